What follows belongs to an exercise in optimizing a design on an open flow for small area, a short achievable clock period and few clock cycles; a production flow would make more cautious choices. Only simulation tests tie the RTL to the original design; equivalence was not proved. Runs are listed by start time; runs that overlapped did not see each other's results, and the first one shown may already differ from the original design. Some runs may be left out. An edit can pass the tests and still lose a function that they never use.

==> flow/design.v <==
package bra_pkg;
	localparam int VALUE_WIDTH = 50;
	localparam int DEN_WIDTH   = 32;
	localparam logic [49:0]          SCALE      = 50'd1000000000000;
	localparam logic [49:0]          HALF_SCALE = 50'd500000000000;
	localparam logic [DEN_WIDTH-1:0] MAXD_RESET = 32'd1000000;
endpackage
import bra_pkg::*;
module best_rational_approximation (
	input  logic                 clk,
	input  logic                 arst_n,
	input  logic                 in_valid,
	output logic                 in_ready,
	input  logic [50:0]          in_data,
	output logic                 out_valid,
	input  logic                 out_ready,
	output logic [82:0]          out_data,
	input  logic                 cfg_wen,
	input  logic [bra_pkg::DEN_WIDTH-1:0] cfg_wdata
);
	localparam logic [2:0] S_IDLE  = 3'd0;
	localparam logic [2:0] S_SETUP = 3'd1;
	localparam logic [2:0] S_BIT   = 3'd2;
	localparam logic [2:0] S_FIN   = 3'd3;
	localparam logic [2:0] S_PSET  = 3'd4;
	localparam logic [2:0] S_PBIT  = 3'd5;
	function automatic logic [5:0] bitlen50(input logic [49:0] x);
		integer i;
		begin
			bitlen50 = 6'd0;
			for (i = 0; i < 50; i = i + 1) begin
				if (x[i]) bitlen50 = i + 1;
			end
		end
	endfunction
	function automatic logic [5:0] bitlen32(input logic [31:0] x);
		integer i;
		begin
			bitlen32 = 6'd0;
			for (i = 0; i < 32; i = i + 1) begin
				if (x[i]) bitlen32 = i + 1;
			end
		end
	endfunction
	logic [2:0]  state_q;
	logic [31:0] lim_q;
	logic [5:0]  blim_q;
	logic        out_valid_q;
	logic [49:0] n_q, ds_q, p0_q;
	logic [51:0] ps_q;
	logic [31:0] q0_q, qs_q;
	logic [50:0] r2_q;
	logic [5:0]  j_q;
	logic        first_q, neg_cur_q, neg_out_q;
	logic [51:0] P1;
	logic [31:0] Q1;
	logic [5:0]  bl_n, bl_d, bl_q1, bl_q0;
	logic [6:0]  jn;
	logic [5:0]  jq, jset, sh_amt;
	logic [49:0] ds_shl;
	assign P1    = first_q ? 52'd1 : ps_q;
	assign Q1    = first_q ? 32'd0 : qs_q;
	assign bl_n  = bitlen50(n_q);
	assign bl_d  = bitlen50(ds_q);
	assign bl_q1 = bitlen32(Q1);
	assign bl_q0 = bitlen32(q0_q);
	assign jn    = {1'b0, bl_n} - {1'b0, bl_d};
	assign jq    = blim_q - bl_q1;
	assign jset  = jn[6] ? 6'd0 : ((Q1 != 32'd0 && jq < jn[5:0]) ? jq : jn[5:0]);
	assign sh_amt = (state_q == S_PSET) ? (bl_q0 - 6'd1) : jset;
	assign ds_shl = ds_q << sh_amt;
	logic        nok, nok2, qok, acc, brk;
	logic [32:0] qsum;
	logic [49:0] nsub, n1, p01, psum;
	logic [31:0] q01;
	logic [50:0] r2sub, r21;
	assign nok   = n_q >= ds_q;
	assign nok2  = {1'b0, n_q} >= {ds_q, 1'b0};
	assign qsum  = {1'b0, q0_q} + {1'b0, qs_q};
	assign qok   = qsum <= {1'b0, lim_q};
	assign acc   = nok & qok;
	assign brk   = acc ? nok2 : nok;
	assign nsub  = n_q - ds_q;
	assign psum  = p0_q + ps_q[49:0];
	assign r2sub = r2_q - {ds_q, 1'b0};
	assign n1    = acc ? nsub : n_q;
	assign p01   = acc ? psum : p0_q;
	assign q01   = acc ? qsum[31:0] : q0_q;
	assign r21   = acc ? r2sub : r2_q;
	logic r2_ge_d, big_prod, pbit;
	assign r2_ge_d  = !r2_q[50] && (r2_q[49:0] >= ds_q);
	assign big_prod = ({1'b0, bl_d} + {1'b0, bl_q0}) >= 7'd41;
	assign pbit     = q0_q[j_q[4:0]];
	logic done_conv, done_semi;
	always_comb begin
		done_conv = 1'b0;
		done_semi = 1'b0;
		case (state_q)
			S_SETUP: done_conv = !(first_q && out_valid_q) && !first_q && (ds_q == 50'd0);
			S_FIN:   begin
				done_semi = r2_q[50];
				done_conv = r2_ge_d;
			end
			S_PSET:  done_semi = big_prod;
			S_PBIT:  begin
				done_semi = pbit && !nok;
				done_conv = !(pbit && !nok) && (j_q == 6'd0);
			end
			default: ;
		endcase
	end
	assign in_ready  = state_q == S_IDLE;
	assign out_valid = out_valid_q;
	assign out_data  = {neg_out_q, ps_q[49:0], qs_q};
	always_ff @(posedge clk or negedge arst_n) begin
		if (!arst_n) begin
			state_q     <= S_IDLE;
			lim_q       <= MAXD_RESET;
			blim_q      <= 6'd20;
			out_valid_q <= 1'b0;
		end else begin
			if (cfg_wen) begin
				lim_q <= (cfg_wdata == 32'd0) ? 32'd1 : cfg_wdata;
			end
			blim_q <= bitlen32(lim_q);
			if (done_conv || done_semi) begin
				out_valid_q <= 1'b1;
			end else if (out_ready) begin
				out_valid_q <= 1'b0;
			end
			case (state_q)
				S_IDLE:  if (in_valid) state_q <= S_SETUP;
				S_SETUP: begin
					if (done_conv) state_q <= S_IDLE;
					else if (!(first_q && out_valid_q)) state_q <= S_BIT;
				end
				S_BIT:   if (j_q == 6'd0) state_q <= brk ? S_FIN : S_SETUP;
				S_FIN:   state_q <= (done_conv || done_semi) ? S_IDLE : S_PSET;
				S_PSET:  state_q <= done_semi ? S_IDLE : S_PBIT;
				S_PBIT:  if (done_conv || done_semi) state_q <= S_IDLE;
				default: state_q <= S_IDLE;
			endcase
		end
	end
	always_ff @(posedge clk) begin
		if (done_conv || done_semi) begin
			neg_out_q <= neg_cur_q;
		end
		if (done_semi) begin
			ps_q <= {2'b0, p0_q};
			qs_q <= q0_q;
		end
		case (state_q)
			S_IDLE: begin
				if (in_valid) begin
					n_q       <= in_data[49:0];
					ds_q      <= SCALE;
					neg_cur_q <= in_data[50];
					first_q   <= 1'b1;
				end
			end
			S_SETUP: begin
				if (!(first_q && out_valid_q) && !done_conv) begin
					ds_q    <= ds_shl;
					qs_q    <= Q1 << jset;
					ps_q    <= P1 << jset;
					p0_q    <= first_q ? 50'd0 : p0_q;
					q0_q    <= first_q ? 32'd1 : q0_q;
					r2_q    <= {1'b0, n_q};
					j_q     <= jset;
					first_q <= 1'b0;
				end
			end
			S_BIT: begin
				if (j_q != 6'd0) begin
					n_q  <= n1;
					p0_q <= p01;
					q0_q <= q01;
					r2_q <= r21;
					ds_q <= ds_q >> 1;
					qs_q <= qs_q >> 1;
					ps_q <= ps_q >> 1;
					j_q  <= j_q - 6'd1;
				end else if (brk) begin
					n_q  <= n1;
					p0_q <= p01;
					q0_q <= q01;
					r2_q <= r21;
				end else begin
					n_q  <= ds_q;
					ds_q <= n1;
					p0_q <= ps_q[49:0];
					ps_q <= {2'b0, p01};
					q0_q <= qs_q;
					qs_q <= q01;
				end
			end
			S_PSET: begin
				if (!big_prod) begin
					ds_q <= ds_shl;
					n_q  <= HALF_SCALE;
					j_q  <= bl_q0 - 6'd1;
				end
			end
			S_PBIT: begin
				if (pbit && nok) n_q <= nsub;
				ds_q <= ds_q >> 1;
				j_q  <= j_q - 6'd1;
			end
			default: ;
		endcase
	end
endmodule
==> flow/run.sh <==
#!/bin/bash
# synth_recipe.tcl (not shown) runs the flow's synth.tcl, then flattens the netlist and writes it again
# the make line also repeats each setting of config.mk as NAME=value (left out here)
make -C /OpenROAD-flow-scripts/flow DESIGN_CONFIG=/design/flow/config.mk WORK_HOME=/design/flow/orfs CLKGATE_MAP_FILE= SYNTH_SCRIPT=/design/flow/synth_recipe.tcl finish
==> flow/config.mk <==
export PLATFORM = sky130hd
export DESIGN_NAME = best_rational_approximation
export DESIGN_NICKNAME = best_rational_approximation
export VERILOG_FILES = /design/flow/design.v
export SDC_FILE = /design/flow/constraint.sdc
export NUM_CORES = 4
export LEC_CHECK = 0
export CAP_MARGIN = 20
export CORE_MARGIN = 2
export CORE_UTILIZATION = 40
export SLEW_MARGIN = 20
==> flow/constraint.sdc <==
create_clock -name core_clock -period 10.0 [get_ports {clk}]
set_input_delay 2.0000 -clock core_clock [delete_from_list [all_inputs] [get_ports {clk}]]
set_output_delay 2.0000 -clock core_clock [all_outputs]
set_load 0.01 [all_outputs]
==> impl_metrics.py, run 1 <==
metrics = {
    "global_routing": {
        "grt_first_pass_wirelength_um": 295600,
        "top_usage_layer": "met2",
        "grtUsageMet1_pct": 47.75,
        "grt_max_degree": 152,
        "use_met3_pct": 7.689,
        "grt_pass1_vias": 44050,
        "grt_remaining_overflow": 0,
        "grt_use_total_pct": 34.62,
        "antenna_found_initial": 5,
        "use_met2_pct": 51.09,
    },
    "placed_design": {
        "io_buffers": 172,
        "dp_hpwl_um": 150000,
        "dp_slack_ns": 0.6591,
        "routabilityCongestion": 1.036,
        "place_area_um2": 46600,
    },
    "floorplanning": {
        "die-area_um2": 111500,
        "row_count": 121,
        "core_um2": 108400,
        "dieHeight_um": 333.9,
        "initial_core_util_pct": 40.16,
        "pin_count": 173,
        "die_w_um": 333.9,
    },
    "sta": {
        "min_period_over_period_pct": 93.58,
        "worstMarginPinSlew_ns": 1.191,
        "period_needed_ns": 9.358,
        "maxSlewHeadroom_pct": 20.57,
        "fin_hold_ws_ns": 0.4268,
        "skew_ns": 0.03945,
        "fmax_ghz": 0.1069,
        "finalHoldViolations": 0,
        "rsz0062_at_grt": "false",
        "final_max_slew_viol_count": 0,
        "setup_tns_ns": 0,
        "finalWorstSetupSlack_ns": 0.6421,
        "setup_viol": 0,
    },
    "worst_setup_path": {
        "cpMaxStageDelayCell": "or4b_2",
        "cp_common_cell": "o311ai_0",
        "cpPeakStageDelay_ns": 0.62,
        "path_class": "register to register",
        "critPathRequiredTime_ns": 10.51,
        "crit_path_start_kind": "register",
        "critPathCaptureType": "register",
        "arrival_ns": 9.86,
        "cp_max_fo": 28,
    },
    "detailed_routing": {
        "firstDrtPassIters": 6,
        "drc": 0,
        "wl_per_cell_um": 28.93,
        "drt_iter0_drc": 6828,
        "drt_wl_total_um": 201400,
        "postRouteAntennaNets": 0,
        "vias": 47060,
        "vias_per_cell": 6.759,
    },
    "synth": {
        "synth_area_per_cell_um2": 7.847,
        "synthCells": 5547,
        "netlist_area_um2": 43530,
        "yosysSeqAreaShare_pct": 23.00,
        "yosysWarnings": 1,
        "synthFlopType": "edfxtp_1",
        "synth_seq_cells": 368,
        "synth_nets": 5977,
        "synth-async-reset-ratio_pct": 11.41,
        "synth-edff-count": 242,
        "synth_cell_types": 103,
    },
    "layout": {
        "layout_commonest_cell": "nand2_1",
        "design_area_um2": 48410,
        "final_cell_mix": "nand2_1, a21oi_1, nor2_1",
        "area_delta_synth_final_pct": 11.20,
        "drive_gt1_share_pct": 7.590,
        "fin_nets": 5936,
    },
    "run": {
        "cap_violations": 0,
    },
    "clocking": {
        "clock_sinks": 368,
        "cts_setup_buffers": 0,
        "clkTransAtPathRegs_ns": 0.06,
        "cts_buffer_depth": 3,
        "cts_tree": "built",
        "clk_latency_ns": 0.67,
        "cts_root_buffer": "clkbuf_16",
        "htreeDepth": 2,
        "numCtsBuffers": 51,
    },
    "outcome": {
        "status": "timing/DRC/antenna clean",
    },
    "hold_path": {
        "min_path_type": "register to register",
    },
}
==> timing repair <==
action	4_1_cts	5_1_grt
setup endpoints to repair	0	4
hold buffers	0	0
gates resized for setup	0	2
==> synthesized netlist by cell type, types with 17 or more instances <==
library cell / instances / area (µm²)
o21a_1: 59 / 442.9
nor2_1: 497 / 1866
ha_1: 335 / 4192
buf_2: 46 / 230.2
or3_1: 31 / 193.9
nand2_1: 552 / 2072
xnor2_1: 101 / 884.6
nor4_1: 59 / 369.1
edfxtp_1: 242 / 7267
a221o_1: 28 / 280.3
xor2_1: 75 / 656.9
a21o_1: 135 / 1013
or4_1: 17 / 127.6
buf_4: 59 / 442.9
a31oi_1: 40 / 250.2
o221ai_1: 49 / 429.2
a221oi_1: 58 / 508.0
o21ai_0: 425 / 2127
mux2_2: 64 / 720.7
dfxtp_1: 84 / 1682
and3_1: 21 / 131.4
o31ai_1: 52 / 390.4
clkbuf_1: 270 / 1013
a211oi_1: 109 / 818.3
a21oi_1: 504 / 2522
a22oi_1: 46 / 345.3
o21ai_1: 44 / 220.2
and2_1: 28 / 175.2
nor3_1: 97 / 485.5
o211ai_1: 107 / 803.3
o22ai_1: 67 / 419.2
nand2b_1: 50 / 312.8
a22o_1: 23 / 201.4
nand4_1: 82 / 513.0
o21bai_1: 40 / 300.3
a211o_1: 31 / 271.5
nor2b_1: 38 / 237.7
inv_1: 184 / 690.7
nand3_1: 106 / 530.5
mux2i_1: 319 / 3193
dfrtp_1: 33 / 825.8
buf_1: 36 / 135.1
==> kinds of logic after synthesis <==
group | share of synthesized area [%]
buf+inv | 5.930
simple gates | 17.03
mux | 9.888
flops | 23.00
fa+ha+maj | 9.951
xor+xnor | 3.541
compound gates | 30.67
==> final cells by class <==
| cell class | count | area [µm²] |
|---|---|---|
| Antenna cell | 1 | 2.502 |
| Clock buffer | 67 | 1408 |
| Clock inverter | 27 | 371.6 |
| Fill cell | 10870 | 59990 |
| Inverter | 186 | 698.2 |
| Multi-Input combinational cell | 4576 | 31230 |
| Sequential cell | 368 | 10010 |
| Tap cell | 1414 | 1769 |
| Timing Repair Buffer | 323 | 2912 |
==> state kept, by name, indices dropped and copies added, names as in the netlist, 3 cells and up <==
signal	flops
blim_q	6
ds_q	50
j_q	6
lim_q	32
n_q	50
p0_q	50
ps_q	52
q0_q	32
qs_q	32
r2_q	51
state_q	3
==> layer usage <==
layer / vias up / share of wire [%]
met2: 2948 / 42
met1: 22550 / 42
met3: 544 / 11
met4: 8 / 5.3
li1: 21010 / -
met5: - / 0.030
==> critical path, delay by kind of cell (launching register included) <==
kind | cells | cell delay, ns
flops | 1 | 0.55
compound gates | 17 | 4.64
fa+ha+maj | 2 | 0.60
buf+inv | 3 | 0.52
simple gates | 9 | 2.46
mux | 1 | 0.42
==> final timing paths <==
path | from | end | slack (ns) | cells after the start
setup / recovery | ds_q[1] | ps_q[43] | 0.64 | 32
hold / removal | neg_cur_q | neg_out_q | 0.43 | 0
setup reg to reg | ds_q[1] | ps_q[43] | 0.64 | 32
hold reg to reg | neg_cur_q | neg_out_q | 0.43 | 0
max in group asynchronous | arst_n | out_valid_q | 8.14 | 2
min in group asynchronous | arst_n | lim_q[7] | 1.44 | 2
==> through the flow <==
stage / util, % / std cells
finish: 44.65 / 6962
global route: 44.65 / 6961
CTS: 44.63 / 6961
detailed placement: 42.99 / 6867
global placement: 42.98 / 6866
floorplan: - / 5547
Testbench counts, summed over its fixed seeds: cycles 19,850.
Power of run 1 is not shown: default switching activity piles up to over one toggle a cycle in this logic, so the estimate is an artifact.
==> inputs of run 2 (changes only) <==
==> flow/design.v (replaced) <==
package bra_pkg;
	localparam int VALUE_WIDTH = 50;
	localparam int DEN_WIDTH   = 32;
	localparam logic [49:0]          SCALE      = 50'd1000000000000;
	localparam logic [49:0]          HALF_SCALE = 50'd500000000000;
	localparam logic [DEN_WIDTH-1:0] MAXD_RESET = 32'd1000000;
endpackage
module bra_ge #(parameter int W = 8) (
	input  logic [W-1:0] a,
	input  logic [W-1:0] b,
	output logic         ge
);
	localparam int L = $clog2(W);
	localparam int N = 1 << L;
	genvar l, i;
	generate
		for (l = 0; l <= L; l = l + 1) begin : lv
			wire [(N >> l)-1:0] g;
			wire [(N >> l)-1:0] p;
			if (l == 0) begin : leaf
				for (i = 0; i < N; i = i + 1) begin : b0
					if (i < W) begin : in
						assign g[i] = a[i] & ~b[i];
						assign p[i] = a[i] | ~b[i];
					end else begin : pad
						assign g[i] = 1'b0;
						assign p[i] = 1'b1;
					end
				end
			end else begin : node
				for (i = 0; i < (N >> l); i = i + 1) begin : bn
					assign g[i] = lv[l-1].g[2*i+1] | (lv[l-1].p[2*i+1] & lv[l-1].g[2*i]);
					assign p[i] = lv[l-1].p[2*i+1] & lv[l-1].p[2*i];
				end
			end
		end
	endgenerate
	assign ge = lv[L].g[0] | lv[L].p[0];
endmodule
module bra_add #(parameter int W = 8) (
	input  logic [W-1:0] a,
	input  logic [W-1:0] b,
	input  logic         ci,
	output logic [W-1:0] s
);
	localparam int L = $clog2(W);
	genvar l, i;
	generate
		for (l = 0; l <= L; l = l + 1) begin : lv
			wire [W-1:0] g;
			wire [W-1:0] p;
			if (l == 0) begin : leaf
				assign g[W-1:1] = a[W-1:1] & b[W-1:1];
				assign p[W-1:1] = a[W-1:1] | b[W-1:1];
				assign g[0] = (a[0] & b[0]) | ((a[0] | b[0]) & ci);
				assign p[0] = 1'b0;
			end else begin : node
				for (i = 0; i < W; i = i + 1) begin : bn
					if (i >= (1 << (l - 1))) begin : cmb
						assign g[i] = lv[l-1].g[i] | (lv[l-1].p[i] & lv[l-1].g[i - (1 << (l - 1))]);
						assign p[i] = lv[l-1].p[i] & lv[l-1].p[i - (1 << (l - 1))];
					end else begin : pass
						assign g[i] = lv[l-1].g[i];
						assign p[i] = lv[l-1].p[i];
					end
				end
			end
		end
	endgenerate
	assign s = (a ^ b) ^ {lv[L].g[W-2:0], ci};
endmodule
module bra_bitlen #(parameter int W = 8, parameter int OW = 6) (
	input  logic [W-1:0]  x,
	output logic [OW-1:0] len
);
	localparam int L = $clog2(W);
	localparam int N = 1 << L;
	genvar l, i;
	generate
		for (l = 0; l <= L; l = l + 1) begin : lv
			wire [(N >> l)-1:0]   v;
			wire [(N >> l)*L-1:0] pos;    
			if (l == 0) begin : leaf
				for (i = 0; i < N; i = i + 1) begin : b0
					if (i < W) begin : in
						assign v[i] = x[i];
					end else begin : pad
						assign v[i] = 1'b0;
					end
				end
				assign pos = '0;
			end else begin : node
				localparam logic [L-1:0] TOP = 1 << (l - 1);
				for (i = 0; i < (N >> l); i = i + 1) begin : bn
					assign v[i] = lv[l-1].v[2*i+1] | lv[l-1].v[2*i];
					assign pos[i*L +: L] = lv[l-1].v[2*i+1] ? (lv[l-1].pos[(2*i+1)*L +: L] | TOP) :
						lv[l-1].pos[(2*i)*L +: L];
				end
			end
		end
	endgenerate
	assign len = lv[L].v[0] ? (lv[L].pos + 1'b1) : '0;
endmodule
import bra_pkg::*;
module best_rational_approximation (
	input  logic                 clk,
	input  logic                 arst_n,
	input  logic                 in_valid,
	output logic                 in_ready,
	input  logic [50:0]          in_data,
	output logic                 out_valid,
	input  logic                 out_ready,
	output logic [82:0]          out_data,
	input  logic                 cfg_wen,
	input  logic [bra_pkg::DEN_WIDTH-1:0] cfg_wdata
);
	logic st_idle, st_setup, st_bit, st_pset, st_pbit;
	logic first_q, out_valid_q;
	logic [31:0] lim_raw_q, lim_q;
	logic [5:0]  blim_q, bl_lim;
	logic [49:0] n_q, ds_q, p0_q;
	logic [51:0] ps_q;
	logic [31:0] q0_q, qs_q;
	logic [50:0] r2_q;
	logic [5:0]  j_q, bld_q, blr_q, blq_q;
	logic        neg_cur_q, neg_out_q;
	bra_bitlen #(.W(32)) u_bl_lim (.x(lim_q), .len(bl_lim));
	logic        nok, qok, acc;
	logic [33:0] qcs_s, qcs_c, qcs_sum, nlim;
	logic [31:0] qsum;
	logic [49:0] nsub, n1, p01, psum;
	logic [31:0] q01;
	logic [50:0] r2sub, r21;
	logic [5:0]  bl_nsub, bl_n, bl_qsum, bl_q0;
	bra_ge #(.W(50)) u_nok (.a(n_q), .b(ds_q), .ge(nok));
	assign nlim  = ~{2'b0, lim_q};
	assign qcs_s = {2'b0, q0_q} ^ {2'b0, qs_q} ^ nlim;
	assign qcs_c = {(({1'b0, q0_q} & {1'b0, qs_q}) | ({1'b0, q0_q} & nlim[32:0]) |
		({1'b0, qs_q} & nlim[32:0])), 1'b0};
	bra_add #(.W(34)) u_qcmp (.a(qcs_s), .b(qcs_c), .ci(1'b0), .s(qcs_sum));
	assign qok   = qcs_sum[33];
	assign acc   = nok & qok;
	bra_add #(.W(50)) u_nsub (.a(n_q), .b(~ds_q), .ci(1'b1), .s(nsub));
	bra_add #(.W(32)) u_qsum (.a(q0_q), .b(qs_q), .ci(1'b0), .s(qsum));
	assign psum  = p0_q + ps_q[49:0];
	assign r2sub = r2_q - {ds_q, 1'b0};
	assign n1    = acc ? nsub : n_q;
	assign p01   = acc ? psum : p0_q;
	assign q01   = acc ? qsum : q0_q;
	assign r21   = acc ? r2sub : r2_q;
	bra_bitlen #(.W(50)) u_bl_nsub (.x(nsub), .len(bl_nsub));
	bra_bitlen #(.W(50)) u_bl_n    (.x(n_q), .len(bl_n));
	bra_bitlen #(.W(32)) u_bl_qsum (.x(qsum), .len(bl_qsum));
	bra_bitlen #(.W(32)) u_bl_q0   (.x(q0_q), .len(bl_q0));
	logic [3:0]  j1;
	logic [5:0]  jn, jq, jset, sh_amt;
	logic [49:0] n_shl;
	logic        stall, brk, r2_ge, fin_semi, fin_conv, exact;
	bra_bitlen #(.W(10), .OW(4)) u_bl_j1 (.x(n_q[49:40]), .len(j1));
	assign jn     = bld_q - blr_q;
	assign jq     = blim_q - blq_q;
	assign jset   = (jq < jn) ? jq : jn;
	assign sh_amt = st_pset ? (blq_q - 6'd1) : jset;
	assign n_shl  = n_q << sh_amt;
	assign stall  = first_q && out_valid_q;
	bra_ge #(.W(50)) u_r2ge (.a(r2_q[49:0]), .b(ds_q), .ge(r2_ge));
	assign brk      = nok;
	assign fin_semi = brk && r2_q[50];
	assign fin_conv = brk && !r2_q[50] && r2_ge;
	assign exact    = !brk && (blr_q == 6'd0);
	logic big_prod, pbit;
	assign big_prod = ({1'b0, bld_q} + {1'b0, blq_q}) >= 7'd41;
	assign pbit     = q0_q[j_q[4:0]];
	logic done_conv, done_semi, done, swap;
	always_comb begin
		done_conv = 1'b0;
		done_semi = 1'b0;
		if (st_setup && !first_q) begin
			done_semi = fin_semi || exact;
			done_conv = fin_conv;
		end
		if (st_pset) done_semi = big_prod;
		if (st_pbit) begin
			done_semi = pbit && !nok;
			done_conv = !(pbit && !nok) && (j_q == 6'd0);
		end
	end
	assign done = done_conv || done_semi;
	assign swap = st_setup && !first_q && !brk && !exact;
	assign in_ready  = st_idle;
	assign out_valid = out_valid_q;
	assign out_data  = {neg_out_q, ps_q[49:0], qs_q};
	always_ff @(posedge clk or negedge arst_n) begin
		if (!arst_n) begin
			st_idle     <= 1'b1;
			st_setup    <= 1'b0;
			st_bit      <= 1'b0;
			st_pset     <= 1'b0;
			st_pbit     <= 1'b0;
			lim_raw_q   <= MAXD_RESET;
			lim_q       <= MAXD_RESET;
			blim_q      <= 6'd20;
			out_valid_q <= 1'b0;
		end else begin
			if (cfg_wen) begin
				lim_raw_q <= cfg_wdata;
			end
			lim_q  <= (lim_raw_q == 32'd0) ? 32'd1 : lim_raw_q;
			blim_q <= bl_lim;
			if (done) begin
				out_valid_q <= 1'b1;
			end else if (out_ready) begin
				out_valid_q <= 1'b0;
			end
			st_idle  <= (st_idle && !in_valid) || done;
			st_setup <= (st_idle && in_valid) || (st_setup && stall) || (st_bit && j_q == 6'd0);
			st_bit   <= (st_setup && first_q && !stall) || swap || (st_bit && j_q != 6'd0);
			st_pset  <= st_setup && !first_q && brk && !done;
			st_pbit  <= (st_pset && !done) || (st_pbit && !done);
		end
	end
	always_ff @(posedge clk) begin
		if (done) begin
			neg_out_q <= neg_cur_q;
		end
		if (done_semi) begin
			ps_q <= {2'b0, p0_q};
			qs_q <= q0_q;
		end
		if (st_idle) begin
			n_q       <= in_data[49:0];
			neg_cur_q <= in_data[50];
			first_q   <= 1'b1;
		end
		if (st_setup && first_q && !stall) begin
			first_q <= 1'b0;
			ds_q    <= SCALE << j1;
			qs_q    <= 32'd0;
			ps_q    <= 52'd1 << j1;
			p0_q    <= 50'd0;
			q0_q    <= 32'd1;
			j_q     <= {2'b0, j1};
			bld_q   <= 6'd40;
		end
		if (swap) begin
			n_q   <= ds_q;
			ds_q  <= n_shl;
			p0_q  <= ps_q[49:0];
			ps_q  <= {2'b0, p0_q} << jset;
			q0_q  <= qs_q;
			qs_q  <= q0_q << jset;
			r2_q  <= {1'b0, ds_q};
			j_q   <= jset;
			bld_q <= blr_q;
		end
		if (st_setup && !first_q && brk && !done) begin
			n_q <= ds_q;
		end
		if (st_bit) begin
			n_q   <= n1;
			p0_q  <= p01;
			q0_q  <= q01;
			r2_q  <= r21;
			blr_q <= acc ? bl_nsub : bl_n;
			blq_q <= acc ? bl_qsum : bl_q0;
			if (j_q != 6'd0) begin
				ds_q <= ds_q >> 1;
				qs_q <= qs_q >> 1;
				ps_q <= ps_q >> 1;
				j_q  <= j_q - 6'd1;
			end
		end
		if (st_pset && !big_prod) begin
			ds_q <= n_shl;
			n_q  <= HALF_SCALE;
			j_q  <= blq_q - 6'd1;
		end
		if (st_pbit) begin
			if (pbit && nok) n_q <= nsub;
			ds_q <= ds_q >> 1;
			j_q  <= j_q - 6'd1;
		end
	end
endmodule
==> run 2 against run 1 <==
Against the previous run: still clean on timing, DRC and antenna; final cell count increased by 2.2%; clock-buffer cell count increased by 9; global-route usage decreased by 3.2 points; first-iteration DRC count decreased by 19%; area after synthesis increased by 3.1%; highest routed layer unchanged.
==> impl_metrics.py, run 2 <==
metrics = {
    "global_routing": {
        "antenna_found_initial": 2,
        "grt_max_degree": 92,
        "use_met3_pct": 5.311,
        "grt_use_total_pct": 31.47,
        "grt_first_pass_wirelength_um": 279600,
        "grtUsageMet1_pct": 41.52,
        "grt_remaining_overflow": 0,
        "top_usage_layer": "met2",
        "grt_pass1_vias": 42940,
        "use_met2_pct": 50.01,
    },
    "detailed_routing": {
        "vias": 45260,
        "drt_wl_total_um": 188200,
        "firstDrtPassIters": 8,
        "wl_per_cell_um": 26.45,
        "postRouteAntennaNets": 0,
        "drt_iter0_drc": 5522,
        "drc": 0,
        "vias_per_cell": 6.360,
    },
    "clocking": {
        "htreeDepth": 2,
        "cts_setup_buffers": 0,
        "clock_sinks": 420,
        "cts_root_buffer": "clkbuf_16",
        "clkTransAtPathRegs_ns": 0.06,
        "clk_latency_ns": 0.68,
        "numCtsBuffers": 54,
        "cts_tree": "built",
        "cts-hold-fix-buffers": 0,
        "cts_resized": 0,
        "cts_buffer_depth": 3,
    },
    "sta": {
        "maxSlewHeadroom_pct": 17.95,
        "worstMarginPinSlew_ns": 1.221,
        "fmax_ghz": 0.1426,
        "finalHoldViolations": 0,
        "skew_ns": 0.02099,
        "min_period_over_period_pct": 70.13,
        "rsz0062_at_grt": "false",
        "period_needed_ns": 7.013,
        "setup_tns_ns": 0,
        "setup_viol": 0,
        "final_max_slew_viol_count": 0,
    },
    "worst_setup_path": {
        "arrival_ns": 7.54,
        "reg2reg_setup_slack_ns": 2.99,
        "cp_max_fo": 79,
        "critPathRequiredTime_ns": 10.53,
        "crit_path_start_kind": "register",
        "critPathCaptureType": "register",
        "path_class": "register to register",
    },
    "floorplanning": {
        "row_count": 122,
        "dieHeight_um": 339.0,
        "die_w_um": 339.0,
        "initial_core_util_pct": 40.46,
        "pin_count": 173,
        "die-area_um2": 114900,
        "core_um2": 111000,
    },
    "synth": {
        "synth-edff-count": 153,
        "synth_common_cells": "nand2_1, mux2i_1, a21oi_1, nor2_1, o21ai_0",
        "synthFlopType": "dfxtp_1",
        "synth_largest_area_cell": "mux2i_1",
        "synth-async-reset-ratio_pct": 18.10,
        "yosys-top-cells-area": "mux2i_1, edfxtp_1, dfxtp_1, ha_1, a21oi_1",
        "synth_nets": 6086,
        "synth_area_per_cell_um2": 7.928,
        "synth_seq_cells": 420,
        "synth_top_area_share_pct": 10.92,
        "synth_cell_types": 106,
        "netlist_area_um2": 44900,
        "yosysSeqAreaShare_pct": 23.03,
        "synthCells": 5663,
        "yosysWarnings": 1,
        "synth_most_common_cell": "nand2_1",
    },
    "placed_design": {
        "io_buffers": 172,
        "routabilityCongestion": 1.043,
        "dp_hpwl_um": 142700,
    },
    "run": {
        "cap_violations": 0,
    },
    "hold_path": {
        "min_path_type": "register to register",
    },
    "layout": {
        "nFillCells": 11280,
        "regArea_um2": 10350,
        "fin_nets": 6005,
        "reg.largest.list": "ps_q: 52 flops, r2_q: 51 flops",
        "area_delta_synth_final_pct": 10.00,
        "largest-register": "ps_q",
        "layout_commonest_cell": "nand2_1",
        "drive_gt1_share_pct": 6.645,
        "final_cell_mix": "nand2_1, mux2i_1, a21oi_1",
        "multi_input_area_um2": 31820,
        "largest_reg_flops": 52,
    },
    "outcome": {
        "status": "timing/DRC/antenna clean",
    },
}
[run 2: logic make-up (layout without fill, tap and decap cells)]
| logic type | Yosys count | count (layout) | synth area share (%) |
|---|---|---|---|
| XOR/XNOR | 183 | 183 | 3.587 |
| flip-flops | 420 | 420 | 23.03 |
| buffers and inverters | 724 | 689 | 6.596 |
| adder cells (fa/ha/maj) | 364 | 364 | 10.62 |
| AO/OA/AOI/OAI | 1794 | 1794 | 26.21 |
| multiplexers | 586 | 586 | 13.63 |
| other | 0 | 1 | 0 |
| AND/OR/NAND/NOR | 1592 | 1592 | 16.33 |
[run 2: layout make-up]
cell class / count / share of cell area, %
multi-input cells: 4519 / 64.43
flip-flops and latches: 420 / 20.95
repair buffers: 245 / 4.583
well taps: 1488 / 3.770
clock buffers: 76 / 3.131
inverters: 342 / 2.599
clock inverters: 26 / 0.5295
diodes: 1 / 0.005067
[run 2: path summary, 6_finish.rpt]
check,from,to,cells after the start
max in group asynchronous,arst_n,st_bit,2
worst min-delay path,lim_raw_q[19],lim_q[19],0
worst max register to register,n_q[41],ps_q[36],16
min in group asynchronous,arst_n,lim_raw_q[5],1
worst max-delay path,n_q[41],ps_q[36],16
worst min register to register,lim_raw_q[19],lim_q[19],0
[run 2: through the flow]
step	std cells	util, %	cell area (µm²)	setup WS (ns)	hold slack, ns
4_1_cts	7116	44.50	49390	3.249	0.3753
5_1_grt	7116	44.50	49390	2.688	0.3821
6_report	7117	44.51	49390	2.987	0.3708
3_3_place_gp	7013	42.87	47570	3.228	0.3637
2_1_floorplan	5663	-	44900	2.020	0.4003
3_5_place_dp	7014	42.87	47580	3.276	0.3668
[run 2: per-layer routing]
layer  vias to the layer above  routed length (µm)
li1                      20730                   -
met1                     21790               78290
met2                      2268               84100
met3                       471               15660
met4                         2               10160
met5                         -                  13
[run 2: critical path, cell delays in order, from the launching register on]
cell       delay, ns
dfxtp_1         0.53
inv_1           0.11
ha_1            0.30
or2_2           0.36
nor3_1          0.47
o21ai_0         0.21
a311oi_1        0.78
a211oi_1        0.33
o31ai_4         0.89
a31oi_1         0.27
o22ai_4         0.17
buf_4           0.45
buf_4           0.80
mux2i_1         0.27
nor2_1          0.09
a2111oi_0       0.62
nor2_1          0.11
Testbench counts for the RTL of run 2, summed over its fixed seeds: cycles 19,850.
Power of run 2 is left out for the same reason.
==> inputs of run 3 (changes only) <==
--- a/flow/config.mk
+++ b/flow/config.mk
@@ -8,4 +8,5 @@
 export CAP_MARGIN = 20
 export CORE_MARGIN = 2
 export CORE_UTILIZATION = 40
+export SETUP_SLACK_MARGIN = 5
 export SLEW_MARGIN = 20
==> run 3 against run 2 <==
Against the previous run: final cell count up 2.2%; setup slack improved by 2.0 ns; clock-buffer cell count up 2; area after synthesis unchanged; still clean on timing, DRC and antenna; critical path depth rose by 4; core utilization grew 3.4 points; via count increased by 3.2%; non-clock buffer count up 144; first-iteration DRC count down 3.9%.
==> impl_metrics.py, run 3 <==
metrics = {
    "synth": {
        "yosys-top-cells-area": "mux2i_1, edfxtp_1, dfxtp_1, ha_1, a21oi_1",
        "synth_common_cells": "nand2_1, mux2i_1, a21oi_1, nor2_1, o21ai_0",
        "netlist_area_um2": 44900,
        "synth_seq_cells": 420,
        "synth_most_common_cell": "nand2_1",
        "yosysWarnings": 1,
        "synth_largest_area_cell": "mux2i_1",
        "synthFlopType": "dfxtp_1",
        "synth_nets": 6086,
        "synth_area_per_cell_um2": 7.928,
        "synth-edff-count": 153,
        "synth_top_area_share_pct": 10.92,
        "yosysSeqAreaShare_pct": 23.03,
        "synthCells": 5663,
        "synth_cell_types": 106,
        "synth-async-reset-ratio_pct": 18.10,
    },
    "hold_path": {
        "min_path_cells": 0,
        "min_path_type": "register to register",
    },
    "worst_setup_path": {
        "r2r_end": "ds_q[40]",
        "crit_start": "blr_q[2]",
        "critPathCaptureType": "register",
        "cpPeakStageDelay_ns": 0.52,
        "reg2reg_setup_slack_ns": 4.98,
        "crit_path_start_kind": "register",
        "critPathRequiredTime_ns": 10.56,
        "arrival_ns": 5.59,
        "cp_cell_sequence": "inv_2, ha_2, a21o_4, a21o_1, a21oi_2, xnor2_2, ha_4, buf_12, o211ai_1, and4_4, o31ai_4, buf_4, buf_12, mux2i_1, mux2i_4, mux2i_2, mux2_2, a21oi_1, a21o_1, a221o_1",
        "cp_max_fo": 14,
        "cpMaxStageDelayCell": "edfxtp_1",
        "setup.worst_path.end": "ds_q[40]",
        "reg2reg_depth": 20,
        "reg2reg_from": "blr_q[2]",
        "path_class": "register to register",
    },
    "floorplanning": {
        "initial_core_util_pct": 40.46,
        "pin_count": 173,
        "die-area_um2": 114900,
        "core_um2": 111000,
        "row_count": 122,
        "die_w_um": 339.0,
        "dieHeight_um": 339.0,
    },
    "clocking": {
        "numCtsBuffers": 57,
        "htreeDepth": 2,
        "clkTransAtPathRegs_ns": 0.06,
        "cts_root_buffer": "clkbuf_16",
        "cts_tree": "built",
        "clock_sinks": 420,
        "clk_latency_ns": 0.72,
        "cts_buffer_depth": 3,
    },
    "layout": {
        "layout_commonest_cell": "nand2_1",
        "reg.largest.list": "ps_q: 52 flops, r2_q: 51 flops",
        "regArea_um2": 10430,
        "largest_reg_flops": 52,
        "fin_util_pct": 47.93,
        "drive_gt1_share_pct": 14.40,
        "area_delta_synth_final_pct": 18.47,
        "multi_input_area_um2": 33570,
        "instances_no_fill": 7274,
        "fin_nets": 6159,
        "final_cell_mix": "nand2_1, mux2i_1, nor2_1",
        "nFillCells": 10880,
        "design_area_um2": 53190,
        "largest-register": "ps_q",
    },
    "placed_design": {
        "dp.cells": 7016,
        "io_buffers": 172,
        "routabilityCongestion": 1.013,
        "place_area_um2": 47600,
        "dp_hpwl_um": 144100,
    },
    "global_routing": {
        "grt_first_pass_wirelength_um": 290700,
        "grt_max_degree": 86,
        "grt_pass1_vias": 43690,
        "antenna_found_initial": 5,
        "grt_use_total_pct": 32.99,
        "grt_remaining_overflow": 0,
    },
    "detailed_routing": {
        "postRouteAntennaNets": 0,
        "firstDrtPassIters": 10,
        "vias": 46720,
        "vias_per_cell": 6.422,
        "drc": 0,
        "drt_iter0_drc": 5306,
        "drt_wl_total_um": 201700,
        "wl_per_cell_um": 27.73,
    },
    "sta": {
        "maxSlewHeadroom_pct": 25.75,
        "final_max_slew_viol_count": 0,
        "period_needed_ns": 5.022,
        "rsz0062_at_grt": "true",
        "skew_ns": 0.05790,
        "setup_tns_ns": 0,
        "finalHoldViolations": 0,
        "setup_viol": 0,
        "worstMarginPinSlew_ns": 1.108,
        "fmax_ghz": 0.1991,
        "min_period_over_period_pct": 50.22,
    },
    "outcome": {
        "status": "timing/DRC/antenna clean",
    },
    "run": {
        "cap_violations": 0,
    },
}
-- run 3: area by class of cell --
cell class	count	area share [%]
tap	1488	3.500
inverter	342	2.479
sequential	420	19.60
multi-input combinational	4526	63.12
antenna	1	0.004705
timing repair buffer	389	7.664
clock buffer	78	3.124
clock inverter	30	0.5081
-- run 3: per-stage QoR --
stage / worst slack (ns) / hold slack, ns
2_1_floorplan: 5.009 / 0.4003
3_3_place_gp: 3.299 / 0.3648
3_5_place_dp: 3.393 / 0.3658
4_1_cts: 4.967 / 0.3745
5_1_grt: 4.871 / 0.3805
6_report: 4.978 / 0.3725
-- run 3: kinds of logic (layout without fill, tap and decap cells) --
family / Yosys count / in the layout / synth area share, %
buffers and inverters: 724 / 839 / 6.596
AND/OR/NAND/NOR: 1592 / 1596 / 16.33
multiplexers: 586 / 588 / 13.63
XOR/XNOR: 183 / 183 / 3.587
adder cells (fa/ha/maj): 364 / 364 / 10.62
AO/OA/AOI/OAI: 1794 / 1795 / 26.21
flip-flops: 420 / 420 / 23.03
other: 0 / 1 / 0
-- run 3: timing repair --
item | CTS | global route
setup endpoints to repair | 394 | 327
gates resized for setup | 272 | 230
pin swaps | 32 | 43
cloned | 12 | 12
setup buffers | 53 | 72
hold buffers | 0 | 0
-- run 3: worst max-delay path, delay by kind of cell, from the launching register on --
kind,cells,cell delay [ns]
AOI/OAI and AO/OA,8,1.70
muxes,4,0.99
adders and majority gates,2,0.65
buffers and inverters,4,0.56
DFF,1,0.52
and+or+nand+nor,1,0.34
xor gates and xnor gates,1,0.12
-- run 3: worst min-delay path by stage --
stage,start,end,slack [ns]
final,lim_raw_q[19],lim_q[19],0.37
after global routing,lim_raw_q[9],lim_q[9],0.38
after CTS,lim_raw_q[9],lim_q[9],0.37
after detailed placement,lim_raw_q[19],lim_q[19],0.37
after global placement,lim_raw_q[9],lim_q[9],0.36
after floorplan,neg_cur_q,neg_out_q,0.40
-- run 3: routing by layer --
| layer | vias to the layer above | global-route usage, % | wire (µm) | part of all wire (%) |
|---|---|---|---|---|
| li1 | 21050 | - | - | - |
| met5 | - | 0 | 41 | 0.020 |
| met4 | 6 | 17.74 | 13010 | 6.4 |
| met1 | 22470 | 42.65 | 80800 | 40 |
| met3 | 602 | 5.961 | 18820 | 9.3 |
| met2 | 2582 | 52.11 | 89040 | 44 |
Power of run 3 is left out for the same reason.
==> inputs of run 4 (changes only) <==
--- a/flow/design.v
+++ b/flow/design.v
@@ -114,25 +114,27 @@
 	input  logic                 cfg_wen,
 	input  logic [bra_pkg::DEN_WIDTH-1:0] cfg_wdata
 );
-	logic st_idle, st_setup, st_bit, st_pset, st_pbit;
+	logic st_idle, st_setup, st_bit, st_fin, st_pset, st_pbit;
 	logic first_q, out_valid_q;
-	logic [31:0] lim_raw_q, lim_q;
+	logic [31:0] lim_q;
 	logic [5:0]  blim_q, bl_lim;
 	logic [49:0] n_q, ds_q, p0_q;
 	logic [51:0] ps_q;
 	logic [31:0] q0_q, qs_q;
-	logic [50:0] r2_q;
-	logic [5:0]  j_q, bld_q, blr_q, blq_q;
+	logic [40:0] r2_q;      
+	logic [5:0]  j_q, bld_q, blr_q, blq_q, jn_q, jq_q;
+	logic        brk_q;
 	logic        neg_cur_q, neg_out_q;
 	bra_bitlen #(.W(32)) u_bl_lim (.x(lim_q), .len(bl_lim));
-	logic        nok, qok, acc;
+	logic        nok, nok2, qok, acc;
 	logic [33:0] qcs_s, qcs_c, qcs_sum, nlim;
 	logic [31:0] qsum;
 	logic [49:0] nsub, n1, p01, psum;
 	logic [31:0] q01;
-	logic [50:0] r2sub, r21;
+	logic [40:0] r2sub, r21;
 	logic [5:0]  bl_nsub, bl_n, bl_qsum, bl_q0;
 	bra_ge #(.W(50)) u_nok (.a(n_q), .b(ds_q), .ge(nok));
+	bra_ge #(.W(51)) u_nok2 (.a({1'b0, n_q}), .b({ds_q, 1'b0}), .ge(nok2));
 	assign nlim  = ~{2'b0, lim_q};
 	assign qcs_s = {2'b0, q0_q} ^ {2'b0, qs_q} ^ nlim;
 	assign qcs_c = {(({1'b0, q0_q} & {1'b0, qs_q}) | ({1'b0, q0_q} & nlim[32:0]) |
@@ -143,31 +145,28 @@
 	bra_add #(.W(50)) u_nsub (.a(n_q), .b(~ds_q), .ci(1'b1), .s(nsub));
 	bra_add #(.W(32)) u_qsum (.a(q0_q), .b(qs_q), .ci(1'b0), .s(qsum));
 	assign psum  = p0_q + ps_q[49:0];
-	assign r2sub = r2_q - {ds_q, 1'b0};
+	assign r2sub = r2_q - {ds_q[39:0], 1'b0};
 	assign n1    = acc ? nsub : n_q;
 	assign p01   = acc ? psum : p0_q;
 	assign q01   = acc ? qsum : q0_q;
 	assign r21   = acc ? r2sub : r2_q;
-	bra_bitlen #(.W(50)) u_bl_nsub (.x(nsub), .len(bl_nsub));
-	bra_bitlen #(.W(50)) u_bl_n    (.x(n_q), .len(bl_n));
+	bra_bitlen #(.W(40)) u_bl_nsub (.x(nsub[39:0]), .len(bl_nsub));
+	bra_bitlen #(.W(40)) u_bl_n    (.x(n_q[39:0]), .len(bl_n));
 	bra_bitlen #(.W(32)) u_bl_qsum (.x(qsum), .len(bl_qsum));
 	bra_bitlen #(.W(32)) u_bl_q0   (.x(q0_q), .len(bl_q0));
 	logic [3:0]  j1;
-	logic [5:0]  jn, jq, jset, sh_amt;
-	logic [49:0] n_shl;
-	logic        stall, brk, r2_ge, fin_semi, fin_conv, exact;
+	logic [4:0]  jset, sh_amt;
+	logic [39:0] n_shl;
+	logic        stall, r2_ge, fin_semi, fin_conv, exact;
 	bra_bitlen #(.W(10), .OW(4)) u_bl_j1 (.x(n_q[49:40]), .len(j1));
-	assign jn     = bld_q - blr_q;
-	assign jq     = blim_q - blq_q;
-	assign jset   = (jq < jn) ? jq : jn;
-	assign sh_amt = st_pset ? (blq_q - 6'd1) : jset;
-	assign n_shl  = n_q << sh_amt;
+	assign jset   = (jq_q < jn_q) ? jq_q[4:0] : jn_q[4:0];
+	assign sh_amt = st_pset ? (blq_q[4:0] - 5'd1) : jset;
+	assign n_shl  = n_q[39:0] << sh_amt;
 	assign stall  = first_q && out_valid_q;
-	bra_ge #(.W(50)) u_r2ge (.a(r2_q[49:0]), .b(ds_q), .ge(r2_ge));
-	assign brk      = nok;
-	assign fin_semi = brk && r2_q[50];
-	assign fin_conv = brk && !r2_q[50] && r2_ge;
-	assign exact    = !brk && (blr_q == 6'd0);
+	bra_ge #(.W(40)) u_r2ge (.a(r2_q[39:0]), .b(ds_q[39:0]), .ge(r2_ge));
+	assign fin_semi = r2_q[40];
+	assign fin_conv = !r2_q[40] && r2_ge;
+	assign exact    = !brk_q && (blr_q == 6'd0);
 	logic big_prod, pbit;
 	assign big_prod = ({1'b0, bld_q} + {1'b0, blq_q}) >= 7'd41;
 	assign pbit     = q0_q[j_q[4:0]];
@@ -175,8 +174,9 @@
 	always_comb begin
 		done_conv = 1'b0;
 		done_semi = 1'b0;
-		if (st_setup && !first_q) begin
-			done_semi = fin_semi || exact;
+		if (st_setup && !first_q) done_semi = exact;
+		if (st_fin) begin
+			done_semi = fin_semi;
 			done_conv = fin_conv;
 		end
 		if (st_pset) done_semi = big_prod;
@@ -186,7 +186,7 @@
 		end
 	end
 	assign done = done_conv || done_semi;
-	assign swap = st_setup && !first_q && !brk && !exact;
+	assign swap = st_setup && !first_q && !brk_q && !exact;
 	assign in_ready  = st_idle;
 	assign out_valid = out_valid_q;
 	assign out_data  = {neg_out_q, ps_q[49:0], qs_q};
@@ -195,17 +195,16 @@
 			st_idle     <= 1'b1;
 			st_setup    <= 1'b0;
 			st_bit      <= 1'b0;
+			st_fin      <= 1'b0;
 			st_pset     <= 1'b0;
 			st_pbit     <= 1'b0;
-			lim_raw_q   <= MAXD_RESET;
 			lim_q       <= MAXD_RESET;
 			blim_q      <= 6'd20;
 			out_valid_q <= 1'b0;
 		end else begin
 			if (cfg_wen) begin
-				lim_raw_q <= cfg_wdata;
-			end
-			lim_q  <= (lim_raw_q == 32'd0) ? 32'd1 : lim_raw_q;
+				lim_q <= {cfg_wdata[31:1], cfg_wdata[0] | (cfg_wdata == 32'd0)};
+			end
 			blim_q <= bl_lim;
 			if (done) begin
 				out_valid_q <= 1'b1;
@@ -215,7 +214,8 @@
 			st_idle  <= (st_idle && !in_valid) || done;
 			st_setup <= (st_idle && in_valid) || (st_setup && stall) || (st_bit && j_q == 6'd0);
 			st_bit   <= (st_setup && first_q && !stall) || swap || (st_bit && j_q != 6'd0);
-			st_pset  <= st_setup && !first_q && brk && !done;
+			st_fin   <= st_setup && !first_q && brk_q;
+			st_pset  <= st_fin && !done;
 			st_pbit  <= (st_pset && !done) || (st_pbit && !done);
 		end
 	end
@@ -244,16 +244,16 @@
 		end
 		if (swap) begin
 			n_q   <= ds_q;
-			ds_q  <= n_shl;
+			ds_q  <= {10'd0, n_shl};
 			p0_q  <= ps_q[49:0];
 			ps_q  <= {2'b0, p0_q} << jset;
 			q0_q  <= qs_q;
 			qs_q  <= q0_q << jset;
-			r2_q  <= {1'b0, ds_q};
+			r2_q  <= {1'b0, ds_q[39:0]};
 			j_q   <= jset;
 			bld_q <= blr_q;
 		end
-		if (st_setup && !first_q && brk && !done) begin
+		if (st_fin) begin
 			n_q <= ds_q;
 		end
 		if (st_bit) begin
@@ -263,6 +263,9 @@
 			r2_q  <= r21;
 			blr_q <= acc ? bl_nsub : bl_n;
 			blq_q <= acc ? bl_qsum : bl_q0;
+			jn_q  <= acc ? (bld_q - bl_nsub) : (bld_q - bl_n);
+			jq_q  <= acc ? (blim_q - bl_qsum) : (blim_q - bl_q0);
+			brk_q <= acc ? nok2 : nok;
 			if (j_q != 6'd0) begin
 				ds_q <= ds_q >> 1;
 				qs_q <= qs_q >> 1;
@@ -271,7 +274,7 @@
 			end
 		end
 		if (st_pset && !big_prod) begin
-			ds_q <= n_shl;
+			ds_q <= {10'd0, n_shl};
 			n_q  <= HALF_SCALE;
 			j_q  <= blq_q - 6'd1;
 		end
==> run 4 against run 3 <==
Against the previous run: critical path depth up 3; flip-flop and latch count down 28; setup slack worse by 0.50 ns; final cell count down 6.8%.
==> impl_metrics.py, run 4 <==
metrics = {
    "outcome": {
        "status": "timing/DRC/antenna clean",
    },
    "layout": {
        "nFillCells": 10190,
        "largest_reg_flops": 52,
        "regArea_um2": 9817,
        "drive_gt1_share_pct": 17.23,
        "largest-register": "ps_q",
        "final_cell_mix": "nand2_1, a21oi_1, o21ai_0",
        "area_delta_synth_final_pct": 19.13,
        "design_area_um2": 50120,
        "multi_input_area_um2": 31750,
        "layout_commonest_cell": "nand2_1",
        "fin_nets": 5766,
        "fin_util_pct": 48.22,
    },
    "synth": {
        "synth_common_cells": "nand2_1, a21oi_1, o21ai_0, nor2_1, inv_1",
        "synth_cell_types": 118,
        "synth_area_per_cell_um2": 8.058,
        "synth_most_common_cell": "nand2_1",
        "yosysWarnings": 1,
        "synth_nets": 5635,
        "synth_seq_cells": 392,
        "yosys-top-cells-area": "edfxtp_1, dfxtp_1, ha_1, mux2i_1, a21oi_1",
        "synthCells": 5221,
        "netlist_area_um2": 42070,
        "synth-async-reset-ratio_pct": 11.48,
        "synth_largest_area_cell": "edfxtp_1",
        "synth-edff-count": 156,
        "synth_top_area_share_pct": 11.13,
        "yosysSeqAreaShare_pct": 22.93,
        "synthFlopType": "dfxtp_1",
    },
    "sta": {
        "rsz0062_at_grt": "true",
        "setup_viol": 0,
        "finalHoldViolations": 0,
        "worstMarginPinSlew_ns": 1.123,
        "period_needed_ns": 5.523,
        "fmax_ghz": 0.1811,
        "fin_hold_ws_ns": 0.4508,
        "final_max_slew_viol_count": 0,
        "min_period_over_period_pct": 55.23,
        "maxSlewHeadroom_pct": 24.42,
        "skew_ns": 0.02941,
        "setup_tns_ns": 0,
    },
    "global_routing": {
        "top_usage_layer": "met2",
        "grtUsageMet1_pct": 41.85,
        "use_met2_pct": 52.17,
        "use_met3_pct": 5.090,
        "grt_max_degree": 91,
        "antenna_found_initial": 2,
        "grt_remaining_overflow": 0,
        "grt_pass1_vias": 41250,
        "grt_use_total_pct": 32.39,
        "grt_first_pass_wirelength_um": 268400,
    },
    "placed_design": {
        "routabilityCongestion": 1.013,
        "io_buffers": 172,
        "place_area_um2": 45190,
        "dp_hpwl_um": 131800,
    },
    "detailed_routing": {
        "vias": 44170,
        "drt_iter0_drc": 5108,
        "firstDrtPassIters": 7,
        "drt_wl_total_um": 182500,
        "vias_per_cell": 6.516,
        "wl_per_cell_um": 26.92,
        "postRouteAntennaNets": 0,
        "drc": 0,
    },
    "clocking": {
        "clkTransAtPathRegs_ns": 0.06,
        "clk_latency_ns": 0.68,
        "cts_buffer_depth": 3,
        "cts_root_buffer": "clkbuf_16",
        "clock_sinks": 392,
        "cts-hold-fix-buffers": 0,
        "cts_tree": "built",
        "numCtsBuffers": 52,
        "htreeDepth": 2,
    },
    "worst_setup_path": {
        "cpMaxStageDelayCell": "or4_1",
        "cp_cell_sequence": "clkinvlp_4, ha_1, a21oi_1, o31ai_2, a41oi_2, buf_4, a21oi_1, or4_1, xor2_2, nor2_4, o311a_1, nor2_2, inv_2, ha_4, a22oi_2, ha_1, nor2b_1, o21ai_1, nand2b_1, a21o_1, maj3_2, xnor2_2, xor2_1",
        "crit_path_start_kind": "register",
        "path_class": "register to register",
        "cpPeakStageDelay_ns": 0.60,
        "critPathCaptureType": "register",
        "critPathRequiredTime_ns": 10.43,
        "crit_buf_inv": 3,
        "crit_family": "compound AO/OA/AOI/OAI gates",
        "cp_max_fo": 7,
        "arrival_ns": 5.95,
    },
    "floorplanning": {
        "pin_count": 173,
        "dieHeight_um": 328.3,
        "core_um2": 103900,
        "row_count": 118,
        "initial_core_util_pct": 40.48,
        "die_w_um": 328.3,
        "die-area_um2": 107800,
    },
    "run": {
        "cap_violations": 0,
    },
    "hold_path": {
        "min_path_type": "register to register",
    },
}
## run 4: changes by cell type after synthesis, moves of 37 or more
cell     before  now
nor2_1      440  397
mux4_2       12   82
mux2i_1     490  261
nand2_1     570  495
a21o_1      105   66
mux2_2       84   47
## run 4: worst paths after layout
check                      startpoint        end  slack [ns]  cells past startpoint
max                          ds_q[24]    jn_q[5]        4.48                     23
min                         neg_cur_q  neg_out_q        0.45                      0
max reg2reg                  ds_q[24]    jn_q[5]        4.48                     23
min reg2reg                 neg_cur_q  neg_out_q        0.45                      0
max in group asynchronous      arst_n     st_bit        7.98                      2
min in group asynchronous      arst_n  lim_q[12]        1.47                      2
## run 4: cells by family (layout without fill, tap and decap cells)
logic type / Yosys count / count (layout) / share of synthesized area, %
simple gates: 1415 / 1416 / 15.63
other cells: 0 / 3 / 0
compound gates: 1800 / 1800 / 27.89
buf+inv: 679 / 853 / 6.608
mux: 391 / 391 / 11.89
fa+ha+maj: 365 / 365 / 11.30
flops: 392 / 392 / 22.93
xor+xnor: 179 / 179 / 3.744
## run 4: cell type report
cell class | count | share of cell area, %
inverter | 342 | 2.721
multi-input combinational | 4151 | 63.34
clock inverter | 26 | 0.5717
antenna | 3 | 0.01498
timing repair buffer | 413 | 7.345
sequential | 392 | 19.59
tap | 1380 | 3.445
clock buffer | 72 | 2.971
## run 4: timing repair
item / 4_1_cts / 5_1_grt
cloned: 1 / 2
setup buffers: 89 / 85
pin swaps: 69 / 68
setup endpoints to repair: 265 / 150
gates resized for setup: 204 / 227
## run 4: through the flow
step / cells / setup slack (ns)
2_1_floorplan: 5221 / 4.914
3_3_place_gp: 6501 / 2.963
3_5_place_dp: 6501 / 2.992
4_1_cts: 6689 / 4.325
5_1_grt: 6776 / 4.309
6_report: 6779 / 4.477
## run 4: per-layer routing
layer,vias up,routed length (µm)
li1,19780,-
met2,2423,83470
met4,0,10780
met1,21430,72750
met5,-,0
met3,535,15480
Testbench counts for the RTL of run 4, summed over its fixed seeds: cycles 20,188.
Power of run 4 is left out for the same reason.
==> inputs of run 5 (changes only) <==
--- a/flow/design.v
+++ b/flow/design.v
@@ -69,9 +69,10 @@
 	endgenerate
 	assign s = (a ^ b) ^ {lv[L].g[W-2:0], ci};
 endmodule
-module bra_bitlen #(parameter int W = 8, parameter int OW = 6) (
+module bra_topbit #(parameter int W = 8, parameter int OW = 6) (
 	input  logic [W-1:0]  x,
-	output logic [OW-1:0] len
+	output logic [OW-1:0] pos,
+	output logic          nz
 );
 	localparam int L = $clog2(W);
 	localparam int N = 1 << L;
@@ -79,7 +80,7 @@
 	generate
 		for (l = 0; l <= L; l = l + 1) begin : lv
 			wire [(N >> l)-1:0]   v;
-			wire [(N >> l)*L-1:0] pos;    
+			wire [(N >> l)*L-1:0] p;    
 			if (l == 0) begin : leaf
 				for (i = 0; i < N; i = i + 1) begin : b0
 					if (i < W) begin : in
@@ -88,18 +89,19 @@
 						assign v[i] = 1'b0;
 					end
 				end
-				assign pos = '0;
+				assign p = '0;
 			end else begin : node
 				localparam logic [L-1:0] TOP = 1 << (l - 1);
 				for (i = 0; i < (N >> l); i = i + 1) begin : bn
 					assign v[i] = lv[l-1].v[2*i+1] | lv[l-1].v[2*i];
-					assign pos[i*L +: L] = lv[l-1].v[2*i+1] ? (lv[l-1].pos[(2*i+1)*L +: L] | TOP) :
-						lv[l-1].pos[(2*i)*L +: L];
+					assign p[i*L +: L] = lv[l-1].v[2*i+1] ? (lv[l-1].p[(2*i+1)*L +: L] | TOP) :
+						lv[l-1].p[(2*i)*L +: L];
 				end
 			end
 		end
 	endgenerate
-	assign len = lv[L].v[0] ? (lv[L].pos + 1'b1) : '0;
+	assign pos = lv[L].p;
+	assign nz  = lv[L].v[0];
 endmodule
 import bra_pkg::*;
 module best_rational_approximation (
@@ -114,25 +116,28 @@
 	input  logic                 cfg_wen,
 	input  logic [bra_pkg::DEN_WIDTH-1:0] cfg_wdata
 );
-	logic st_idle, st_setup, st_bit, st_fin, st_pset, st_pbit;
+	logic st_idle, st_setup, st_setup2, st_bit, st_fin, st_pset, st_pbit;
 	logic first_q, out_valid_q;
 	logic [31:0] lim_q;
-	logic [5:0]  blim_q, bl_lim;
+	logic [5:0]  plim_q, p_lim;     
+	logic        lim_nz;
 	logic [49:0] n_q, ds_q, p0_q;
 	logic [51:0] ps_q;
 	logic [31:0] q0_q, qs_q;
 	logic [40:0] r2_q;      
-	logic [5:0]  j_q, bld_q, blr_q, blq_q, jn_q, jq_q;
+	logic [5:0]  j_q, posd_q, posr_q, posq_q;
+	logic        rnz_q;
 	logic        brk_q;
 	logic        neg_cur_q, neg_out_q;
-	bra_bitlen #(.W(32)) u_bl_lim (.x(lim_q), .len(bl_lim));
+	bra_topbit #(.W(32)) u_p_lim (.x(lim_q), .pos(p_lim), .nz(lim_nz));
 	logic        nok, nok2, qok, acc;
 	logic [33:0] qcs_s, qcs_c, qcs_sum, nlim;
 	logic [31:0] qsum;
 	logic [49:0] nsub, n1, p01, psum;
 	logic [31:0] q01;
 	logic [40:0] r2sub, r21;
-	logic [5:0]  bl_nsub, bl_n, bl_qsum, bl_q0;
+	logic [5:0]  p_nsub, p_n, p_qsum, p_q0;
+	logic        nz_nsub, nz_n, nz_qsum, nz_q0;
 	bra_ge #(.W(50)) u_nok (.a(n_q), .b(ds_q), .ge(nok));
 	bra_ge #(.W(51)) u_nok2 (.a({1'b0, n_q}), .b({ds_q, 1'b0}), .ge(nok2));
 	assign nlim  = ~{2'b0, lim_q};
@@ -150,25 +155,31 @@
 	assign p01   = acc ? psum : p0_q;
 	assign q01   = acc ? qsum : q0_q;
 	assign r21   = acc ? r2sub : r2_q;
-	bra_bitlen #(.W(40)) u_bl_nsub (.x(nsub[39:0]), .len(bl_nsub));
-	bra_bitlen #(.W(40)) u_bl_n    (.x(n_q[39:0]), .len(bl_n));
-	bra_bitlen #(.W(32)) u_bl_qsum (.x(qsum), .len(bl_qsum));
-	bra_bitlen #(.W(32)) u_bl_q0   (.x(q0_q), .len(bl_q0));
+	bra_topbit #(.W(40)) u_p_nsub (.x(nsub[39:0]), .pos(p_nsub), .nz(nz_nsub));
+	bra_topbit #(.W(40)) u_p_n    (.x(n_q[39:0]), .pos(p_n), .nz(nz_n));
+	bra_topbit #(.W(32)) u_p_qsum (.x(qsum), .pos(p_qsum), .nz(nz_qsum));
+	bra_topbit #(.W(32)) u_p_q0   (.x(q0_q), .pos(p_q0), .nz(nz_q0));
 	logic [3:0]  j1;
+	logic [5:0]  jn, jq;
 	logic [4:0]  jset, sh_amt;
+	logic        cap;
 	logic [39:0] n_shl;
 	logic        stall, r2_ge, fin_semi, fin_conv, exact;
-	bra_bitlen #(.W(10), .OW(4)) u_bl_j1 (.x(n_q[49:40]), .len(j1));
-	assign jset   = (jq_q < jn_q) ? jq_q[4:0] : jn_q[4:0];
-	assign sh_amt = st_pset ? (blq_q[4:0] - 5'd1) : jset;
+	logic       j1_nz;
+	bra_topbit #(.W(11), .OW(4)) u_p_j1 (.x(n_q[49:39]), .pos(j1), .nz(j1_nz));
+	assign jn     = posd_q - posr_q;
+	assign jq     = plim_q - posq_q;
+	assign cap    = jq < jn;
+	assign jset   = st_setup ? jn[4:0] : j_q[4:0];
+	assign sh_amt = jset;
 	assign n_shl  = n_q[39:0] << sh_amt;
 	assign stall  = first_q && out_valid_q;
 	bra_ge #(.W(40)) u_r2ge (.a(r2_q[39:0]), .b(ds_q[39:0]), .ge(r2_ge));
 	assign fin_semi = r2_q[40];
 	assign fin_conv = !r2_q[40] && r2_ge;
-	assign exact    = !brk_q && (blr_q == 6'd0);
+	assign exact    = !brk_q && !rnz_q;
 	logic big_prod, pbit;
-	assign big_prod = ({1'b0, bld_q} + {1'b0, blq_q}) >= 7'd41;
+	assign big_prod = ({1'b0, posd_q} + {1'b0, posq_q}) >= 7'd39;
 	assign pbit     = q0_q[j_q[4:0]];
 	logic done_conv, done_semi, done, swap;
 	always_comb begin
@@ -186,7 +197,7 @@
 		end
 	end
 	assign done = done_conv || done_semi;
-	assign swap = st_setup && !first_q && !brk_q && !exact;
+	assign swap = (st_setup && !first_q && !brk_q && !exact && !cap) || st_setup2;
 	assign in_ready  = st_idle;
 	assign out_valid = out_valid_q;
 	assign out_data  = {neg_out_q, ps_q[49:0], qs_q};
@@ -194,18 +205,19 @@
 		if (!arst_n) begin
 			st_idle     <= 1'b1;
 			st_setup    <= 1'b0;
+			st_setup2   <= 1'b0;
 			st_bit      <= 1'b0;
 			st_fin      <= 1'b0;
 			st_pset     <= 1'b0;
 			st_pbit     <= 1'b0;
 			lim_q       <= MAXD_RESET;
-			blim_q      <= 6'd20;
+			plim_q      <= 6'd19;
 			out_valid_q <= 1'b0;
 		end else begin
 			if (cfg_wen) begin
 				lim_q <= {cfg_wdata[31:1], cfg_wdata[0] | (cfg_wdata == 32'd0)};
 			end
-			blim_q <= bl_lim;
+			plim_q <= p_lim;
 			if (done) begin
 				out_valid_q <= 1'b1;
 			end else if (out_ready) begin
@@ -213,6 +225,7 @@
 			end
 			st_idle  <= (st_idle && !in_valid) || done;
 			st_setup <= (st_idle && in_valid) || (st_setup && stall) || (st_bit && j_q == 6'd0);
+			st_setup2 <= st_setup && !first_q && !brk_q && !exact && cap;
 			st_bit   <= (st_setup && first_q && !stall) || swap || (st_bit && j_q != 6'd0);
 			st_fin   <= st_setup && !first_q && brk_q;
 			st_pset  <= st_fin && !done;
@@ -240,7 +253,7 @@
 			p0_q    <= 50'd0;
 			q0_q    <= 32'd1;
 			j_q     <= {2'b0, j1};
-			bld_q   <= 6'd40;
+			posd_q  <= 6'd39;
 		end
 		if (swap) begin
 			n_q   <= ds_q;
@@ -250,21 +263,24 @@
 			q0_q  <= qs_q;
 			qs_q  <= q0_q << jset;
 			r2_q  <= {1'b0, ds_q[39:0]};
-			j_q   <= jset;
-			bld_q <= blr_q;
+			j_q   <= {1'b0, jset};
+			posd_q <= posr_q;
+		end
+		if (st_setup && !first_q && !brk_q && !exact && cap) begin
+			j_q <= jq;
 		end
 		if (st_fin) begin
 			n_q <= ds_q;
+			j_q <= posq_q;
 		end
 		if (st_bit) begin
 			n_q   <= n1;
 			p0_q  <= p01;
 			q0_q  <= q01;
 			r2_q  <= r21;
-			blr_q <= acc ? bl_nsub : bl_n;
-			blq_q <= acc ? bl_qsum : bl_q0;
-			jn_q  <= acc ? (bld_q - bl_nsub) : (bld_q - bl_n);
-			jq_q  <= acc ? (blim_q - bl_qsum) : (blim_q - bl_q0);
+			posr_q <= acc ? p_nsub : p_n;
+			rnz_q  <= acc ? nz_nsub : nz_n;
+			posq_q <= acc ? p_qsum : p_q0;
 			brk_q <= acc ? nok2 : nok;
 			if (j_q != 6'd0) begin
 				ds_q <= ds_q >> 1;
@@ -276,7 +292,7 @@
 		if (st_pset && !big_prod) begin
 			ds_q <= {10'd0, n_shl};
 			n_q  <= HALF_SCALE;
-			j_q  <= blq_q - 6'd1;
+			j_q  <= posq_q;
 		end
 		if (st_pbit) begin
 			if (pbit && nok) n_q <= nsub;
==> run 5 against run 4 <==
Against the previous run: setup slack improved by 0.42 ns; via count fell by 8.1%; non-clock buffer count decreased by 178; synthesized cell count decreased by 1.4%; largest cell class unchanged; wire length decreased by 13%; register-to-register slack gained 0.42 ns; clock-buffer cell count fell by 5; first-iteration DRC count shrank 16%; design area shrank 10%; global-route usage shrank 2.9 points; still clean on timing, DRC and antenna; hold slack lost 0.031 ns; highest routed layer unchanged; final cell count down 5.1%.
==> impl_metrics.py, run 5 <==
metrics = {
    "detailed_routing": {
        "drt_wl_total_um": 158700,
        "drt_iter0_drc": 4302,
        "vias": 40580,
        "wl_per_cell_um": 24.67,
        "vias_per_cell": 6.306,
        "firstDrtPassIters": 8,
        "drc": 0,
        "postRouteAntennaNets": 0,
    },
    "synth": {
        "synth_top_area_share_pct": 10.74,
        "yosys-top-cells-area": "mux2i_1, edfxtp_1, dfxtp_1, ha_1, a21oi_1",
        "yosysWarnings": 1,
        "synth_seq_cells": 380,
        "netlist_area_um2": 40340,
        "synthFlopType": "dfxtp_1",
        "synth_most_common_cell": "nand2_1",
        "synth_largest_area_cell": "mux2i_1",
        "synth_cell_types": 97,
        "synth-async-reset-ratio_pct": 11.84,
        "synthCells": 5149,
        "synth_area_per_cell_um2": 7.835,
        "synth-edff-count": 144,
        "synth_nets": 5554,
        "yosysSeqAreaShare_pct": 23.02,
        "synth_common_cells": "nand2_1, a21oi_1, mux2i_1, nor2_1, o21ai_0",
    },
    "floorplanning": {
        "die_w_um": 321.6,
        "row_count": 116,
        "initial_core_util_pct": 40.34,
        "core_um2": 100000,
        "die-area_um2": 103400,
        "pin_count": 173,
        "dieHeight_um": 321.6,
    },
    "layout": {
        "layout_commonest_cell": "nand2_1",
        "fin_nets": 5498,
        "largest-register": "ps_q",
        "drive_gt1_share_pct": 5.471,
        "nFillCells": 10020,
        "largest_reg_flops": 52,
        "final_cell_mix": "nand2_1, a21oi_1, mux2i_1",
        "diodes": 0,
        "area_delta_synth_final_pct": 11.25,
    },
    "clocking": {
        "cts-hold-fix-buffers": 0,
        "htreeDepth": 2,
        "clkTransAtPathRegs_ns": 0.06,
        "clk_latency_ns": 0.67,
        "cts_buffer_depth": 3,
        "cts_tree": "built",
        "cts_root_buffer": "clkbuf_16",
        "numCtsBuffers": 51,
        "clock_sinks": 380,
    },
    "hold_path": {
        "worstHoldEndpoint": "neg_out_q",
        "min_path_cells": 0,
        "min-delay-start": "neg_cur_q",
        "min_path_type": "register to register",
    },
    "sta": {
        "maxSlewHeadroom_pct": 26.14,
        "setup_viol": 0,
        "rsz0062_at_grt": "true",
        "skew_ns": 0.02210,
        "setup_tns_ns": 0,
        "worstMarginPinSlew_ns": 1.108,
        "fmax_ghz": 0.1958,
        "final_max_slew_viol_count": 0,
        "period_needed_ns": 5.106,
        "min_period_over_period_pct": 51.06,
        "finalHoldViolations": 0,
    },
    "global_routing": {
        "grt_max_degree": 162,
        "grt_use_total_pct": 29.48,
        "grt_remaining_overflow": 0,
        "grt_pass1_vias": 38580,
        "antenna_found_initial": 0,
        "grt_first_pass_wirelength_um": 238700,
    },
    "worst_setup_path": {
        "r2r_end": "n_q[49]",
        "path_class": "register to register",
        "cp_max_fo": 59,
        "arrival_ns": 5.68,
        "reg2reg_depth": 9,
        "reg2reg_setup_slack_ns": 4.89,
        "critPathRequiredTime_ns": 10.57,
        "crit_path_start_kind": "register",
        "critPathCaptureType": "register",
        "reg2reg_from": "j_q[0]",
    },
    "placed_design": {
        "dp_hpwl_um": 117600,
        "io_buffers": 172,
        "routabilityCongestion": 0.9749,
    },
    "outcome": {
        "status": "timing/DRC/antenna clean",
    },
    "run": {
        "cap_violations": 0,
    },
}
-- run 5: area by class of cell --
cell class / instances / area [µm²] / area share [%]
repair buffers: 235 / 2248 / 5.010
clock buffers: 67 / 1480 / 3.298
flip-flops and latches: 380 / 9296 / 20.71
multi-input cells: 4087 / 28590 / 63.70
well taps: 1298 / 1624 / 3.619
inverters: 338 / 1270 / 2.830
clock inverters: 29 / 372.9 / 0.8308
-- run 5: what timing repair did --
action                                  4_1_cts  5_1_grt
setup buffers                                 2        6
gates resized for setup                      18       18
gates cloned                                  0        1
pin swaps                                     1        3
endpoints found under the setup margin      176      223
hold endpoints to repair                      0        0
-- run 5: kinds of logic after synthesis --
logic type      share of synthesized area [%]
compound gates                          27.13
simple gates                            16.09
mux                                     11.94
flops                                   23.02
xor+xnor                                3.387
fa+ha+maj                               11.53
buf+inv                                 6.898
-- run 5: how the worst max path moves through the flow --
stage	from	to
3_5_place_dp	posr_q[1]	ps_q[20]
2_1_floorplan	q0_q[26]	p0_q[0]
3_3_place_gp	posr_q[1]	ps_q[20]
5_1_grt	j_q[0]	n_q[49]
4_1_cts	n_q[23]	posr_q[0]
6_report	j_q[0]	n_q[49]
-- run 5: metal layers --
metal | global-route usage, % | up-vias | wire (µm)
li1 | - | 18920 | -
met1 | 39.34 | 19530 | 68060
met2 | 48.60 | 1784 | 72220
met3 | 3.427 | 346 | 11630
met4 | 11.35 | 0 | 6824
met5 | 0 | - | 0
-- run 5: worst max-delay path, cell delays in order (launching register included) --
cell and delay [ns]:
dfxtp_1 0.89, mux4_2 0.62, mux4_2 0.54, mux2i_1 0.26
nand2b_1 0.50, nand2b_4 0.54, buf_6 0.49, nand2_1 0.50
and4b_1 0.37, nor4_1 0.23
-- run 5: stage by stage --
stage / instance area (µm²) / std cells / utilization (%) / setup WS (ns) / hold WS, ns
final: 44880 / 6434 / 44.88 / 4.894 / 0.4199
after global routing: 44880 / 6434 / 44.88 / 4.848 / 0.4305
after CTS: 44750 / 6427 / 44.75 / 5.007 / 0.4215
after detailed placement: 42810 / 6329 / 42.81 / 4.169 / 0.4075
after global placement: 42800 / 6329 / 42.80 / 4.185 / 0.4043
after floorplan: 40360 / 5149 / - / 5.016 / 0.4003
Testbench counts for the RTL of run 5, summed over its fixed seeds: cycles 20,512.
Power of run 5 is left out for the same reason.
==> inputs of run 6 (changes only) <==
--- a/flow/design.v
+++ b/flow/design.v
@@ -167,9 +167,11 @@
 	logic        stall, r2_ge, fin_semi, fin_conv, exact;
 	logic       j1_nz;
 	bra_topbit #(.W(11), .OW(4)) u_p_j1 (.x(n_q[49:39]), .pos(j1), .nz(j1_nz));
-	assign jn     = posd_q - posr_q;
-	assign jq     = plim_q - posq_q;
-	assign cap    = jq < jn;
+	logic  jq_ge_jn;
+	bra_add #(.W(6)) u_jn (.a(posd_q), .b(~posr_q), .ci(1'b1), .s(jn));
+	bra_add #(.W(6)) u_jq (.a(plim_q), .b(~posq_q), .ci(1'b1), .s(jq));
+	bra_ge  #(.W(6)) u_cap (.a(jq), .b(jn), .ge(jq_ge_jn));
+	assign cap    = !jq_ge_jn;
 	assign jset   = st_setup ? jn[4:0] : j_q[4:0];
 	assign sh_amt = jset;
 	assign n_shl  = n_q[39:0] << sh_amt;
==> flow/flow/run.sh (new file) <==
#!/bin/bash
set -euo pipefail
bash standard.sh SETUP_SLACK_MARGIN=6 finish > standard_flow.log 2>&1
==> flow/standard.sh (new file) <==
#!/bin/bash
# synth_recipe.tcl (not shown) runs the flow's synth.tcl, then flattens the netlist and writes it again
# the make line also repeats each setting of config.mk as NAME=value (left out here)
make -C /OpenROAD-flow-scripts/flow DESIGN_CONFIG=/design/flow/config.mk WORK_HOME=/design/flow/orfs CLKGATE_MAP_FILE= SYNTH_SCRIPT=/design/flow/synth_recipe.tcl "${@:-finish}"
--- a/flow/config.mk
+++ b/flow/config.mk
@@ -8,5 +8,4 @@
 export CAP_MARGIN = 20
 export CORE_MARGIN = 2
 export CORE_UTILIZATION = 40
-export SETUP_SLACK_MARGIN = 5
 export SLEW_MARGIN = 20
removed: flow/run.sh
==> run 6 against run 5 <==
Against the previous run: global-route usage up 2.4 points; core utilization up 5.7 points; highest routed layer is now met5; hold slack better by 0.00079 ns.
==> impl_metrics.py, run 6 <==
metrics = {
    "detailed_routing": {
        "vias": 43150,
        "postRouteAntennaNets": 0,
        "firstDrtPassIters": 8,
        "vias_per_cell": 6.378,
        "drt_iter0_drc": 4919,
        "drt_wl_total_um": 175900,
        "wl_per_cell_um": 26.00,
        "drc": 0,
    },
    "sta": {
        "final_max_slew_viol_count": 0,
        "fmax_ghz": 0.2378,
        "period_needed_ns": 4.205,
        "skew_ns": 0.01973,
        "finalHoldViolations": 0,
        "min_period_over_period_pct": 42.05,
        "maxSlewHeadroom_pct": 22.46,
        "fin_hold_ws_ns": 0.4207,
        "setup_tns_ns": 0,
        "worstMarginPinSlew_ns": 1.163,
        "setup_viol": 0,
        "rsz0062_at_grt": "true",
    },
    "run": {
        "cap_violations": 0,
    },
    "clocking": {
        "cts-hold-fix-buffers": 0,
        "cts_buffer_depth": 3,
        "clk_latency_ns": 0.63,
        "cts_root_buffer": "clkbuf_16",
        "clkTransAtPathRegs_ns": 0.06,
        "numCtsBuffers": 49,
        "htreeDepth": 2,
        "cts_tree": "built",
        "clock_sinks": 380,
    },
    "worst_setup_path": {
        "cp_max_fo": 7,
        "critPathCaptureType": "register",
        "cpPeakStageDelay_ns": 0.52,
        "cpMaxStageDelayCell": "dfstp_2",
        "arrival_ns": 4.74,
        "critPathRequiredTime_ns": 10.54,
        "crit_path_start_kind": "register",
        "cp_cell_sequence": "inv_2, ha_4, fa_1, maj3_2, maj3_2, maj3_2, maj3_2, a221o_4, buf_12, buf_16, nor2_4, buf_8, buf_12, nand3_1, o221ai_1",
        "path_class": "register to register",
        "cp_common_cell": "maj3_2",
    },
    "global_routing": {
        "grt_use_total_pct": 31.89,
        "grt_first_pass_wirelength_um": 253500,
        "grt_max_degree": 103,
        "antenna_found_initial": 3,
        "grt_remaining_overflow": 0,
        "grt_pass1_vias": 40100,
    },
    "layout": {
        "fin_nets": 5846,
        "area_delta_synth_final_pct": 24.75,
        "layout_commonest_cell": "nand2_1",
        "drive_gt1_share_pct": 17.02,
        "final_cell_mix": "nand2_1, nor2_1, a21oi_1",
        "largest-register": "ps_q",
        "instances_no_fill": 6765,
        "largest_reg_flops": 52,
    },
    "floorplanning": {
        "die-area_um2": 102500,
        "die_w_um": 320.2,
        "core_um2": 98710,
        "dieHeight_um": 320.2,
        "pin_count": 173,
        "initial_core_util_pct": 40.52,
        "row_count": 115,
    },
    "synth": {
        "synth-async-reset-ratio_pct": 11.84,
        "netlist_area_um2": 40000,
        "synth_most_common_cell": "nand2_1",
        "synth-edff-count": 144,
        "yosys-top-cells-area": "edfxtp_1, dfxtp_1, ha_1, mux2i_1, nand2_1",
        "synth_common_cells": "nand2_1, nor2_1, o21ai_0, a21oi_1, mux2i_1",
        "synth_cell_types": 107,
        "yosysWarnings": 1,
        "synth_area_per_cell_um2": 7.595,
        "synth_nets": 5675,
        "yosysSeqAreaShare_pct": 23.22,
        "synth_largest_area_cell": "edfxtp_1",
        "synth_seq_cells": 380,
        "synthCells": 5266,
        "synthFlopType": "dfxtp_1",
        "synth_top_area_share_pct": 10.81,
    },
    "placed_design": {
        "dp.cells": 6435,
        "dp_hpwl_um": 119100,
        "io_buffers": 172,
        "routabilityCongestion": 0.9792,
    },
    "hold_path": {
        "min_path_type": "register to register",
    },
    "outcome": {
        "status": "timing/DRC/antenna clean",
    },
}
[run 6: through the flow]
stage	area, µm²	setup WS (ns)	utilization [%]
after detailed placement	42410	4.389	42.97
after floorplan	40080	5.146	-
after global placement	42410	4.472	42.97
after global routing	49900	5.697	50.55
final	49900	5.795	50.55
after CTS	46700	5.911	47.32
[run 6: cells by family after synthesis]
| family | share of synthesized area [%] |
|---|---|
| buffers and inverters | 7.161 |
| AND/OR/NAND/NOR | 18.19 |
| XOR/XNOR | 3.482 |
| adder cells (fa/ha/maj) | 11.68 |
| flip-flops | 23.22 |
| multiplexers | 9.466 |
| AO/OA/AOI/OAI | 26.80 |
[run 6: timing repair]
action	CTS	global route
setup buffers	79	106
pin swaps	77	192
endpoints found under the setup margin	431	372
gates resized for setup	345	486
gates cloned	25	28
[run 6: critical path: cells and delay by family, from the launching register on]
kind / cells / cell delay [ns]
AO/OA/AOI/OAI: 2 / 0.64
adder cells (fa/ha/maj): 6 / 1.95
buffers and inverters: 5 / 0.63
AND/OR/NAND/NOR: 2 / 0.34
flip-flops: 1 / 0.52
[run 6: per-layer routing]
metal  share of wire [%]  GRT usage [%]  routed length, µm  vias to the layer above
met5              0.0040              0                  7                        -
met4                 5.8          15.66              10200                        2
met3                 8.5          4.186              14870                      520
met2                  46          52.23              80500                     2315
met1                  40          41.31              70320                    20800
li1                    -              -                  -                    19510
[run 6: final timing paths]
kind	slack, ns	cells after the start	startpoint	endpoint
worst min register to register	0.42	0	neg_cur_q	neg_out_q
max in group asynchronous	8.02	2	arst_n	st_bit
worst max-delay path	5.80	15	plim_q[0]	qs_q[9]
worst max register to register	5.80	15	plim_q[0]	qs_q[9]
min in group asynchronous	1.47	2	arst_n	lim_q[4]
worst min-delay path	0.42	0	neg_cur_q	neg_out_q
[run 6: cell type report]
cell class              count  area (µm²)
well taps                1287        1610
fillers                  9460       48810
flip-flops and latches    380        9415
diodes                      1       2.502
repair buffers            469        5519
clock inverters            23       225.2
inverters                 340        1305
clock buffers              68        1379
multi-input cells        4197       30440
Testbench counts for the RTL of run 6, summed over its fixed seeds: cycles 20,512.
Power of run 6 is left out for the same reason.
==> inputs of run 7 (changes only) <==
--- a/flow/design.v
+++ b/flow/design.v
@@ -116,7 +116,7 @@
 	input  logic                 cfg_wen,
 	input  logic [bra_pkg::DEN_WIDTH-1:0] cfg_wdata
 );
-	logic st_idle, st_setup, st_setup2, st_bit, st_fin, st_pset, st_pbit;
+	logic st_idle, st_setup, st_setup2, st_bit, st_pset, st_pbit;
 	logic first_q, out_valid_q;
 	logic [31:0] lim_q;
 	logic [5:0]  plim_q, p_lim;     
@@ -124,13 +124,14 @@
 	logic [49:0] n_q, ds_q, p0_q;
 	logic [51:0] ps_q;
 	logic [31:0] q0_q, qs_q;
+	logic [10:0] pone_q;    
 	logic [40:0] r2_q;      
 	logic [5:0]  j_q, posd_q, posr_q, posq_q;
 	logic        rnz_q;
 	logic        brk_q;
 	logic        neg_cur_q, neg_out_q;
 	bra_topbit #(.W(32)) u_p_lim (.x(lim_q), .pos(p_lim), .nz(lim_nz));
-	logic        nok, nok2, qok, acc;
+	logic        nok, nok2, qok, acc, accq;
 	logic [33:0] qcs_s, qcs_c, qcs_sum, nlim;
 	logic [31:0] qsum;
 	logic [49:0] nsub, n1, p01, psum;
@@ -146,50 +147,49 @@
 		({1'b0, qs_q} & nlim[32:0])), 1'b0};
 	bra_add #(.W(34)) u_qcmp (.a(qcs_s), .b(qcs_c), .ci(1'b0), .s(qcs_sum));
 	assign qok   = qcs_sum[33];
-	assign acc   = nok & qok;
+	assign acc   = nok & (qok | first_q);
+	assign accq  = acc & !first_q;
 	bra_add #(.W(50)) u_nsub (.a(n_q), .b(~ds_q), .ci(1'b1), .s(nsub));
 	bra_add #(.W(32)) u_qsum (.a(q0_q), .b(qs_q), .ci(1'b0), .s(qsum));
-	assign psum  = p0_q + ps_q[49:0];
+	assign psum  = p0_q + (first_q ? {39'd0, pone_q} : ps_q[49:0]);
 	assign r2sub = r2_q - {ds_q[39:0], 1'b0};
 	assign n1    = acc ? nsub : n_q;
 	assign p01   = acc ? psum : p0_q;
-	assign q01   = acc ? qsum : q0_q;
+	assign q01   = accq ? qsum : q0_q;
 	assign r21   = acc ? r2sub : r2_q;
 	bra_topbit #(.W(40)) u_p_nsub (.x(nsub[39:0]), .pos(p_nsub), .nz(nz_nsub));
 	bra_topbit #(.W(40)) u_p_n    (.x(n_q[39:0]), .pos(p_n), .nz(nz_n));
 	bra_topbit #(.W(32)) u_p_qsum (.x(qsum), .pos(p_qsum), .nz(nz_qsum));
 	bra_topbit #(.W(32)) u_p_q0   (.x(q0_q), .pos(p_q0), .nz(nz_q0));
 	logic [3:0]  j1;
+	logic        j1_nz;
+	bra_topbit #(.W(11), .OW(4)) u_p_j1 (.x(in_data[49:39]), .pos(j1), .nz(j1_nz));
 	logic [5:0]  jn, jq;
-	logic [4:0]  jset, sh_amt;
-	logic        cap;
+	logic [4:0]  jset;
+	logic        cap, jq_ge_jn;
 	logic [39:0] n_shl;
-	logic        stall, r2_ge, fin_semi, fin_conv, exact;
-	logic       j1_nz;
-	bra_topbit #(.W(11), .OW(4)) u_p_j1 (.x(n_q[49:39]), .pos(j1), .nz(j1_nz));
-	logic  jq_ge_jn;
+	logic        stall, r2_ge, fin_semi, fin_conv, exact, brk_go;
 	bra_add #(.W(6)) u_jn (.a(posd_q), .b(~posr_q), .ci(1'b1), .s(jn));
 	bra_add #(.W(6)) u_jq (.a(plim_q), .b(~posq_q), .ci(1'b1), .s(jq));
 	bra_ge  #(.W(6)) u_cap (.a(jq), .b(jn), .ge(jq_ge_jn));
 	assign cap    = !jq_ge_jn;
 	assign jset   = st_setup ? jn[4:0] : j_q[4:0];
-	assign sh_amt = jset;
-	assign n_shl  = n_q[39:0] << sh_amt;
+	assign n_shl  = n_q[39:0] << jset;
 	assign stall  = first_q && out_valid_q;
 	bra_ge #(.W(40)) u_r2ge (.a(r2_q[39:0]), .b(ds_q[39:0]), .ge(r2_ge));
-	assign fin_semi = r2_q[40];
-	assign fin_conv = !r2_q[40] && r2_ge;
+	assign fin_semi = brk_q && r2_q[40];
+	assign fin_conv = brk_q && !r2_q[40] && r2_ge;
+	assign brk_go   = brk_q && !r2_q[40] && !r2_ge;
 	assign exact    = !brk_q && !rnz_q;
 	logic big_prod, pbit;
 	assign big_prod = ({1'b0, posd_q} + {1'b0, posq_q}) >= 7'd39;
 	assign pbit     = q0_q[j_q[4:0]];
-	logic done_conv, done_semi, done, swap;
+	logic done_conv, done_semi, done, swap, to_setup2;
 	always_comb begin
 		done_conv = 1'b0;
 		done_semi = 1'b0;
-		if (st_setup && !first_q) done_semi = exact;
-		if (st_fin) begin
-			done_semi = fin_semi;
+		if (st_setup && !stall) begin
+			done_semi = fin_semi || exact;
 			done_conv = fin_conv;
 		end
 		if (st_pset) done_semi = big_prod;
@@ -198,8 +198,9 @@
 			done_conv = !(pbit && !nok) && (j_q == 6'd0);
 		end
 	end
-	assign done = done_conv || done_semi;
-	assign swap = (st_setup && !first_q && !brk_q && !exact && !cap) || st_setup2;
+	assign done      = done_conv || done_semi;
+	assign swap      = ((st_setup && !brk_q && !exact && !cap) || st_setup2) && !stall;
+	assign to_setup2 = st_setup && !stall && !brk_q && !exact && cap;
 	assign in_ready  = st_idle;
 	assign out_valid = out_valid_q;
 	assign out_data  = {neg_out_q, ps_q[49:0], qs_q};
@@ -209,7 +210,6 @@
 			st_setup    <= 1'b0;
 			st_setup2   <= 1'b0;
 			st_bit      <= 1'b0;
-			st_fin      <= 1'b0;
 			st_pset     <= 1'b0;
 			st_pbit     <= 1'b0;
 			lim_q       <= MAXD_RESET;
@@ -225,13 +225,12 @@
 			end else if (out_ready) begin
 				out_valid_q <= 1'b0;
 			end
-			st_idle  <= (st_idle && !in_valid) || done;
-			st_setup <= (st_idle && in_valid) || (st_setup && stall) || (st_bit && j_q == 6'd0);
-			st_setup2 <= st_setup && !first_q && !brk_q && !exact && cap;
-			st_bit   <= (st_setup && first_q && !stall) || swap || (st_bit && j_q != 6'd0);
-			st_fin   <= st_setup && !first_q && brk_q;
-			st_pset  <= st_fin && !done;
-			st_pbit  <= (st_pset && !done) || (st_pbit && !done);
+			st_idle   <= (st_idle && !in_valid) || done;
+			st_setup  <= (st_bit && j_q == 6'd0) || (st_setup && stall);
+			st_setup2 <= to_setup2 || (st_setup2 && stall);
+			st_bit    <= (st_idle && in_valid) || swap || (st_bit && j_q != 6'd0);
+			st_pset   <= st_setup && brk_go;
+			st_pbit   <= (st_pset && !done) || (st_pbit && !done);
 		end
 	end
 	always_ff @(posedge clk) begin
@@ -246,55 +245,54 @@
 			n_q       <= in_data[49:0];
 			neg_cur_q <= in_data[50];
 			first_q   <= 1'b1;
-		end
-		if (st_setup && first_q && !stall) begin
-			first_q <= 1'b0;
-			ds_q    <= SCALE << j1;
-			qs_q    <= 32'd0;
-			ps_q    <= 52'd1 << j1;
-			p0_q    <= 50'd0;
-			q0_q    <= 32'd1;
-			j_q     <= {2'b0, j1};
-			posd_q  <= 6'd39;
+			ds_q      <= SCALE << j1;
+			pone_q    <= 11'd1 << j1;
+			p0_q      <= 50'd0;
+			q0_q      <= 32'd1;
+			j_q       <= {2'b0, j1};
+			posd_q    <= 6'd39;
 		end
 		if (swap) begin
-			n_q   <= ds_q;
-			ds_q  <= {10'd0, n_shl};
-			p0_q  <= ps_q[49:0];
-			ps_q  <= {2'b0, p0_q} << jset;
-			q0_q  <= qs_q;
-			qs_q  <= q0_q << jset;
-			r2_q  <= {1'b0, ds_q[39:0]};
-			j_q   <= {1'b0, jset};
-			posd_q <= posr_q;
+			first_q <= 1'b0;
+			n_q     <= ds_q;
+			ds_q    <= {10'd0, n_shl};
+			p0_q    <= first_q ? 50'd1 : ps_q[49:0];
+			ps_q    <= {2'b0, p0_q} << jset;
+			q0_q    <= first_q ? 32'd0 : qs_q;
+			qs_q    <= q0_q << jset;
+			r2_q    <= {1'b0, ds_q[39:0]};
+			j_q     <= {1'b0, jset};
+			posd_q  <= posr_q;
 		end
-		if (st_setup && !first_q && !brk_q && !exact && cap) begin
+		if (to_setup2) begin
 			j_q <= jq;
 		end
-		if (st_fin) begin
+		if (st_setup && brk_go) begin
 			n_q <= ds_q;
 			j_q <= posq_q;
 		end
 		if (st_bit) begin
-			n_q   <= n1;
-			p0_q  <= p01;
-			q0_q  <= q01;
-			r2_q  <= r21;
+			n_q    <= n1;
+			p0_q   <= p01;
+			q0_q   <= q01;
+			r2_q   <= r21;
 			posr_q <= acc ? p_nsub : p_n;
 			rnz_q  <= acc ? nz_nsub : nz_n;
-			posq_q <= acc ? p_qsum : p_q0;
-			brk_q <= acc ? nok2 : nok;
+			posq_q <= accq ? p_qsum : p_q0;
+			brk_q  <= acc ? nok2 : nok;
 			if (j_q != 6'd0) begin
-				ds_q <= ds_q >> 1;
-				qs_q <= qs_q >> 1;
-				ps_q <= ps_q >> 1;
-				j_q  <= j_q - 6'd1;
+				ds_q   <= ds_q >> 1;
+				pone_q <= pone_q >> 1;
+				j_q    <= j_q - 6'd1;
+				if (!first_q) begin
+					qs_q <= qs_q >> 1;
+					ps_q <= ps_q >> 1;
+				end
 			end
 		end
 		if (st_pset && !big_prod) begin
 			ds_q <= {10'd0, n_shl};
 			n_q  <= HALF_SCALE;
-			j_q  <= posq_q;
 		end
 		if (st_pbit) begin
 			if (pbit && nok) n_q <= nsub;
==> run 7 against run 6 <==
Against the previous run: still clean; setup slack gained 0.067 ns; global-route usage grew 0.17 points; hold slack improved by 0.0075 ns; area after synthesis rose by 3.2%; maximum frequency up 1.6%; synthesized cell count is 1.5% higher; critical endpoint is now posr_q[0]; highest routed layer unchanged.
==> impl_metrics.py, run 7 <==
metrics = {
    "outcome": {
        "status": "timing/DRC/antenna clean",
    },
    "sta": {
        "setup_viol": 0,
        "final_max_slew_viol_count": 0,
        "maxSlewHeadroom_pct": 27.09,
        "fin_hold_ws_ns": 0.4282,
        "rsz0062_at_grt": "true",
        "finalHoldViolations": 0,
        "fmax_ghz": 0.2417,
        "worstMarginPinSlew_ns": 1.091,
        "min_period_over_period_pct": 41.38,
        "skew_ns": 0.04328,
        "setup_tns_ns": 0,
        "period_needed_ns": 4.138,
    },
    "detailed_routing": {
        "firstDrtPassIters": 8,
        "drt_iter0_drc": 5145,
        "postRouteAntennaNets": 0,
        "drc": 0,
        "wl_per_cell_um": 26.50,
        "drt_wl_total_um": 182200,
        "vias_per_cell": 6.396,
        "vias": 43970,
    },
    "layout": {
        "fin_nets": 5869,
        "final_cell_mix": "nand2_1, o21ai_0, nor2_1",
        "largest_reg_flops": 52,
        "fin_util_pct": 48.82,
        "drive_gt1_share_pct": 14.33,
        "design_area_um2": 49810,
        "nFillCells": 9968,
        "regArea_um2": 9613,
        "layout_commonest_cell": "nand2_1",
        "multi_input_area_um2": 31080,
        "largest-register": "ps_q",
        "area_delta_synth_final_pct": 20.64,
    },
    "floorplanning": {
        "die-area_um2": 105800,
        "dieHeight_um": 325.3,
        "pin_count": 173,
        "row_count": 117,
        "die_w_um": 325.3,
        "initial_core_util_pct": 40.47,
        "core_um2": 102000,
    },
    "clocking": {
        "numCtsBuffers": 53,
        "cts_root_buffer": "clkbuf_16",
        "cts_tree": "built",
        "clock_sinks": 390,
        "cts-hold-fix-buffers": 0,
        "clk_latency_ns": 0.69,
        "htreeDepth": 2,
        "cts_buffer_depth": 3,
        "clkTransAtPathRegs_ns": 0.07,
    },
    "synth": {
        "synth_nets": 5756,
        "synth_top_area_share_pct": 10.47,
        "synth-edff-count": 144,
        "synth_largest_area_cell": "edfxtp_1",
        "synth_cell_types": 102,
        "synth-async-reset-ratio_pct": 11.28,
        "netlist_area_um2": 41290,
        "synth_most_common_cell": "nand2_1",
        "synth_area_per_cell_um2": 7.722,
        "synth_seq_cells": 390,
        "yosysWarnings": 1,
        "yosys-top-cells-area": "edfxtp_1, dfxtp_1, mux2i_1, ha_1, o21ai_0",
        "synth_common_cells": "nand2_1, o21ai_0, nor2_1, a21oi_1, mux2i_1",
        "synthCells": 5347,
        "yosysSeqAreaShare_pct": 22.97,
        "synthFlopType": "dfxtp_1",
    },
    "worst_setup_path": {
        "reg2reg_depth": 14,
        "crit_path_start_kind": "register",
        "critPathCaptureType": "register",
        "critPathRequiredTime_ns": 10.42,
        "cpPeakStageDelay_ns": 0.47,
        "crit_buf_inv": 2,
        "cp_cell_sequence": "inv_1, ha_2, nor4_4, nand4b_1, a311oi_4, and4bb_4, a221oi_4, buf_12, a31oi_1, xor2_1, a21oi_1, o21bai_1, a31oi_2, o31ai_1",
        "reg2reg_setup_slack_ns": 5.86,
        "path_class": "register to register",
        "reg2reg_from": "n_q[18]",
        "crit_family": "compound AO/OA/AOI/OAI gates",
        "arrival_ns": 4.55,
        "cpMaxStageDelayCell": "dfxtp_2",
        "cp_max_fo": 8,
        "cp_num_cells": 14,
        "r2r_end": "posr_q[0]",
    },
    "run": {
        "cap_violations": 0,
    },
    "placed_design": {
        "dp_hpwl_um": 123900,
        "place_area_um2": 43860,
        "routabilityCongestion": 1.023,
        "io_buffers": 172,
    },
    "global_routing": {
        "grt_first_pass_wirelength_um": 264200,
        "grt_remaining_overflow": 0,
        "antenna_found_initial": 2,
        "grt_max_degree": 91,
        "grt_use_total_pct": 32.06,
        "grt_pass1_vias": 41340,
    },
    "hold_path": {
        "min_path_cells": 0,
        "min-delay-start": "neg_cur_q",
        "min_path_type": "register to register",
        "worstHoldEndpoint": "neg_out_q",
    },
}
[run 7: changes by cell type after synthesis, sizes merged, moves of 38 or more]
cell	change
o221ai	-49
a211oi	+46
nor2b	+50
mux2	+38
nand2	-69
a21oi	-56
[run 7: area by class of cell]
class | count | area share, %
repair buffers | 403 | 8.834
well taps | 1368 | 3.436
clock buffers | 75 | 3.012
flip-flops and latches | 390 | 19.30
inverters | 338 | 2.595
diodes | 2 | 0.01005
clock inverters | 25 | 0.4144
multi-input cells | 4274 | 62.40
[run 7: logic make-up after synthesis]
family | share of synthesized area [%]
XOR/XNOR | 3.309
flip-flops | 22.97
AND/OR/NAND/NOR | 18.13
AO/OA/AOI/OAI | 26.44
multiplexers | 10.72
adder cells (fa/ha/maj) | 11.53
buffers and inverters | 6.903
[run 7: how the worst max path moves through the flow]
stage	from	to	slack [ns]
5_1_grt	n_q[18]	posr_q[0]	5.83
6_report	n_q[18]	posr_q[0]	5.86
3_3_place_gp	in_data[46]	ds_q[18]	4.02
3_5_place_dp	in_data[46]	ds_q[18]	4.12
4_1_cts	in_data[42]	ds_q[18]	5.90
2_1_floorplan	in_data[46]	ds_q[32]	5.78
[run 7: per-layer routing]
layer / wire length (µm) / global-route usage [%] / up-vias
li1: - / - / 19810
met5: 20 / 0 / -
met1: 72830 / 41.23 / 21140
met2: 81830 / 51.27 / 2407
met4: 10980 / 16.39 / 2
met3: 16570 / 5.799 / 612
[run 7: repair_timing]
item,in CTS,in global routing
gates cloned,17,14
endpoints found under the hold margin,0,0
setup buffers,84,68
pin swaps,64,64
gates resized for setup,334,225
setup endpoints to repair,435,366
[run 7: worst register-to-register path: cells and delay by family, from the launching register on]
family	cells	cell delay (ns)
compound gates	7	1.62
flops	1	0.47
fa+ha+maj	1	0.28
buf+inv	2	0.30
xor+xnor	1	0.20
simple gates	3	0.99
[run 7: stage by stage]
step | instances | setup slack (ns)
2_1_floorplan | 5347 | 5.782
3_3_place_gp | 6590 | 4.023
3_5_place_dp | 6590 | 4.122
4_1_cts | 6791 | 5.895
5_1_grt | 6873 | 5.831
6_report | 6875 | 5.862
Testbench counts for the RTL of run 7, summed over its fixed seeds: cycles 19,790.
Power of run 7 is not shown: the default activity estimate is doubtful for this run.
==> inputs of run 8 (changes only) <==
--- a/flow/design.v
+++ b/flow/design.v
@@ -128,6 +128,7 @@
 	logic [40:0] r2_q;      
 	logic [5:0]  j_q, posd_q, posr_q, posq_q;
 	logic        rnz_q;
+	logic        d2_q;      
 	logic        brk_q;
 	logic        neg_cur_q, neg_out_q;
 	bra_topbit #(.W(32)) u_p_lim (.x(lim_q), .pos(p_lim), .nz(lim_nz));
@@ -175,6 +176,11 @@
 	assign cap    = !jq_ge_jn;
 	assign jset   = st_setup ? jn[4:0] : j_q[4:0];
 	assign n_shl  = n_q[39:0] << jset;
+	logic [40:0] nx;
+	logic        r2nd, dec;
+	assign nx    = {n_q[39:0], 1'b0};
+	assign r2nd  = nx[posr_q];
+	assign dec   = st_setup && r2nd && !d2_q;
 	assign stall  = first_q && out_valid_q;
 	bra_ge #(.W(40)) u_r2ge (.a(r2_q[39:0]), .b(ds_q[39:0]), .ge(r2_ge));
 	assign fin_semi = brk_q && r2_q[40];
@@ -251,18 +257,20 @@
 			q0_q      <= 32'd1;
 			j_q       <= {2'b0, j1};
 			posd_q    <= 6'd39;
+			d2_q      <= 1'b1;    
 		end
 		if (swap) begin
 			first_q <= 1'b0;
 			n_q     <= ds_q;
-			ds_q    <= {10'd0, n_shl};
+			ds_q    <= dec ? {11'd0, n_shl[39:1]} : {10'd0, n_shl};
 			p0_q    <= first_q ? 50'd1 : ps_q[49:0];
-			ps_q    <= {2'b0, p0_q} << jset;
+			ps_q    <= dec ? ({2'b0, p0_q} << jset) >> 1 : {2'b0, p0_q} << jset;
 			q0_q    <= first_q ? 32'd0 : qs_q;
-			qs_q    <= q0_q << jset;
+			qs_q    <= dec ? (q0_q << jset) >> 1 : q0_q << jset;
 			r2_q    <= {1'b0, ds_q[39:0]};
-			j_q     <= {1'b0, jset};
+			j_q     <= {1'b0, jset} - {5'd0, dec};
 			posd_q  <= posr_q;
+			d2_q    <= r2nd;
 		end
 		if (to_setup2) begin
 			j_q <= jq;
==> run 8 against run 7 <==
Against the previous run: still clean on timing, DRC and antenna; die area grew 3.8%; clock-buffer cell count grew 3; area after synthesis grew 3.9%; non-clock buffer count grew 133; setup slack gained 0.020 ns; wire length grew 6.7%; critical path type unchanged; largest cell class unchanged.
==> impl_metrics.py, run 8 <==
metrics = {
    "outcome": {
        "status": "timing/DRC/antenna clean",
    },
    "sta": {
        "rsz0062_at_grt": "true",
        "maxSlewHeadroom_pct": 35.26,
        "setup_tns_ns": 0,
        "final_max_slew_viol_count": 0,
        "setup_viol": 0,
        "skew_ns": 0.03999,
        "min_period_over_period_pct": 41.18,
        "finalWorstSetupSlack_ns": 5.883,
        "finalHoldViolations": 0,
        "worstMarginPinSlew_ns": 0.9712,
        "fmax_ghz": 0.2429,
        "period_needed_ns": 4.118,
    },
    "layout": {
        "fin_util_pct": 49.91,
        "instances_no_fill": 7030,
        "fin_nets": 5991,
        "final_cell_mix": "nand2_1, o21ai_0, mux2i_1",
        "layout_commonest_cell": "nand2_1",
        "largest_reg_flops": 52,
        "largest-register": "ps_q",
        "area_delta_synth_final_pct": 24.25,
        "drive_gt1_share_pct": 18.90,
        "nFillCells": 10060,
    },
    "synth": {
        "yosysSeqAreaShare_pct": 22.18,
        "synthCells": 5344,
        "synth_most_common_cell": "nand2_1",
        "synth_cell_types": 110,
        "synth_largest_area_cell": "edfxtp_1",
        "synth_area_per_cell_um2": 8.025,
        "yosys-top-cells-area": "edfxtp_1, mux2i_1, dfxtp_1, ha_1, o21ai_0",
        "synth-async-reset-ratio_pct": 11.25,
        "synth_seq_cells": 391,
        "synth_top_area_share_pct": 10.15,
        "netlist_area_um2": 42890,
        "synthFlopType": "dfxtp_1",
        "yosysWarnings": 1,
        "synth-edff-count": 145,
        "synth_nets": 5755,
        "synth_common_cells": "nand2_1, o21ai_0, a21oi_1, mux2i_1, nor2_1",
    },
    "worst_setup_path": {
        "path_class": "register to register",
        "crit_path_start_kind": "register",
        "reg2reg_setup_slack_ns": 5.88,
        "critPathRequiredTime_ns": 10.39,
        "cp_max_fo": 7,
        "critPathCaptureType": "register",
        "arrival_ns": 4.51,
    },
    "clocking": {
        "htreeDepth": 2,
        "clock_sinks": 391,
        "clk_latency_ns": 0.70,
        "cts_tree": "built",
        "numCtsBuffers": 53,
        "clkTransAtPathRegs_ns": 0.07,
        "cts_buffer_depth": 3,
        "cts_root_buffer": "clkbuf_16",
    },
    "floorplanning": {
        "die_w_um": 331.4,
        "core_um2": 106800,
        "initial_core_util_pct": 40.17,
        "pin_count": 173,
        "row_count": 120,
        "die-area_um2": 109800,
        "dieHeight_um": 331.4,
    },
    "run": {
        "cap_violations": 0,
    },
    "global_routing": {
        "grt_first_pass_wirelength_um": 275100,
        "antenna_found_initial": 1,
        "grt_remaining_overflow": 0,
        "grt_max_degree": 107,
        "grt_use_total_pct": 32.28,
        "grt_pass1_vias": 42760,
    },
    "placed_design": {
        "dp_hpwl_um": 126700,
        "routabilityCongestion": 0.9857,
        "dp_slack_ns": 4.221,
        "dp.cells": 6623,
        "io_buffers": 172,
    },
    "detailed_routing": {
        "firstDrtPassIters": 8,
        "vias": 45810,
        "wl_per_cell_um": 27.66,
        "drc": 0,
        "vias_per_cell": 6.516,
        "postRouteAntennaNets": 0,
        "drt_iter0_drc": 5722,
        "drt_wl_total_um": 194400,
    },
    "hold_path": {
        "min_path_type": "register to register",
    },
}
-- run 8: cell types whose count changed after synthesis, moves of 22 or more --
| cell | delta |
|---|---|
| nand2_1 | -122 |
| mux2i_1 | +62 |
| mux4_2 | +49 |
| nand3_1 | -43 |
| a21oi_1 | +41 |
| nor3_1 | -38 |
| o21ai_0 | -37 |
| nor2_1 | -28 |
| o22ai_1 | -22 |
-- run 8: kinds of logic (layout without fill, tap and decap cells) --
logic type,after synthesis,in the layout,share of synthesized area (%)
adder cells (fa/ha/maj),355,355,10.84
buffers and inverters,714,987,7.052
XOR/XNOR,159,159,3.265
AO/OA/AOI/OAI,1777,1779,26.99
multiplexers,524,530,14.08
AND/OR/NAND/NOR,1424,1424,15.60
other,0,2,0
flip-flops,391,391,22.18
-- run 8: cell type report --
class	count	area (µm²)	area share [%]
Timing Repair Buffer	536	5774	10.84
Clock inverter	22	245.2	0.4602
Antenna cell	2	5.005	0.009393
Inverter	351	1416	2.658
Tap cell	1403	1755	3.294
Clock buffer	78	1657	3.109
Sequential cell	391	9679	18.17
Multi-Input combinational cell	4247	32750	61.47
-- run 8: final timing paths --
kind                                   to  cells after the start      start
worst max-delay path             p0_q[46]                     18  posr_q[0]
worst min-delay path            neg_out_q                      0  neg_cur_q
worst max register to register   p0_q[46]                     18  posr_q[0]
worst min register to register  neg_out_q                      0  neg_cur_q
max in group asynchronous          st_bit                      2     arst_n
min in group asynchronous        lim_q[0]                      2     arst_n
-- run 8: metrics by stage --
stage	hold slack [ns]	area [µm²]
6_report	0.4351	53280
2_1_floorplan	0.3988	43060
3_3_place_gp	0.4118	45500
5_1_grt	0.4439	53280
3_5_place_dp	0.4072	45510
4_1_cts	0.4428	50590
-- run 8: metal layers --
layer | routed length, µm | GRT usage (%)
met1 | 76270 | 42.05
met2 | 86400 | 51.61
met3 | 19530 | 5.221
met4 | 12240 | 16.43
met5 | 0 | 0
-- run 8: repair_timing --
action                                  CTS  global route
setup buffers                           128           129
hold buffers                              0             0
pin swaps                                74           103
endpoints found under the setup margin  442           399
gates cloned                             24            24
gates resized for setup                 370           319
-- run 8: critical path, cell delays in order, from the launching register on --
cell and delay, ns:
edfxtp_1 0.43, buf_12 0.17, ha_4 0.15, fa_2 0.61
inv_2 0.04, maj3_2 0.29, maj3_2 0.36, o22ai_4 0.18
o221a_4 0.24, o21a_4 0.18, buf_12 0.12, buf_16 0.11
nor2_4 0.05, inv_4 0.14, nor2_4 0.06, buf_12 0.16
nor2_4 0.10, buf_12 0.20, clkbuf_16 0.20
Testbench counts for the RTL of run 8, summed over its fixed seeds: cycles 18,957.
Power of run 8 is not shown: the default activity estimate is doubtful for this run.
==> inputs of run 9 (changes only) <==
--- a/flow/design.v
+++ b/flow/design.v
@@ -41,7 +41,8 @@
 	input  logic [W-1:0] a,
 	input  logic [W-1:0] b,
 	input  logic         ci,
-	output logic [W-1:0] s
+	output logic [W-1:0] s,
+	output logic         co
 );
 	localparam int L = $clog2(W);
 	genvar l, i;
@@ -67,7 +68,8 @@
 			end
 		end
 	endgenerate
-	assign s = (a ^ b) ^ {lv[L].g[W-2:0], ci};
+	assign s  = (a ^ b) ^ {lv[L].g[W-2:0], ci};
+	assign co = lv[L].g[W-1];
 endmodule
 module bra_topbit #(parameter int W = 8, parameter int OW = 6) (
 	input  logic [W-1:0]  x,
@@ -129,10 +131,9 @@
 	logic [5:0]  j_q, posd_q, posr_q, posq_q;
 	logic        rnz_q;
 	logic        d2_q;      
-	logic        brk_q;
 	logic        neg_cur_q, neg_out_q;
 	bra_topbit #(.W(32)) u_p_lim (.x(lim_q), .pos(p_lim), .nz(lim_nz));
-	logic        nok, nok2, qok, acc, accq;
+	logic        nok, qok, acc, accq, brk;
 	logic [33:0] qcs_s, qcs_c, qcs_sum, nlim;
 	logic [31:0] qsum;
 	logic [49:0] nsub, n1, p01, psum;
@@ -140,18 +141,17 @@
 	logic [40:0] r2sub, r21;
 	logic [5:0]  p_nsub, p_n, p_qsum, p_q0;
 	logic        nz_nsub, nz_n, nz_qsum, nz_q0;
-	bra_ge #(.W(50)) u_nok (.a(n_q), .b(ds_q), .ge(nok));
-	bra_ge #(.W(51)) u_nok2 (.a({1'b0, n_q}), .b({ds_q, 1'b0}), .ge(nok2));
 	assign nlim  = ~{2'b0, lim_q};
 	assign qcs_s = {2'b0, q0_q} ^ {2'b0, qs_q} ^ nlim;
 	assign qcs_c = {(({1'b0, q0_q} & {1'b0, qs_q}) | ({1'b0, q0_q} & nlim[32:0]) |
 		({1'b0, qs_q} & nlim[32:0])), 1'b0};
-	bra_add #(.W(34)) u_qcmp (.a(qcs_s), .b(qcs_c), .ci(1'b0), .s(qcs_sum));
+	bra_add #(.W(34)) u_qcmp (.a(qcs_s), .b(qcs_c), .ci(1'b0), .s(qcs_sum), .co());
 	assign qok   = qcs_sum[33];
 	assign acc   = nok & (qok | first_q);
 	assign accq  = acc & !first_q;
-	bra_add #(.W(50)) u_nsub (.a(n_q), .b(~ds_q), .ci(1'b1), .s(nsub));
-	bra_add #(.W(32)) u_qsum (.a(q0_q), .b(qs_q), .ci(1'b0), .s(qsum));
+	bra_add #(.W(50)) u_nsub (.a(n_q), .b(~ds_q), .ci(1'b1), .s(nsub), .co(nok));
+	assign brk = nok;
+	bra_add #(.W(32)) u_qsum (.a(q0_q), .b(qs_q), .ci(1'b0), .s(qsum), .co());
 	assign psum  = p0_q + (first_q ? {39'd0, pone_q} : ps_q[49:0]);
 	assign r2sub = r2_q - {ds_q[39:0], 1'b0};
 	assign n1    = acc ? nsub : n_q;
@@ -170,8 +170,8 @@
 	logic        cap, jq_ge_jn;
 	logic [39:0] n_shl;
 	logic        stall, r2_ge, fin_semi, fin_conv, exact, brk_go;
-	bra_add #(.W(6)) u_jn (.a(posd_q), .b(~posr_q), .ci(1'b1), .s(jn));
-	bra_add #(.W(6)) u_jq (.a(plim_q), .b(~posq_q), .ci(1'b1), .s(jq));
+	bra_add #(.W(6)) u_jn (.a(posd_q), .b(~posr_q), .ci(1'b1), .s(jn), .co());
+	bra_add #(.W(6)) u_jq (.a(plim_q), .b(~posq_q), .ci(1'b1), .s(jq), .co());
 	bra_ge  #(.W(6)) u_cap (.a(jq), .b(jn), .ge(jq_ge_jn));
 	assign cap    = !jq_ge_jn;
 	assign jset   = st_setup ? jn[4:0] : j_q[4:0];
@@ -183,10 +183,10 @@
 	assign dec   = st_setup && r2nd && !d2_q;
 	assign stall  = first_q && out_valid_q;
 	bra_ge #(.W(40)) u_r2ge (.a(r2_q[39:0]), .b(ds_q[39:0]), .ge(r2_ge));
-	assign fin_semi = brk_q && r2_q[40];
-	assign fin_conv = brk_q && !r2_q[40] && r2_ge;
-	assign brk_go   = brk_q && !r2_q[40] && !r2_ge;
-	assign exact    = !brk_q && !rnz_q;
+	assign fin_semi = brk && r2_q[40];
+	assign fin_conv = brk && !r2_q[40] && r2_ge;
+	assign brk_go   = brk && !r2_q[40] && !r2_ge;
+	assign exact    = !brk && !rnz_q;
 	logic big_prod, pbit;
 	assign big_prod = ({1'b0, posd_q} + {1'b0, posq_q}) >= 7'd39;
 	assign pbit     = q0_q[j_q[4:0]];
@@ -205,8 +205,8 @@
 		end
 	end
 	assign done      = done_conv || done_semi;
-	assign swap      = ((st_setup && !brk_q && !exact && !cap) || st_setup2) && !stall;
-	assign to_setup2 = st_setup && !stall && !brk_q && !exact && cap;
+	assign swap      = ((st_setup && !brk && !exact && !cap) || st_setup2) && !stall;
+	assign to_setup2 = st_setup && !stall && !brk && !exact && cap;
 	assign in_ready  = st_idle;
 	assign out_valid = out_valid_q;
 	assign out_data  = {neg_out_q, ps_q[49:0], qs_q};
@@ -287,7 +287,6 @@
 			posr_q <= acc ? p_nsub : p_n;
 			rnz_q  <= acc ? nz_nsub : nz_n;
 			posq_q <= accq ? p_qsum : p_q0;
-			brk_q  <= acc ? nok2 : nok;
 			if (j_q != 6'd0) begin
 				ds_q   <= ds_q >> 1;
 				pone_q <= pone_q >> 1;
==> run 9 against run 8 <==
Against the previous run: final cell count shrank 0.68%; sequential share of layout area shrank 0.29 points; maximum frequency shrank 4.2%.
==> impl_metrics.py, run 9 <==
metrics = {
    "layout": {
        "largest-register": "ps_q",
        "largest_reg_flops": 52,
        "design_area_um2": 53960,
        "fin_nets": 5952,
        "fin_util_pct": 51.40,
        "area_delta_synth_final_pct": 27.67,
        "final_cell_mix": "mux2i_1, nand2_1, nor2_1",
        "layout_commonest_cell": "mux2i_1",
        "drive_gt1_share_pct": 21.20,
    },
    "worst_setup_path": {
        "reg2reg_depth": 14,
        "cp_max_fo": 6,
        "arrival_ns": 4.88,
        "r2r_end": "n_q[1]",
        "crit_path_start_kind": "register",
        "critPathCaptureType": "register",
        "reg2reg_from": "ds_q[1]",
        "reg2reg_setup_slack_ns": 5.70,
        "critPathRequiredTime_ns": 10.58,
        "path_class": "register to register",
        "setup.worst_path.end": "n_q[1]",
        "crit_start": "ds_q[1]",
    },
    "run": {
        "cap_violations": 0,
    },
    "global_routing": {
        "antenna_found_initial": 4,
        "grt_first_pass_wirelength_um": 268100,
        "grt_use_total_pct": 32.22,
        "grt_remaining_overflow": 0,
        "grt_pass1_vias": 41690,
        "grt_max_degree": 86,
    },
    "detailed_routing": {
        "drt_wl_total_um": 190500,
        "vias": 45440,
        "postRouteAntennaNets": 0,
        "drc": 0,
        "wl_per_cell_um": 27.28,
        "vias_per_cell": 6.507,
        "firstDrtPassIters": 9,
        "drt_iter0_drc": 5885,
    },
    "synth": {
        "synthCells": 5324,
        "synth_nets": 5732,
        "synth-compound-area-share_pct": 24.84,
        "synth-async-reset-ratio_pct": 11.28,
        "yosys-top-cells-area": "mux2i_1, edfxtp_1, dfxtp_1, ha_1, a21oi_1",
        "synth_most_common_cell": "nand2_1",
        "netlist_area_um2": 42260,
        "synth_cell_types": 118,
        "synth_top_area_share_pct": 12.05,
        "synth_largest_area_cell": "mux2i_1",
        "yosysSeqAreaShare_pct": 22.44,
        "synth_area_per_cell_um2": 7.938,
        "synthSimpleGateAreaFrac_pct": 17.29,
        "synthMuxAreaShare_pct": 14.51,
        "synth_common_cells": "nand2_1, mux2i_1, nor2_1, a21oi_1, o21ai_0",
        "synth_xor_area_share_pct": 3.354,
        "synth-edff-count": 144,
        "yosysWarnings": 1,
        "synthAdderAreaFrac_pct": 10.51,
        "synthFlopType": "dfxtp_1",
        "synth_comb_area_leader": "compound AO/OA/AOI/OAI gates",
        "synth_seq_cells": 390,
    },
    "sta": {
        "min_period_over_period_pct": 42.96,
        "fmax_ghz": 0.2328,
        "rsz0062_at_grt": "true",
        "final_max_slew_viol_count": 0,
        "setup_tns_ns": 0,
        "worstMarginPinSlew_ns": 1.145,
        "setup_viol": 0,
        "maxSlewHeadroom_pct": 23.64,
        "finalHoldViolations": 0,
        "period_needed_ns": 4.296,
        "skew_ns": 0.05669,
    },
    "outcome": {
        "status": "timing/DRC/antenna clean",
    },
    "clocking": {
        "cts_root_buffer": "clkbuf_16",
        "clock_sinks": 390,
        "clk_latency_ns": 0.72,
        "numCtsBuffers": 53,
        "cts_buffer_depth": 3,
        "cts_tree": "built",
        "cts-hold-fix-buffers": 0,
        "htreeDepth": 2,
        "clkTransAtPathRegs_ns": 0.06,
    },
    "floorplanning": {
        "core_um2": 105000,
        "row_count": 119,
        "dieHeight_um": 329.1,
        "initial_core_util_pct": 40.26,
        "pin_count": 173,
        "die_w_um": 329.1,
        "die-area_um2": 108300,
    },
    "hold_path": {
        "min_path_type": "register to register",
    },
    "placed_design": {
        "dp_hpwl_um": 121200,
        "place_area_um2": 44770,
        "routabilityCongestion": 1.002,
        "io_buffers": 172,
    },
}
## run 9: changes by cell type after synthesis, moves of 25 or more
cell / change
a21oi_1: -25
buf_2: +25
nor2_1: +34
a211oi_1: -27
mux4_2: -36
o21ai_0: -61
o22ai_1: -39
mux2i_1: +86
a21o_1: -27
nor3_1: +59
nand2_1: +69
clkbuf_1: -34
## run 9: per-stage QoR
| stage | worst slack, ns | hold WS, ns | instances |
|---|---|---|---|
| after detailed placement | 4.474 | 0.4119 | 6592 |
| after CTS | 5.820 | 0.4263 | 6878 |
| after global routing | 5.635 | 0.4500 | 6981 |
| final | 5.704 | 0.4234 | 6982 |
| after global placement | 4.538 | 0.4086 | 6592 |
| after floorplan | 6.002 | 0.4003 | 5324 |
## run 9: layout make-up
cell class,instances,area [µm²]
repair buffers,494,5989
well taps,1391,1740
multi-input cells,4254,33320
diodes,2,5.005
clock buffers,69,1469
fillers,9699,51010
clock inverters,31,450.4
flip-flops and latches,390,9643
inverters,351,1341
## run 9: worst max-delay path: stages, from the launching register on
cell        delay [ns]
dfxtp_4           0.37
clkinvlp_4        0.16
maj3_1            0.40
maj3_2            0.36
maj3_1            0.39
o211ai_1          0.72
and4_4            0.38
o21ai_2           0.10
o21ai_4           0.30
buf_12            0.19
buf_12            0.14
buf_12            0.12
buf_16            0.15
a21oi_2           0.06
a222oi_1          0.29
## run 9: what timing repair did
action                     CTS  global route
gates cloned                47            32
setup endpoints to repair  439           425
resized for setup          494           553
setup buffers              139            70
pin swaps                  125           218
## run 9: how the worst min path moves through the flow
stage	from	end	slack (ns)	cells past startpoint
floorplan	neg_cur_q	neg_out_q	0.40	0
global placement	neg_cur_q	neg_out_q	0.41	0
detailed placement	neg_cur_q	neg_out_q	0.41	0
CTS	neg_cur_q	neg_out_q	0.43	0
global route	neg_cur_q	neg_out_q	0.45	0
finish	neg_cur_q	neg_out_q	0.42	0
## run 9: cells by family (layout without fill, tap and decap cells)
family	Yosys count	count (layout)
other cells	0	2
simple gates	1574	1583
flops	390	390
buf+inv	703	945
compound gates	1583	1593
fa+ha+maj	335	335
mux	578	582
xor+xnor	161	161
## run 9: routing by layer
metal  GRT usage (%)  share of wire [%]  vias to the layer above  wire length (µm)
met5               0             0.0068                        -                13
met4           15.53                6.8                        2             12870
met3           6.642                 11                      719             21030
met2           49.68                 43                     2849             81130
met1           42.91                 40                    21800             75420
li1                -                  -                    20060                 -
Testbench counts for the RTL of run 9, summed over its fixed seeds: cycles 18,957.
Power of run 9 is not shown: the default activity estimate is doubtful for this run.
==> inputs of run 10 (changes only) <==
==> flow/design.v: back to that of run 7 <==
--- a/flow/config.mk
+++ b/flow/config.mk
@@ -7,5 +7,5 @@
 export LEC_CHECK = 0
 export CAP_MARGIN = 20
 export CORE_MARGIN = 2
-export CORE_UTILIZATION = 40
+export CORE_UTILIZATION = 50
 export SLEW_MARGIN = 20
==> run 10 against run 9 <==
Against the previous run: still clean; clock skew down 0.031 ns; non-clock buffer count fell by 71; global-route usage is 6.4 points higher; flip-flop and latch count stayed put; critical path type is now input port to register; largest cell class unchanged.
==> impl_metrics.py, run 10 <==
metrics = {
    "sta": {
        "skew_ns": 0.02544,
        "final_max_slew_viol_count": 0,
        "finalHoldViolations": 0,
        "rsz0062_at_grt": "true",
        "fmax_ghz": 0.2443,
        "setup_viol": 0,
        "worstMarginPinSlew_ns": 1.155,
        "maxSlewHeadroom_pct": 22.78,
        "min_period_over_period_pct": 40.94,
        "period_needed_ns": 4.094,
        "setup_tns_ns": 0,
    },
    "outcome": {
        "status": "timing/DRC/antenna clean",
    },
    "clocking": {
        "clock_sinks": 390,
        "clkTransAtPathRegs_ns": 0.06,
        "cts_tree": "built",
        "clk_latency_ns": 0.65,
        "cts_root_buffer": "clkbuf_16",
        "htreeDepth": 2,
        "cts_buffer_depth": 3,
        "numCtsBuffers": 52,
    },
    "hold_path": {
        "min-delay-start": "neg_cur_q",
        "worstHoldEndpoint": "neg_out_q",
        "min_path_cells": 0,
        "min_path_type": "register to register",
    },
    "placed_design": {
        "io_buffers": 172,
        "routabilityCongestion": 1.068,
        "dp_hpwl_um": 120000,
    },
    "global_routing": {
        "grt_use_total_pct": 38.60,
        "antenna_found_initial": 1,
        "grt_pass1_vias": 41240,
        "grt_first_pass_wirelength_um": 255800,
        "grt_remaining_overflow": 0,
        "grt_max_degree": 80,
    },
    "layout": {
        "final_cell_mix": "nand2_1, o21ai_0, nor2_1",
        "fin_nets": 5886,
        "layout_commonest_cell": "nand2_1",
        "nFillCells": 7630,
        "drive_gt1_share_pct": 14.96,
        "largest_reg_flops": 52,
        "area_delta_synth_final_pct": 19.71,
        "largest-register": "ps_q",
    },
    "synth": {
        "synthCells": 5347,
        "yosysSeqAreaShare_pct": 22.97,
        "synth-async-reset-ratio_pct": 11.28,
        "yosysWarnings": 1,
        "synth_cell_types": 102,
        "synth_nets": 5756,
        "synth-edff-count": 144,
        "synth_most_common_cell": "nand2_1",
        "yosys-top-cells-area": "edfxtp_1, dfxtp_1, mux2i_1, ha_1, o21ai_0",
        "netlist_area_um2": 41290,
        "synth_area_per_cell_um2": 7.722,
        "synthFlopType": "dfxtp_1",
        "synth_common_cells": "nand2_1, o21ai_0, nor2_1, a21oi_1, mux2i_1",
        "synth_seq_cells": 390,
        "synth_largest_area_cell": "edfxtp_1",
        "synth_top_area_share_pct": 10.47,
    },
    "worst_setup_path": {
        "r2r_end": "posr_q[2]",
        "crit_family": "compound AO/OA/AOI/OAI gates",
        "cp_num_cells": 10,
        "cpMaxStageDelayCell": "dlygate4sd2_1",
        "path_class": "input port to register",
        "reg2reg_setup_slack_ns": 5.96,
        "crit_path_start_kind": "input port",
        "critPathCaptureType": "register",
        "arrival_ns": 4.57,
        "critPathRequiredTime_ns": 10.47,
        "cp_cell_sequence": "dlygate4sd2_1, nor2_1, a21o_2, inv_1, ha_4, buf_4, a21oi_1, o221ai_1, o21ai_0, a222oi_1",
        "reg2reg_from": "ds_q[1]",
        "cp_max_fo": 12,
        "cpPeakStageDelay_ns": 0.66,
        "reg2reg_depth": 16,
        "crit_buf_inv": 3,
    },
    "floorplanning": {
        "initial_core_util_pct": 50.37,
        "dieHeight_um": 291.4,
        "die_w_um": 291.4,
        "die-area_um2": 84890,
        "pin_count": 173,
        "row_count": 105,
        "core_um2": 81980,
    },
    "detailed_routing": {
        "drt_iter0_drc": 4642,
        "vias_per_cell": 6.600,
        "drt_wl_total_um": 174200,
        "wl_per_cell_um": 26.43,
        "drc": 0,
        "postRouteAntennaNets": 0,
        "vias": 43510,
        "firstDrtPassIters": 8,
    },
    "run": {
        "cap_violations": 0,
    },
}
run 10: cell count changes after synthesis, sizes merged, moves of 23 or more:
cell / before / now
mux2i: 509 / 361
o221ai: 56 / 31
o21ai: 403 / 489
clkbuf: 185 / 211
nand2: 522 / 575
a221oi: 59 / 34
a21o: 58 / 83
maj3: 15 / 46
o22ai: 40 / 101
buf: 167 / 141
nor3: 140 / 117
run 10: cell type report:
class / instances / area (µm²) / share of cell area [%]
flip-flops and latches: 390 / 9615 / 19.45
clock buffers: 73 / 1483 / 3.000
clock inverters: 25 / 284.0 / 0.5746
multi-input cells: 4272 / 31000 / 62.71
inverters: 338 / 1305 / 2.640
repair buffers: 423 / 4402 / 8.906
diodes: 1 / 2.502 / 0.005063
well taps: 1070 / 1339 / 2.709
run 10: worst register-to-register path, cell delays in order (launching register included):
cell,delay [ns]
dfxtp_2,0.46
inv_1,0.18
ha_1,0.24
o21bai_1,0.22
o211ai_2,0.18
buf_4,0.18
a211oi_4,0.09
buf_4,0.17
o31ai_2,0.37
o211ai_1,0.15
buf_4,0.19
a21oi_1,0.18
a311oi_2,0.12
or2_2,0.41
nor3_4,0.30
o41ai_2,0.15
a22oi_2,0.26
run 10: per-layer routing:
layer / vias to the layer above / part of all wire [%] / GRT usage, %
met5: - / 0.0092 / 0
met4: 2 / 6.5 / 19.70
met3: 559 / 8.3 / 6.162
met2: 2197 / 45 / 62.76
met1: 20910 / 40 / 49.50
li1: 19850 / - / -
run 10: worst max path at each step:
| stage | from | endpoint | slack, ns |
|---|---|---|---|
| floorplan | in_data[46] | ds_q[32] | 5.78 |
| global placement | in_data[46] | ds_q[21] | 4.38 |
| detailed placement | in_data[46] | ds_q[21] | 4.40 |
| CTS | n_q[0] | posr_q[0] | 5.92 |
| global route | ds_q[13] | posr_q[4] | 5.86 |
| finish | in_data[48] | ds_q[18] | 5.91 |
run 10: repair_timing:
item / CTS / global route
gates resized for setup: 320 / 248
gates cloned: 15 / 10
hold buffers: 0 / 0
setup endpoints to repair: 436 / 384
pin swaps: 61 / 81
setup buffers: 79 / 89
run 10: logic make-up after synthesis:
logic type	synth area share [%]
compound gates	26.44
xor+xnor	3.309
fa+ha+maj	11.53
buf+inv	6.903
flops	22.97
mux	10.72
simple gates	18.13
run 10: through the flow:
| step | instances | worst slack, ns | util [%] | cell area, µm² | hold slack, ns |
|---|---|---|---|---|---|
| 6_report | 6592 | 5.906 | 60.29 | 49430 | 0.4347 |
| 5_1_grt | 6591 | 5.862 | 60.29 | 49420 | 0.4495 |
| 4_1_cts | 6492 | 5.921 | 58.14 | 47670 | 0.4435 |
| 3_5_place_dp | 6300 | 4.399 | 53.09 | 43520 | 0.4203 |
| 3_3_place_gp | 6300 | 4.384 | 53.09 | 43520 | 0.4270 |
| 2_1_floorplan | 5347 | 5.782 | - | 41470 | 0.3988 |
Testbench counts for the RTL of run 10, summed over its fixed seeds: cycles 19,790.
Power of run 10 is not shown: the default activity estimate is doubtful for this run.
==> inputs of run 11 (changes only) <==
--- a/flow/config.mk
+++ b/flow/config.mk
@@ -7,5 +7,6 @@
 export LEC_CHECK = 0
 export CAP_MARGIN = 20
 export CORE_MARGIN = 2
-export CORE_UTILIZATION = 50
+export CORE_UTILIZATION = 40
 export SLEW_MARGIN = 20
+export TNS_END_PERCENT = 10
==> run 11 against run 10 <==
Against the previous run: die area increased by 25%; setup slack got worse by 0.080 ns; still clean on timing, DRC and antenna; maximum frequency decreased by 1.9%; flip-flop and latch count unchanged; synthesized cell count unchanged; critical path depth unchanged; core utilization decreased by 12 points; critical path type unchanged; largest cell class unchanged; first-iteration DRC count increased by 5.1%; clock skew increased by 0.021 ns; design area increased by 0.10%; final cell count increased by 4.1%.
==> impl_metrics.py, run 11 <==
metrics = {
    "detailed_routing": {
        "wl_per_cell_um": 25.61,
        "drc": 0,
        "firstDrtPassIters": 9,
        "vias_per_cell": 6.336,
        "drt_wl_total_um": 175700,
        "vias": 43470,
        "postRouteAntennaNets": 0,
        "drt_iter0_drc": 4877,
    },
    "sta": {
        "skew_ns": 0.04671,
        "worstMarginPinSlew_ns": 1.242,
        "min_period_over_period_pct": 41.74,
        "maxSlewHeadroom_pct": 17.21,
        "fmax_ghz": 0.2396,
        "setup_tns_ns": 0,
        "setup_viol": 0,
        "finalHoldViolations": 0,
        "period_needed_ns": 4.174,
        "rsz0062_at_grt": "true",
        "final_max_slew_viol_count": 0,
        "fin_hold_ws_ns": 0.4167,
    },
    "hold_path": {
        "min_path_type": "register to register",
        "min-delay-start": "neg_cur_q",
        "min_path_cells": 0,
        "worstHoldEndpoint": "neg_out_q",
    },
    "worst_setup_path": {
        "path_class": "input port to register",
        "cp_max_fo": 9,
        "crit_path_start_kind": "input port",
        "reg2reg_setup_slack_ns": 5.91,
        "arrival_ns": 4.76,
        "reg2reg_from": "posd_q[0]",
        "critPathRequiredTime_ns": 10.59,
        "r2r_end": "ds_q[30]",
        "reg2reg_depth": 13,
        "critPathCaptureType": "register",
    },
    "run": {
        "cap_violations": 0,
    },
    "placed_design": {
        "io_buffers": 172,
        "dp_hpwl_um": 122600,
        "routabilityCongestion": 0.9903,
    },
    "layout": {
        "layout_commonest_cell": "nand2_1",
        "largest_reg_flops": 52,
        "final_cell_mix": "nand2_1, o21ai_0, nor2_1",
        "drive_gt1_share_pct": 14.66,
        "diodes": 0,
        "fin_nets": 5857,
        "area_delta_synth_final_pct": 19.83,
        "largest-register": "ps_q",
    },
    "global_routing": {
        "grt_max_degree": 136,
        "grt_pass1_vias": 41120,
        "antenna_found_initial": 1,
        "grt_remaining_overflow": 0,
        "grt_use_total_pct": 31.20,
        "grt_first_pass_wirelength_um": 258500,
    },
    "clocking": {
        "clk_latency_ns": 0.69,
        "clock_sinks": 390,
        "cts_root_buffer": "clkbuf_16",
        "numCtsBuffers": 54,
        "htreeDepth": 2,
        "cts_buffer_depth": 3,
        "cts_tree": "built",
        "clkTransAtPathRegs_ns": 0.06,
    },
    "synth": {
        "yosysSeqAreaShare_pct": 22.97,
        "synth_common_cells": "nand2_1, o21ai_0, nor2_1, a21oi_1, mux2i_1",
        "synth_cell_types": 102,
        "synthCells": 5347,
        "yosysWarnings": 1,
        "synth-edff-count": 144,
        "yosys-top-cells-area": "edfxtp_1, dfxtp_1, mux2i_1, ha_1, o21ai_0",
        "synth_most_common_cell": "nand2_1",
        "synth_top_area_share_pct": 10.47,
        "netlist_area_um2": 41290,
        "synth_largest_area_cell": "edfxtp_1",
        "synth_nets": 5756,
        "synthFlopType": "dfxtp_1",
        "synth-async-reset-ratio_pct": 11.28,
        "synth_area_per_cell_um2": 7.722,
        "synth_seq_cells": 390,
    },
    "floorplanning": {
        "die_w_um": 325.3,
        "row_count": 117,
        "die-area_um2": 105800,
        "core_um2": 102000,
        "dieHeight_um": 325.3,
        "initial_core_util_pct": 40.47,
        "pin_count": 173,
    },
    "outcome": {
        "status": "timing/DRC/antenna clean",
    },
}
==> run 11: cell counts after synthesis <==
No cell type changed its count.
==> run 11: what timing repair did <==
item / CTS / global route
endpoints found under the setup margin: 441 / 399
resized for setup: 279 / 278
pin swaps: 41 / 70
gates cloned: 13 / 5
hold buffers: 0 / 0
setup buffers: 43 / 106
==> run 11: how the worst max path moves through the flow <==
stage	startpoint	end	slack [ns]	cells past startpoint
4_1_cts	st_idle	in_ready	5.87	1
6_report	in_data[49]	ds_q[15]	5.83	10
3_3_place_gp	in_data[46]	ds_q[33]	4.49	13
5_1_grt	in_data[44]	ds_q[21]	5.75	15
3_5_place_dp	in_data[45]	ds_q[33]	4.45	13
2_1_floorplan	in_data[46]	ds_q[32]	5.78	14
==> run 11: worst max-delay path, cell delays in order <==
cell             delay [ns]
clkdlybuf4s50_1        0.68
nor2_1                 0.28
nand2_1                0.31
nor2_1                 0.62
nand2_1                0.30
o21ai_0                0.14
nand2_1                0.07
o32ai_1                0.12
nor2_1                 0.10
o22ai_1                0.12
==> run 11: stage by stage <==
stage | util [%] | setup WS [ns] | cell area, µm² | instances
floorplan | - | 5.782 | 41400 | 5347
global placement | 42.97 | 4.487 | 43850 | 6593
detailed placement | 42.97 | 4.450 | 43850 | 6593
CTS | 46.51 | 5.873 | 47450 | 6750
global route | 48.49 | 5.751 | 49480 | 6861
finish | 48.49 | 5.826 | 49480 | 6861
==> run 11: layer usage <==
| metal | up-vias | GRT usage, % | wire (µm) |
|---|---|---|---|
| li1 | 19790 | - | - |
| met2 | 2192 | 50.46 | 79490 |
| met3 | 495 | 4.665 | 15240 |
| met4 | 2 | 14.38 | 9263 |
| met5 | - | 0 | 13 |
| met1 | 20990 | 40.87 | 71730 |
==> run 11: final cells by class <==
| type | count | area, µm² |
|---|---|---|
| clock buffer | 80 | 1603 |
| inverter | 338 | 1318 |
| sequential | 390 | 9641 |
| fill | 10040 | 52560 |
| multi-input combinational | 4271 | 31000 |
| timing repair buffer | 393 | 4023 |
| tap | 1368 | 1712 |
| clock inverter | 21 | 185.2 |
==> run 11: cells by family (layout without fill, tap and decap cells) <==
group / after synthesis / count (layout) / share of synthesized area, %
simple gates: 1623 / 1624 / 18.13
flops: 390 / 390 / 22.97
mux: 423 / 424 / 10.72
buf+inv: 690 / 832 / 6.903
compound gates: 1698 / 1700 / 26.44
fa+ha+maj: 367 / 367 / 11.53
xor+xnor: 156 / 156 / 3.309
Power of run 11 is not shown: the default activity estimate is doubtful for this run.
==> inputs of run 12 (changes only) <==
--- a/flow/config.mk
+++ b/flow/config.mk
@@ -7,6 +7,5 @@
 export LEC_CHECK = 0
 export CAP_MARGIN = 20
 export CORE_MARGIN = 2
-export CORE_UTILIZATION = 40
+export CORE_UTILIZATION = 60
 export SLEW_MARGIN = 20
-export TNS_END_PERCENT = 10
==> run 12 against run 11 <==
Against the previous run: core utilization up 23 points; clock skew fell by 0.018 ns; largest cell class unchanged; synthesized cell count stayed put; flip-flop and latch count did not move; global-route usage up 14 points; first-iteration DRC count up 28%; final cell count fell by 7.0%; still clean; register-to-register slack barely moved; clock-buffer cell count down 7; area after synthesis stayed put; maximum frequency up 1.9%; setup slack better by 0.078 ns.
==> impl_metrics.py, run 12 <==
metrics = {
    "floorplanning": {
        "initial_core_util_pct": 60.41,
        "die_w_um": 266.3,
        "pin_count": 173,
        "core_um2": 68350,
        "die-area_um2": 70930,
        "dieHeight_um": 266.3,
        "row_count": 96,
    },
    "worst_setup_path": {
        "setup.worst_path.end": "posr_q[0]",
        "crit_start": "n_q[0]",
        "critPathCaptureType": "register",
        "cp_cell_sequence": "inv_4, ha_4, fa_2, nor3_4, o311ai_4, buf_6, a311oi_4, and4bb_4, a221oi_4, buf_6, a31oi_4, xor2_2, a21oi_2, o21bai_2, a31oi_4, o31ai_1",
        "cpPeakStageDelay_ns": 0.42,
        "cpMaxStageDelayCell": "fa_2",
        "path_class": "register to register",
        "r2r_end": "posr_q[0]",
        "reg2reg_from": "n_q[0]",
        "reg2reg_setup_slack_ns": 5.90,
        "cp_max_fo": 6,
        "arrival_ns": 4.47,
        "reg2reg_depth": 16,
        "crit_path_start_kind": "register",
        "critPathRequiredTime_ns": 10.38,
    },
    "outcome": {
        "status": "timing/DRC/antenna clean",
    },
    "run": {
        "cap_violations": 0,
    },
    "global_routing": {
        "grt_pass1_vias": 41850,
        "grt_use_total_pct": 45.60,
        "grt_first_pass_wirelength_um": 251300,
        "antenna_found_initial": 8,
        "grt_max_degree": 94,
        "grt_remaining_overflow": 0,
    },
    "synth": {
        "synth_area_per_cell_um2": 7.722,
        "synthFlopType": "dfxtp_1",
        "synth_common_cells": "nand2_1, o21ai_0, nor2_1, a21oi_1, mux2i_1",
        "synthCells": 5347,
        "synth_cell_types": 102,
        "synth-edff-count": 144,
        "yosys-top-cells-area": "edfxtp_1, dfxtp_1, mux2i_1, ha_1, o21ai_0",
        "synth_seq_cells": 390,
        "yosysWarnings": 1,
        "netlist_area_um2": 41290,
        "synth-async-reset-ratio_pct": 11.28,
        "synth_nets": 5756,
        "synth_most_common_cell": "nand2_1",
        "synth_top_area_share_pct": 10.47,
        "synth_largest_area_cell": "edfxtp_1",
        "yosysSeqAreaShare_pct": 22.97,
    },
    "detailed_routing": {
        "firstDrtPassIters": 9,
        "drc": 0,
        "drt_wl_total_um": 171500,
        "drt_iter0_drc": 6243,
        "postRouteAntennaNets": 0,
        "vias": 45160,
        "wl_per_cell_um": 26.88,
        "vias_per_cell": 7.079,
    },
    "sta": {
        "fmax_ghz": 0.2442,
        "worstMarginPinSlew_ns": 1.145,
        "setup_tns_ns": 0,
        "final_max_slew_viol_count": 0,
        "setup_viol": 0,
        "maxSlewHeadroom_pct": 23.69,
        "finalHoldViolations": 0,
        "min_period_over_period_pct": 40.96,
        "rsz0062_at_grt": "true",
        "period_needed_ns": 4.096,
        "skew_ns": 0.02908,
    },
    "layout": {
        "drive_gt1_share_pct": 14.89,
        "instances_no_fill": 6379,
        "largest_reg_flops": 52,
        "fin_nets": 5863,
        "layout_commonest_cell": "nand2_1",
        "area_delta_synth_final_pct": 18.47,
        "design_area_um2": 48920,
        "final_cell_mix": "nand2_1, o21ai_0, nor2_1",
        "largest-register": "ps_q",
    },
    "placed_design": {
        "io_buffers": 172,
        "routabilityCongestion": 1.046,
        "dp.cells": 6100,
        "dp_hpwl_um": 116300,
        "place_area_um2": 43210,
    },
    "clocking": {
        "cts_root_buffer": "clkbuf_16",
        "cts_tree": "built",
        "numCtsBuffers": 51,
        "cts_buffer_depth": 3,
        "clkTransAtPathRegs_ns": 0.06,
        "htreeDepth": 2,
        "clk_latency_ns": 0.65,
        "clock_sinks": 390,
    },
    "hold_path": {
        "min_path_type": "register to register",
    },
}
==> run 12: cell counts after synthesis <==
No cell type changed its count.
==> run 12: logic make-up after synthesis <==
logic type	count (synthesis)	share of synthesized area, %
XOR/XNOR	156	3.309
flip-flops	390	22.97
AND/OR/NAND/NOR	1623	18.13
adder cells (fa/ha/maj)	367	11.53
multiplexers	423	10.72
AO/OA/AOI/OAI	1698	26.44
buffers and inverters	690	6.903
==> run 12: how the worst min path moves through the flow <==
| stage | slack (ns) | to | start | depth (start not counted) |
|---|---|---|---|---|
| floorplan | 0.40 | plim_q[1] | lim_q[28] | 1 |
| global placement | 0.40 | neg_out_q | neg_cur_q | 0 |
| detailed placement | 0.43 | plim_q[1] | lim_q[28] | 1 |
| CTS | 0.43 | plim_q[1] | lim_q[28] | 1 |
| global route | 0.44 | neg_out_q | neg_cur_q | 0 |
| finish | 0.43 | plim_q[1] | lim_q[28] | 1 |
==> run 12: timing repair <==
item | in CTS | in global routing
cloned | 15 | 7
setup buffers | 76 | 85
gates resized for setup | 287 | 288
hold buffers | 0 | 0
pin swaps | 58 | 104
endpoints found under the setup margin | 439 | 382
==> run 12: final cells by class <==
| class | count | area, µm² |
|---|---|---|
| fillers | 5545 | 19430 |
| inverters | 338 | 1300 |
| clock inverters | 21 | 266.5 |
| clock buffers | 73 | 1450 |
| diodes | 2 | 5.005 |
| multi-input cells | 4274 | 31090 |
| repair buffers | 399 | 4100 |
| well taps | 882 | 1104 |
| flip-flops and latches | 390 | 9604 |
==> run 12: routing by layer <==
| layer | vias to the layer above | GRT usage [%] | share of wire [%] |
|---|---|---|---|
| met4 | 10 | 29.09 | 7.8 |
| met2 | 3111 | 71.97 | 44 |
| met1 | 21320 | 56.19 | 37 |
| li1 | 19850 | - | - |
| met5 | - | 0 | 0.031 |
| met3 | 861 | 10.36 | 11 |
==> run 12: critical path, delay by kind of cell, from the launching register on <==
family | cells | cell delay, ns
AOI/OAI and AO/OA | 8 | 1.65
DFF | 1 | 0.39
adders and majority gates | 2 | 0.59
and+or+nand+nor | 2 | 0.56
xor gates and xnor gates | 1 | 0.23
buffers and inverters | 3 | 0.40
==> run 12: metrics by stage <==
stage | setup WS [ns] | hold WS [ns] | util [%]
6_report | 5.904 | 0.4319 | 71.57
5_1_grt | 5.835 | 0.4407 | 71.57
4_1_cts | 5.939 | 0.4333 | 68.77
3_5_place_dp | 4.311 | 0.4296 | 63.22
3_3_place_gp | 4.248 | 0.4042 | 63.22
2_1_floorplan | 5.782 | 0.3988 | -
Power of run 12 is not shown: the default activity estimate is doubtful for this run.

## port drivers added, routing unchanged
The results above use ideal ports. As a check the final layouts listed here were re-extracted and re-timed, cells and wires unchanged. Step 1 sets driving cells, clkbuf_16 on the clock port and buf_2 on the other inputs (assumed; they add their load-dependent delay and slew). Step 2 also shifts input and output timing later by t, the mid clock arrival at the registers, as if the neighbouring blocks saw the same clock. Three values: no drivers, after step 1, after step 2; two values: the first two.
run | t, ns | setup slack, ns | cell pins on the clock port's net
run 1 | 0.734 | 0.642 / 0.642 / 0.642 | 1
run 2 | 0.736 | 2.987 / 2.987 / 2.987 | 1
run 3 | 0.770 | 4.978 / 4.978 / 4.978 | 1
run 4 | 0.747 | 4.477 / 4.477 / 4.477 | 1
run 5 | 0.736 | 4.894 / 4.894 / 4.894 | 1
run 6 | 0.696 | 5.795 / 5.795 / 5.795 | 1
run 7 | 0.742 | 5.862 / 5.862 / 5.273 | 1
run 8 | 0.762 | 5.883 / 5.882 / 5.317 | 1
run 9 | 0.772 | 5.704 / 5.704 / 5.138 | 1
run 10 | 0.706 | 5.906 / 5.956 / 5.252 | 1
run 11 | 0.736 | 5.826 / 5.797 / 5.134 | 1
run 12 | 0.706 | 5.904 / 5.904 / 5.248 | 1
After both steps every run listed still meets setup and hold. For run 11, which loses most, drivers alone change the setup slack by -0.029 ns; drivers and shift together by -0.692 ns.
